What follows belongs to an exercise in optimizing a design on an open flow for small area; a production flow would make more cautious choices.
In this exercise RTL edits were held to simulation tests only and were not proved equivalent to the original.
Order is by start time. A run may have started before the one above it ended, and the first run may already hold edits.
The series may have gaps, and a smaller design here may also do less where the tests do not look.

==> flow/run.sh <==
#!/bin/bash
# synth_recipe.tcl (not shown) runs the flow's synth.tcl, then flattens the netlist and writes it again
# the make line also repeats each setting of config.mk as NAME=value (left out here)
make -C /OpenROAD-flow-scripts/flow DESIGN_CONFIG=/design/flow/config.mk WORK_HOME=/design/flow/orfs CLKGATE_MAP_FILE= SYNTH_SCRIPT=/design/flow/synth_recipe.tcl finish
==> flow/config.mk <==
export PLATFORM = sky130hd
export DESIGN_NAME = prio_dispatch
export DESIGN_NICKNAME = prio_dispatch
export VERILOG_FILES = /design/flow/design.v
export SDC_FILE = /design/flow/constraint.sdc
export NUM_CORES = 4
export LEC_CHECK = 0
export CAP_MARGIN = 20
export CELL_PAD_IN_SITES_DETAIL_PLACEMENT = 1
export CELL_PAD_IN_SITES_GLOBAL_PLACEMENT = 2
export CORE_MARGIN = 2
export CORE_UTILIZATION = 30
export PLACE_DENSITY = 0.45
export SLEW_MARGIN = 20
==> flow/constraint.sdc <==
create_clock -name core_clock -period 6.0 [get_ports {c_clk}]
set_input_delay 1.2000 -clock core_clock [delete_from_list [all_inputs] [get_ports {c_clk}]]
set_output_delay 1.2000 -clock core_clock [all_outputs]
set_load 0.01 [all_outputs]
==> flow/design.v <==
package calc_cmd_pkg;
   typedef enum logic [4-1:0] {
      OP_NONE = 0,
      OP_ADD  = 1,
      OP_SUB  = 2,
      OP_SHL  = 5,
      OP_SHR  = 6
   } opcode_e;
   typedef logic [2-1:0] req_tag_t;
   typedef logic [32-1:0] operand_t;
   typedef logic [2+2-1:0] out_tag_t;
endpackage
package prio_queue_pkg;
   typedef logic [2-1:0] port_id_t;
   typedef logic [4+2+2+2*32-1:0] queue_entry_t;
   typedef logic [$clog2(16+1)-1:0] queue_count_t;
   typedef logic [4-1:0] port_req_t;
endpackage
`timescale 1ns/1ps
module port_decode (
   input  logic                  c_clk,
   input  logic                  rst_n,
   input  calc_cmd_pkg::opcode_e cmd,
   input  calc_cmd_pkg::req_tag_t tag,
   output logic                  add_req,
   output logic                  shift_req,
   output logic                  invalid_op,
   output calc_cmd_pkg::req_tag_t invalid_tag
);
   logic is_invalid;
   assign add_req    = (cmd == calc_cmd_pkg::OP_ADD) || (cmd == calc_cmd_pkg::OP_SUB);
   assign shift_req  = (cmd == calc_cmd_pkg::OP_SHL) || (cmd == calc_cmd_pkg::OP_SHR);
   assign is_invalid = (cmd != calc_cmd_pkg::OP_NONE) && !add_req && !shift_req;
   always_ff @(posedge c_clk) begin
      if (!rst_n) begin
         invalid_op  <= 1'b0;
         invalid_tag <= '0;
      end else begin
         invalid_op  <= is_invalid;
         invalid_tag <= is_invalid ? tag : '0;
      end
   end
endmodule
`timescale 1ns/1ps
module issue_queue #(
   parameter int DEPTH = 16
) (
   input  logic                         c_clk,
   input  logic                         rst_n,
   input  prio_queue_pkg::port_req_t    req,
   input  prio_queue_pkg::queue_entry_t [4-1:0] entry,
   output calc_cmd_pkg::opcode_e        head_cmd,
   output calc_cmd_pkg::out_tag_t       head_tag,
   output calc_cmd_pkg::operand_t       head_data1,
   output calc_cmd_pkg::operand_t       head_data2,
   output logic                         head_vld
);
   prio_queue_pkg::queue_entry_t slot     [DEPTH];
   prio_queue_pkg::queue_entry_t slot_nxt [DEPTH];
   prio_queue_pkg::queue_count_t ins_pos  [4];
   prio_queue_pkg::queue_count_t count;
   prio_queue_pkg::queue_count_t count_nxt;
   logic         pop;
   logic [4-1:0] head_cmd_raw;
   assign pop = (count != '0);
   always_comb begin
      prio_queue_pkg::queue_count_t pos;
      pos = count - prio_queue_pkg::queue_count_t'(pop);
      for (int p = 0; p < 4; p++) begin
         ins_pos[p] = pos;
         pos = pos + prio_queue_pkg::queue_count_t'(req[p]);
      end
      count_nxt = pos;
   end
   always_comb begin
      for (int i = 0; i < DEPTH - 1; i++) begin
         slot_nxt[i] = slot[i + 1];
      end
      slot_nxt[DEPTH - 1] = slot[DEPTH - 1];
      for (int i = 0; i < DEPTH; i++) begin
         for (int p = 0; p < 4; p++) begin
            if (req[p] && (ins_pos[p] == prio_queue_pkg::queue_count_t'(i))) begin
               slot_nxt[i] = entry[p];
            end
         end
      end
   end
   always_ff @(posedge c_clk) begin
      for (int i = 0; i < DEPTH; i++) begin
         slot[i] <= slot_nxt[i];
      end
   end
   always_ff @(posedge c_clk) begin
      if (!rst_n) begin
         count <= '0;
      end else begin
         count <= count_nxt;
      end
   end
   assign {head_cmd_raw, head_tag, head_data1, head_data2} = slot[0];
   assign head_cmd = calc_cmd_pkg::opcode_e'(head_cmd_raw);
   assign head_vld = (count != '0);
endmodule
`timescale 1ns/1ps
module prio_dispatch (
   input  logic                   c_clk,
   input  logic                   rst_n,
   input  logic [4-1:0] hold1_cmd,
   input  logic [4-1:0] hold2_cmd,
   input  logic [4-1:0] hold3_cmd,
   input  logic [4-1:0] hold4_cmd,
   input  calc_cmd_pkg::req_tag_t hold1_tag,
   input  calc_cmd_pkg::req_tag_t hold2_tag,
   input  calc_cmd_pkg::req_tag_t hold3_tag,
   input  calc_cmd_pkg::req_tag_t hold4_tag,
   input  calc_cmd_pkg::operand_t hold1_data1,
   input  calc_cmd_pkg::operand_t hold2_data1,
   input  calc_cmd_pkg::operand_t hold3_data1,
   input  calc_cmd_pkg::operand_t hold4_data1,
   input  calc_cmd_pkg::operand_t hold1_data2,
   input  calc_cmd_pkg::operand_t hold2_data2,
   input  calc_cmd_pkg::operand_t hold3_data2,
   input  calc_cmd_pkg::operand_t hold4_data2,
   output calc_cmd_pkg::opcode_e  prio_adder_cmd,
   output calc_cmd_pkg::out_tag_t prio_adder_tag,
   output calc_cmd_pkg::operand_t prio_adder_data1,
   output calc_cmd_pkg::operand_t prio_adder_data2,
   output logic                   prio_adder_out_vld,
   output calc_cmd_pkg::opcode_e  prio_shift_cmd,
   output calc_cmd_pkg::out_tag_t prio_shift_tag,
   output calc_cmd_pkg::operand_t prio_shift_data1,
   output calc_cmd_pkg::operand_t prio_shift_data2,
   output logic                   prio_shift_out_vld,
   output logic                   port1_invalid_op,
   output logic                   port2_invalid_op,
   output logic                   port3_invalid_op,
   output logic                   port4_invalid_op,
   output calc_cmd_pkg::req_tag_t port1_invalid_tag,
   output calc_cmd_pkg::req_tag_t port2_invalid_tag,
   output calc_cmd_pkg::req_tag_t port3_invalid_tag,
   output calc_cmd_pkg::req_tag_t port4_invalid_tag
);
   logic [4-1:0] hold_cmd [4];
   calc_cmd_pkg::req_tag_t               hold_tag [4];
   calc_cmd_pkg::operand_t               hold_d1  [4];
   calc_cmd_pkg::operand_t               hold_d2  [4];
   prio_queue_pkg::port_req_t              add_req;
   prio_queue_pkg::port_req_t              shift_req;
   prio_queue_pkg::port_req_t              invalid_op;
   calc_cmd_pkg::req_tag_t               invalid_tag [4];
   prio_queue_pkg::queue_entry_t [4-1:0] entry;
   assign hold_cmd[0] = hold1_cmd;
   assign hold_cmd[1] = hold2_cmd;
   assign hold_cmd[2] = hold3_cmd;
   assign hold_cmd[3] = hold4_cmd;
   assign hold_tag[0] = hold1_tag;
   assign hold_tag[1] = hold2_tag;
   assign hold_tag[2] = hold3_tag;
   assign hold_tag[3] = hold4_tag;
   assign hold_d1[0]  = hold1_data1;
   assign hold_d1[1]  = hold2_data1;
   assign hold_d1[2]  = hold3_data1;
   assign hold_d1[3]  = hold4_data1;
   assign hold_d2[0]  = hold1_data2;
   assign hold_d2[1]  = hold2_data2;
   assign hold_d2[2]  = hold3_data2;
   assign hold_d2[3]  = hold4_data2;
   for (genvar i = 0; i < 4; i++) begin : g_port
      port_decode u_decode (
         .c_clk       (c_clk),
         .rst_n       (rst_n),
         .cmd         (calc_cmd_pkg::opcode_e'(hold_cmd[i])),
         .tag         (hold_tag[i]),
         .add_req     (add_req[i]),
         .shift_req   (shift_req[i]),
         .invalid_op  (invalid_op[i]),
         .invalid_tag (invalid_tag[i])
      );
      assign entry[i] = {hold_cmd[i], calc_cmd_pkg::out_tag_t'({prio_queue_pkg::port_id_t'(i), hold_tag[i]}),
                         hold_d1[i], hold_d2[i]};
   end
   issue_queue #(.DEPTH(16)) u_add_queue (
      .c_clk      (c_clk),
      .rst_n      (rst_n),
      .req        (add_req),
      .entry      (entry),
      .head_cmd   (prio_adder_cmd),
      .head_tag   (prio_adder_tag),
      .head_data1 (prio_adder_data1),
      .head_data2 (prio_adder_data2),
      .head_vld   (prio_adder_out_vld)
   );
   issue_queue #(.DEPTH(16)) u_shift_queue (
      .c_clk      (c_clk),
      .rst_n      (rst_n),
      .req        (shift_req),
      .entry      (entry),
      .head_cmd   (prio_shift_cmd),
      .head_tag   (prio_shift_tag),
      .head_data1 (prio_shift_data1),
      .head_data2 (prio_shift_data2),
      .head_vld   (prio_shift_out_vld)
   );
   assign {port4_invalid_op, port3_invalid_op, port2_invalid_op, port1_invalid_op} = invalid_op;
   assign port1_invalid_tag = invalid_tag[0];
   assign port2_invalid_tag = invalid_tag[1];
   assign port3_invalid_tag = invalid_tag[2];
   assign port4_invalid_tag = invalid_tag[3];
endmodule
==> results of run 1 <==
[flip-flops by register name, summed over array words and instances, names as in the netlist]
register	cells
u_add_queue.slot	1152
u_shift_queue.slot	1152
g_port.u_decode.invalid_tag	8
u_add_queue.count	5
u_shift_queue.count	5
g_port.u_decode.invalid_op	4
[kinds of logic (layout without fill, tap and decap cells)]
family / after synthesis / count (layout) / share of synthesized area, %
AO/OA/AOI/OAI: 3486 / 3486 / 13.50
XOR/XNOR: 40 / 40 / 0.3091
adder cells (fa/ha/maj): 18 / 18 / 0.1533
buffers and inverters: 2367 / 2164 / 6.259
flip-flops: 2326 / 2326 / 32.64
multiplexers: 4632 / 4632 / 34.06
other: 0 / 11 / 0
AND/OR/NAND/NOR: 4466 / 4466 / 13.07
[cell type report]
| type | instances | area (µm²) | share of cell area (%) |
|---|---|---|---|
| clock buffers | 521 | 10110 | 5.757 |
| flip-flops and latches | 2326 | 47970 | 27.32 |
| diodes | 11 | 27.53 | 0.01568 |
| repair buffers | 1549 | 17280 | 9.842 |
| inverters | 24 | 91.34 | 0.05202 |
| multi-input cells | 12640 | 91230 | 51.96 |
| clock inverters | 70 | 768.2 | 0.4376 |
| well taps | 6475 | 8102 | 4.614 |
[layer usage]
| metal | global-route usage [%] | vias up | part of all wire (%) |
|---|---|---|---|
| li1 | - | 60640 | - |
| met1 | 45.79 | 73660 | 44 |
| met2 | 58.32 | 5098 | 46 |
| met3 | 5.010 | 1486 | 5.2 |
| met4 | 16.53 | 6 | 5.3 |
| met5 | 0 | - | 0.0050 |
[worst max-delay path, stage by stage (launching register included)]
cell and delay [ns]:
dfxtp_1 0.66, nor2_1 0.14, nand2_1 0.42, ha_1 0.34, ha_1 0.49, nor3b_1 0.43, xnor2_1 0.23, and4_2 0.60
nand2_4 0.46, buf_12 0.38, mux2i_1 0.21, a211oi_1 0.45, a21oi_1 0.11, a21oi_1 0.51
[Yosys cell counts (13+ instances only)]
library cell | count | share of area [%]
mux2i_1 | 1686 | 11
dfxtp_1 | 2186 | 30
nand3_1 | 560 | 1.9
nand2_1 | 1672 | 4.3
inv_1 | 21 | 0.054
mux2_2 | 2918 | 22
xor2_1 | 13 | 0.077
nor3_1 | 646 | 2.2
a311oi_1 | 134 | 0.80
xnor2_1 | 18 | 0.11
nand2b_1 | 14 | 0.060
a31oi_1 | 269 | 1.1
edfxtp_1 | 140 | 2.9
a21oi_1 | 1928 | 6.6
or3_1 | 17 | 0.072
a211oi_1 | 147 | 0.75
buf_1 | 114 | 0.29
nor2b_1 | 14 | 0.060
ha_1 | 18 | 0.15
buf_2 | 246 | 0.84
clkbuf_1 | 1982 | 5.1
o21ai_0 | 573 | 2.0
mux2_1 | 28 | 0.21
and2_1 | 44 | 0.19
and3_1 | 24 | 0.10
and4_1 | 31 | 0.18
a21boi_0 | 16 | 0.082
nor4_1 | 78 | 0.33
nor2_1 | 1295 | 3.3
o211ai_1 | 342 | 1.7
nand4_1 | 16 | 0.068
[worst max-delay path by stage]
stage	startpoint	end	slack (ns)
floorplan	hold1_cmd[3]	u_add_queue.slot[15][0]$_DFFE_PP_	-0.64
global placement	hold1_cmd[0]	u_shift_queue.slot[3][60]$_DFF_P_	-0.18
detailed placement	hold1_cmd[0]	u_shift_queue.slot[8][38]$_DFF_P_	-0.11
CTS	u_add_queue.count[2]$_SDFF_PN0_	u_add_queue.slot[0][19]$_DFF_P_	0.04
global route	u_add_queue.count[2]$_SDFF_PN0_	u_add_queue.slot[0][19]$_DFF_P_	0.16
finish	u_add_queue.count[2]$_SDFF_PN0_	u_add_queue.slot[0][19]$_DFF_P_	0.25
[per-stage QoR]
stage | hold WS (ns) | utilization [%] | instances | setup WS [ns] | setup TNS, ns
6_report | 0.4165 | 35.92 | 23620 | 0.2516 | 0
4_1_cts | 0.4077 | 35.92 | 23610 | 0.04040 | 0
5_1_grt | 0.4253 | 35.92 | 23610 | 0.1644 | 0
3_5_place_dp | 0.4045 | 33.69 | 23020 | -0.1067 | -1.538
2_1_floorplan | 0.3908 | - | 17340 | -0.6398 | -83.44
3_3_place_gp | 0.4058 | 33.69 | 23020 | -0.1757 | -4.228
[repair_timing]
item / 4_1_cts / 5_1_grt
hold buffers: 0 / 0
gates resized for setup: 0 / 1
setup endpoints to repair: 0 / 1
==> out/results.tsv, run 1 <==
metric	value	unit
syn_avg_cell_area	8.477	µm²
fmax	0.1740	GHz
dpl-instance-area	164700	µm²
tightest_slew	1.249	ns
pin_count	440	
rsz0062_at_grt	no	
insertion_delay	1.01	ns
timing.final.crit_period	5.748	ns
root_buffer	clkbuf_16	
die_area	495400	µm²
cts_inserted_buffers	324	
clock_sinks	2326	
r2r-end	u_add_queue.slot[0][19]$_DFF_P_	
criticalPathCategory	reg2reg	
dp_hpwl	565.8	mm
first_pass_iters	5	
holdPathStages	1	
cts_buffer_depth	4	
hold_path.class	reg2reg	
fp-row-count	257	
hold_start	u_shift_queue.slot[12][70]$_DFF_P_	
ys_warn_count	15	
fin_crit_sh	95.81	%
arrival	6.57	ns
postCtsSetupRepairBufs	0	
cp-start-kind	flip-flop	
ys_seq_area_share	32.64	%
grt_first_pass_wirelength	1252	mm
cp-end-kind	flip-flop	
nNetsFinal	17170	
dieWidth	703.9	µm
r2r_start	u_add_queue.count[2]$_SDFF_PN0_	
synth_edf_count	140	
async_reset_ff_share	0	%
hold-path-endpoint	u_shift_queue.slot[11][70]$_DFF_P_	
cts_tree	built	
slew-limit-headroom	16.48	%
final_cell_mix	mux2_2 (2918), dfxtp_1 (2185), a21oi_1 (1925), mux2i_1 (1685), nand2_1 (1638)	
fin_worst_skew	0.03702	ns
drc	0	
vias	140900	
wire_per_inst	38.92	µm
syn-instance-count	17340	
wl	919.1	mm
first_iter_violations	11810	
fill_cells	55280	
rrSetupSlack	0.25	ns
gp_congestion	0.8742	
grtUsageTotal	35.47	%
clkTransAtPathRegs	0.06	ns
area_growth	19.49	%
setup_viol	0	
initial_utilization	30.06	%
io_buffer_count	439	
fp.dieH	703.9	µm
htreeDepth	5	
grt_pass1_vias	146100	
grt-ovfl-total	0	
final_common_cell	mux2_2	
hold_viol_final	0	
antenna_found_initial	50	
grt_max_degree	104	
ant_nets	0	
finalMaxSlewViolations	0	
post-route-cell-area	175600	µm²
crit_fanout	34	
synth_cell_types	83	
layout-drive-gt1-share	27.84	%
worstRegToRegCells	13	
status	finished clean	
core_area	488800	µm²
max_cap_violations	0	
required	6.82	ns
ys_ff_latch	2326	
via_per_inst	5.965	
synth_flop_cell	dfxtp_1	
syn_area	146900	µm²
Power of run 1 is not shown: the default activity estimate is doubtful for this run.
==> inputs of run 2 (changes only) <==
--- a/flow/design.v
+++ b/flow/design.v
@@ -12,7 +12,7 @@
 endpackage
 package prio_queue_pkg;
    typedef logic [2-1:0] port_id_t;
-   typedef logic [4+2+2+2*32-1:0] queue_entry_t;
+   typedef logic [(1 + 2 + 2 + 2 * 32)-1:0] queue_entry_t;
    typedef logic [$clog2(16+1)-1:0] queue_count_t;
    typedef logic [4-1:0] port_req_t;
 endpackage
@@ -32,13 +32,8 @@
    assign shift_req  = (cmd == calc_cmd_pkg::OP_SHL) || (cmd == calc_cmd_pkg::OP_SHR);
    assign is_invalid = (cmd != calc_cmd_pkg::OP_NONE) && !add_req && !shift_req;
    always_ff @(posedge c_clk) begin
-      if (!rst_n) begin
-         invalid_op  <= 1'b0;
-         invalid_tag <= '0;
-      end else begin
-         invalid_op  <= is_invalid;
-         invalid_tag <= is_invalid ? tag : '0;
-      end
+      invalid_op  <= rst_n && is_invalid;
+      invalid_tag <= tag;
    end
 endmodule
 `timescale 1ns/1ps
@@ -49,41 +44,48 @@
    input  logic                         rst_n,
    input  prio_queue_pkg::port_req_t    req,
    input  prio_queue_pkg::queue_entry_t [4-1:0] entry,
-   output calc_cmd_pkg::opcode_e        head_cmd,
-   output calc_cmd_pkg::out_tag_t       head_tag,
-   output calc_cmd_pkg::operand_t       head_data1,
-   output calc_cmd_pkg::operand_t       head_data2,
+   output prio_queue_pkg::queue_entry_t head,
    output logic                         head_vld
 );
+   localparam int NP = 4;
+   localparam int W  = (1 + 2 + 2 + 2 * 32);
    prio_queue_pkg::queue_entry_t slot     [DEPTH];
    prio_queue_pkg::queue_entry_t slot_nxt [DEPTH];
-   prio_queue_pkg::queue_count_t ins_pos  [4];
+   prio_queue_pkg::queue_entry_t lane     [NP];
    prio_queue_pkg::queue_count_t count;
+   prio_queue_pkg::queue_count_t base;
    prio_queue_pkg::queue_count_t count_nxt;
-   logic         pop;
-   logic [4-1:0] head_cmd_raw;
-   assign pop = (count != '0);
+   logic [1:0]                   lane_of [NP];
+   logic [DEPTH-1:0]             wr;
+   assign base = count - prio_queue_pkg::queue_count_t'(count != '0);
    always_comb begin
       prio_queue_pkg::queue_count_t pos;
-      pos = count - prio_queue_pkg::queue_count_t'(pop);
-      for (int p = 0; p < 4; p++) begin
-         ins_pos[p] = pos;
+      pos = base;
+      for (int p = 0; p < NP; p++) begin
+         lane_of[p] = pos[1:0];
          pos = pos + prio_queue_pkg::queue_count_t'(req[p]);
       end
       count_nxt = pos;
    end
    always_comb begin
+      for (int l = 0; l < NP; l++) begin
+         lane[l] = '0;
+         for (int p = 0; p < NP; p++) begin
+            lane[l] = lane[l] | ({W{req[p] && lane_of[p] == l}} & entry[p]);
+         end
+      end
+   end
+   always_comb begin
+      for (int i = 0; i < DEPTH; i++) begin
+         wr[i] = (prio_queue_pkg::queue_count_t'(i) >= base) && (prio_queue_pkg::queue_count_t'(i) < count_nxt);
+      end
+   end
+   always_comb begin
       for (int i = 0; i < DEPTH - 1; i++) begin
-         slot_nxt[i] = slot[i + 1];
-      end
-      slot_nxt[DEPTH - 1] = slot[DEPTH - 1];
-      for (int i = 0; i < DEPTH; i++) begin
-         for (int p = 0; p < 4; p++) begin
-            if (req[p] && (ins_pos[p] == prio_queue_pkg::queue_count_t'(i))) begin
-               slot_nxt[i] = entry[p];
-            end
-         end
-      end
+         if (i % 2 == 1) slot_nxt[i] = ~(wr[i] ? lane[i % NP] : slot[i + 1]);
+         else            slot_nxt[i] = ~(wr[i] ? ~lane[i % NP] : slot[i + 1]);
+      end
+      slot_nxt[DEPTH - 1] = (DEPTH % 2 == 0) ? ~lane[(DEPTH - 1) % NP] : lane[(DEPTH - 1) % NP];
    end
    always_ff @(posedge c_clk) begin
       for (int i = 0; i < DEPTH; i++) begin
@@ -97,8 +99,7 @@
          count <= count_nxt;
       end
    end
-   assign {head_cmd_raw, head_tag, head_data1, head_data2} = slot[0];
-   assign head_cmd = calc_cmd_pkg::opcode_e'(head_cmd_raw);
+   assign head     = slot[0];
    assign head_vld = (count != '0);
 endmodule
 `timescale 1ns/1ps
@@ -149,6 +150,8 @@
    prio_queue_pkg::port_req_t              invalid_op;
    calc_cmd_pkg::req_tag_t               invalid_tag [4];
    prio_queue_pkg::queue_entry_t [4-1:0] entry;
+   prio_queue_pkg::queue_entry_t           add_head;
+   prio_queue_pkg::queue_entry_t           shift_head;
    assign hold_cmd[0] = hold1_cmd;
    assign hold_cmd[1] = hold2_cmd;
    assign hold_cmd[2] = hold3_cmd;
@@ -176,31 +179,29 @@
          .invalid_op  (invalid_op[i]),
          .invalid_tag (invalid_tag[i])
       );
-      assign entry[i] = {hold_cmd[i], calc_cmd_pkg::out_tag_t'({prio_queue_pkg::port_id_t'(i), hold_tag[i]}),
+      assign entry[i] = {hold_cmd[i][1], calc_cmd_pkg::out_tag_t'({prio_queue_pkg::port_id_t'(i), hold_tag[i]}),
                          hold_d1[i], hold_d2[i]};
    end
    issue_queue #(.DEPTH(16)) u_add_queue (
-      .c_clk      (c_clk),
-      .rst_n      (rst_n),
-      .req        (add_req),
-      .entry      (entry),
-      .head_cmd   (prio_adder_cmd),
-      .head_tag   (prio_adder_tag),
-      .head_data1 (prio_adder_data1),
-      .head_data2 (prio_adder_data2),
-      .head_vld   (prio_adder_out_vld)
+      .c_clk    (c_clk),
+      .rst_n    (rst_n),
+      .req      (add_req),
+      .entry    (entry),
+      .head     (add_head),
+      .head_vld (prio_adder_out_vld)
    );
    issue_queue #(.DEPTH(16)) u_shift_queue (
-      .c_clk      (c_clk),
-      .rst_n      (rst_n),
-      .req        (shift_req),
-      .entry      (entry),
-      .head_cmd   (prio_shift_cmd),
-      .head_tag   (prio_shift_tag),
-      .head_data1 (prio_shift_data1),
-      .head_data2 (prio_shift_data2),
-      .head_vld   (prio_shift_out_vld)
+      .c_clk    (c_clk),
+      .rst_n    (rst_n),
+      .req      (shift_req),
+      .entry    (entry),
+      .head     (shift_head),
+      .head_vld (prio_shift_out_vld)
    );
+   assign prio_adder_cmd = calc_cmd_pkg::opcode_e'({2'b00, add_head[(1 + 2 + 2 + 2 * 32)-1], ~add_head[(1 + 2 + 2 + 2 * 32)-1]});
+   assign {prio_adder_tag, prio_adder_data1, prio_adder_data2} = add_head[(1 + 2 + 2 + 2 * 32)-2:0];
+   assign prio_shift_cmd = calc_cmd_pkg::opcode_e'({2'b01, shift_head[(1 + 2 + 2 + 2 * 32)-1], ~shift_head[(1 + 2 + 2 + 2 * 32)-1]});
+   assign {prio_shift_tag, prio_shift_data1, prio_shift_data2} = shift_head[(1 + 2 + 2 + 2 * 32)-2:0];
    assign {port4_invalid_op, port3_invalid_op, port2_invalid_op, port1_invalid_op} = invalid_op;
    assign port1_invalid_tag = invalid_tag[0];
    assign port2_invalid_tag = invalid_tag[1];
==> run 2 against run 1 <==
- routed wire length decreased by 61%
- via count shrank 58%
- largest cell class is now flip-flops and latches
- worst hold slack lost 0.036 ns
- setup slack gained 0.037 ns
- critical endpoint is now u_add_queue.slot[2][45]$_DFF_P_
- first-iteration DRC count decreased by 50%
- maximum frequency up 0.64%
- register-to-register slack better by 0.04 ns
==> out/results.tsv, run 2 <==
metric	value	unit	change
area_growth	25.80	%	was 19.49%
first_iter_violations	5936		was 11810
worstRegToRegCells	18		was 13
fp.dieH	524.9	µm	was 703.9 µm
cts_buffer_depth	4		unchanged
wl_met1	156.3	mm	was 400.5 mm
vias	59120		was 140900
grt_pass1_vias	63010		was 146100
r2r_start	u_add_queue.count[3]$_SDFF_PN0_		was u_add_queue.count[2]$_SDFF_PN0_
cp-end-kind	flip-flop		unchanged
crit_fanout	15		was 34
top_layer_used	met5		unchanged
wl_met3	17.41	mm	was 48.04 mm
final_cells	11180		was 23620
grt_first_pass_wirelength	506.0	mm	was 1252 mm
nNetsFinal	7694		was 17170
layout-drive-gt1-share	13.04	%	was 27.84%
synth_edf_count	0		was 140
hold-path-endpoint	u_add_queue.slot[10][8]$_DFF_P_		was u_shift_queue.slot[11][70]$_DFF_P_
rsz0062_at_grt	no		unchanged
async_reset_ff_share	0	%	unchanged
arrival	6.50	ns	was 6.57 ns
die_area	275500	µm²	was 495400 µm²
fin_worst_skew	0.02688	ns	was 0.03702 ns
synth_area_leader_cell	dfxtp_1		unchanged
initial_utilization	30.12	%	was 30.06%
crit_top_cell	ha_1		
syn-instance-count	6893		was 17340
via_per_inst	5.289		was 5.965
tightest_slew	1.130	ns	was 1.249 ns
setup_viol	0		unchanged
wire_per_inst	32.44	µm	was 38.92 µm
ys_warn_count	16		was 15
post-synth-top-count-cell	dfxtp_1		was mux2_2
routed-wl-met2	178.8	mm	was 422.0 mm
synth_flop_cell	dfxtp_1		unchanged
synth_cell_types	82		was 83
grt-ovfl-total	0		unchanged
wl	362.7	mm	was 919.1 mm
rrSetupSlack	0.29	ns	was 0.25 ns
ys_ff_latch	2230		was 2326
fin_crit_sh	95.19	%	was 95.81%
finalMaxSlewViolations	0		unchanged
final_common_cell	dfxtp_1		was mux2_2
hold_path.class	reg2reg		unchanged
syn_area	81400	µm²	was 146900 µm²
syn_avg_cell_area	11.81	µm²	was 8.477 µm²
criticalPathCategory	reg2reg		unchanged
ant_nets	0		unchanged
dp_hpwl	238.3	mm	was 565.8 mm
synthTopCellsByArea	dfxtp_1 (55%), mux2i_1 (26%), a222oi_1 (6.5%)		was dfxtp_1 (30%), mux2_2 (22%), mux2i_1 (11%)
grt_max_degree	69		was 104
dieWidth	524.9	µm	was 703.9 µm
synthTopCellsByCount	dfxtp_1 (2230), mux2i_1 (2075), nand2_1 (584), a222oi_1 (532), clkbuf_1 (386)		was mux2_2 (2918), dfxtp_1 (2186), clkbuf_1 (1982), a21oi_1 (1928), mux2i_1 (1686)
crit_path_cell_trace	nor4_1 -> nand2_1 -> ha_2 -> inv_1 -> ha_1 -> ha_1 -> ha_1 -> ha_1 -> ha_1 -> or3_1 -> a32oi_1 -> or3_1 -> o211ai_1 -> buf_4 -> o31ai_4 -> buf_12 -> buf_12 -> mux2i_1		was nor2_1 -> nand2_1 -> ha_1 -> ha_1 -> nor3b_1 -> xnor2_1 -> and4_2 -> nand2_4 -> buf_12 -> mux2i_1 -> a211oi_1 -> a21oi_1 -> a21oi_1
timing.final.crit_period	5.712	ns	was 5.748 ns
cts_inserted_buffers	268		was 324
critPathSlowestCell	ha_2		was dfxtp_1
clock_sinks	2230		was 2326
core_area	270300	µm²	was 488800 µm²
slowest_delay	0.52	ns	was 0.66 ns
max_cap_violations	0		unchanged
pin_count	440		unchanged
hold_start	u_add_queue.slot[11][8]$_DFF_P_		was u_shift_queue.slot[12][70]$_DFF_P_
fmax	0.1751	GHz	was 0.1740 GHz
hold_buffers	0		unchanged
holdPathStages	1		unchanged
cp_top_family	adder cells		was simple AND/OR/NAND/NOR gates
clkTransAtPathRegs	0.06	ns	about the same
ctsResizeCount	0		unchanged
io_buffer_count	435		was 439
synth_top_area_share	54.84	%	was 29.78%
status	finished clean		unchanged
slew-limit-headroom	24.02	%	was 16.48%
htreeDepth	5		unchanged
cts_tree	built		unchanged
r2r-end	u_add_queue.slot[2][45]$_DFF_P_		was u_add_queue.slot[0][19]$_DFF_P_
insertion_delay	0.88	ns	was 1.01 ns
fp-row-count	191		was 257
top_regs	u_add_queue.slot (1104), u_shift_queue.slot (1104), g_port.u_decode.invalid_tag (8)		was u_add_queue.slot (1152), u_shift_queue.slot (1152), g_port.u_decode.invalid_tag (8)
final_cell_mix	dfxtp_1 (2230), mux2i_1 (2075), nand2_1 (584), a222oi_1 (532), clkdlybuf4s50_1 (435)		was mux2_2 (2918), dfxtp_1 (2185), a21oi_1 (1925), mux2i_1 (1685), nand2_1 (1638)
root_buffer	clkbuf_16		unchanged
finalSetupTns	0	ns	unchanged
drc	0		unchanged
required	6.79	ns	was 6.82 ns
dp.cells	10690		was 23020
ys_seq_area_share	54.84	%	was 32.64%
crit_buf_inv	4		was 1
antenna_found_initial	24		was 50
postCtsSetupRepairBufs	0		unchanged
grtUsageTotal	25.51	%	was 35.47%
cp-start-kind	flip-flop		unchanged
first_pass_iters	14		was 5
hold_viol_final	0		unchanged
gp_congestion	0.7892		was 0.8742
[run 2: cell count changes in the layout (fill, tap and decap cells not counted), moves of 528 or more]
| cell | previous run | this run |
|---|---|---|
| nand2_1 | 1638 | 584 |
| nor3_1 | 636 | 16 |
| o21ai_0 | 572 | 16 |
| a21oi_1 | 1925 | 19 |
| mux2_2 | 2918 | 0 |
| nor2_1 | 1288 | 29 |
| a222oi_1 | 4 | 532 |
[run 2: area by class of cell]
cell class / instances / area [µm²]
fill: 28360 / 167900
sequential: 2230 / 44640
multi-input combinational: 3808 / 33330
timing repair buffer: 926 / 10410
clock buffer: 384 / 7742
tap: 3570 / 4467
clock inverter: 91 / 1194
inverter: 158 / 593.1
antenna: 12 / 30.03
[run 2: how the worst max path moves through the flow]
stage	startpoint	end	slack [ns]	cells past startpoint
4_1_cts	u_add_queue.count[3]$_SDFF_PN0_	u_add_queue.slot[12][63]$_DFF_P_	0.25	18
5_1_grt	u_add_queue.count[3]$_SDFF_PN0_	u_add_queue.slot[2][45]$_DFF_P_	0.06	18
6_report	u_add_queue.count[3]$_SDFF_PN0_	u_add_queue.slot[2][45]$_DFF_P_	0.29	18
3_3_place_gp	hold1_cmd[0]	u_add_queue.slot[12][28]$_DFF_P_	-0.36	20
2_1_floorplan	hold1_cmd[0]	u_shift_queue.slot[7][58]$_DFF_P_	0.63	19
3_5_place_dp	hold1_cmd[0]	u_add_queue.slot[12][63]$_DFF_P_	-0.33	18
[run 2: logic make-up after synthesis]
logic type	share of synthesized area, %
flip-flops	54.84
multiplexers	25.56
AO/OA/AOI/OAI	10.09
buffers and inverters	4.886
AND/OR/NAND/NOR	3.850
XOR/XNOR	0.4396
adder cells (fa/ha/maj)	0.3197
other	0.009226
[run 2: routing by layer]
metal  GRT usage, %  up-vias
li1               -    26070
met1          32.18    30450
met2          44.63     2051
met3          3.639      554
met4          7.720        4
met5         0.8139        -
[run 2: worst reg2reg max path, delay by kind of cell, from the launching register on]
family,cells,cell delay (ns)
and+or+nand+nor,4,1.16
DFF,1,0.41
AOI/OAI and AO/OA,3,0.88
adders and majority gates,6,2.01
buffers and inverters,4,0.91
muxes,1,0.28
[run 2: metrics by stage]
step	hold slack, ns	utilization (%)	cell area (µm²)	worst slack [ns]
6_report	0.3808	37.89	102400	0.2884
5_1_grt	0.3900	37.88	102400	0.05913
4_1_cts	0.3759	37.87	102400	0.2454
3_5_place_dp	0.3936	34.57	93430	-0.3328
3_3_place_gp	0.3881	34.57	93430	-0.3646
2_1_floorplan	0.3875	-	81410	0.6279
Power of run 2 is not shown: the default activity estimate is doubtful for this run.
==> inputs of run 3 (changes only) <==
--- a/flow/design.v
+++ b/flow/design.v
@@ -52,40 +52,63 @@
    prio_queue_pkg::queue_entry_t slot     [DEPTH];
    prio_queue_pkg::queue_entry_t slot_nxt [DEPTH];
    prio_queue_pkg::queue_entry_t lane     [NP];
-   prio_queue_pkg::queue_count_t count;
-   prio_queue_pkg::queue_count_t base;
-   prio_queue_pkg::queue_count_t count_nxt;
+   logic [DEPTH-1:0]             occ;        
+   logic [DEPTH-1:0]             keep;       
+   logic [DEPTH-1:0]             occ_nxt;
+   logic [DEPTH-1:0]             wr;
+   logic [NP:0]                  num;        
+   logic [NP-1:0]                base_mod;   
    logic [1:0]                   lane_of [NP];
-   logic [DEPTH-1:0]             wr;
-   assign base = count - prio_queue_pkg::queue_count_t'(count != '0);
-   always_comb begin
-      prio_queue_pkg::queue_count_t pos;
-      pos = base;
+   assign keep = {1'b0, occ[DEPTH-1:1]};
+   always_comb begin
+      base_mod = '0;
+      for (int j = 0; j <= DEPTH; j++) begin
+         if ((j == 0 || keep[(j == 0) ? 0 : j - 1]) && (j == DEPTH || !keep[(j == DEPTH) ? 0 : j])) begin
+            base_mod[j % NP] = 1'b1;
+         end
+      end
+   end
+   always_comb begin
+      logic [1:0]  at;
+      logic [NP:0] cnt;
+      at  = {base_mod[3] | base_mod[2], base_mod[3] | base_mod[1]};
+      cnt = '0;
+      cnt[0] = 1'b1;
       for (int p = 0; p < NP; p++) begin
-         lane_of[p] = pos[1:0];
-         pos = pos + prio_queue_pkg::queue_count_t'(req[p]);
-      end
-      count_nxt = pos;
-   end
-   always_comb begin
-      for (int l = 0; l < NP; l++) begin
-         lane[l] = '0;
-         for (int p = 0; p < NP; p++) begin
-            lane[l] = lane[l] | ({W{req[p] && lane_of[p] == l}} & entry[p]);
+         lane_of[p] = at;
+         if (req[p]) begin
+            at  = at + 2'd1;
+            cnt = {cnt[NP-1:0], 1'b0};
          end
       end
+      num = cnt;
+   end
+   for (genvar l = 0; l < NP; l++) begin : g_lane
+      logic [NP-1:0] sel;
+      for (genvar p = 0; p < NP; p++) begin : g_sel
+         assign sel[p] = req[p] && lane_of[p] == l;
+      end
+      queue_lane #(.INV(l % 2 == 0)) u_lane (
+         .sel   (sel),
+         .entry (entry),
+         .lane  (lane[l])
+      );
    end
    always_comb begin
       for (int i = 0; i < DEPTH; i++) begin
-         wr[i] = (prio_queue_pkg::queue_count_t'(i) >= base) && (prio_queue_pkg::queue_count_t'(i) < count_nxt);
-      end
-   end
-   always_comb begin
-      for (int i = 0; i < DEPTH - 1; i++) begin
-         if (i % 2 == 1) slot_nxt[i] = ~(wr[i] ? lane[i % NP] : slot[i + 1]);
-         else            slot_nxt[i] = ~(wr[i] ? ~lane[i % NP] : slot[i + 1]);
-      end
-      slot_nxt[DEPTH - 1] = (DEPTH % 2 == 0) ? ~lane[(DEPTH - 1) % NP] : lane[(DEPTH - 1) % NP];
+         occ_nxt[i] = 1'b0;
+         for (int k = 0; k <= NP; k++) begin
+            if (num[k] && (i < k || keep[(i < k) ? 0 : i - k])) occ_nxt[i] = 1'b1;
+         end
+      end
+      wr = occ_nxt & ~keep;
+   end
+   always_comb begin
+      for (int i = 0; i < DEPTH - 2; i++) begin
+         slot_nxt[i] = ~(({W{wr[i]}} | slot[i + 1]) & ({W{keep[i]}} | lane[i % NP]));
+      end
+      slot_nxt[DEPTH - 2] = ~(({W{wr[DEPTH - 2]}} | ~slot[DEPTH - 1]) & ({W{keep[DEPTH - 2]}} | lane[(DEPTH - 2) % NP]));
+      slot_nxt[DEPTH - 1] = lane[(DEPTH - 1) % NP];
    end
    always_ff @(posedge c_clk) begin
       for (int i = 0; i < DEPTH; i++) begin
@@ -94,13 +117,39 @@
    end
    always_ff @(posedge c_clk) begin
       if (!rst_n) begin
-         count <= '0;
+         occ <= '0;
       end else begin
-         count <= count_nxt;
+         occ <= occ_nxt;
       end
    end
    assign head     = slot[0];
-   assign head_vld = (count != '0);
+   assign head_vld = occ[0];
+endmodule
+module queue_lane #(
+   parameter bit INV = 1'b0
+) (
+   input  logic [4-1:0]                        sel,
+   input  prio_queue_pkg::queue_entry_t [4-1:0] entry,
+   output prio_queue_pkg::queue_entry_t                      lane
+);
+   prio_queue_pkg::queue_entry_t half_n [2];
+   for (genvar h = 0; h < 2; h++) begin : g_half
+      lane_half u_half (
+         .sel_n  (~sel[2*h +: 2]),
+         .entry0 (entry[2*h]),
+         .entry1 (entry[2*h + 1]),
+         .pick_n (half_n[h])
+      );
+   end
+   assign lane = INV ? (half_n[0] | half_n[1]) : ~(half_n[0] | half_n[1]);
+endmodule
+module lane_half (
+   input  logic [1:0]                   sel_n,
+   input  prio_queue_pkg::queue_entry_t entry0,
+   input  prio_queue_pkg::queue_entry_t entry1,
+   output prio_queue_pkg::queue_entry_t pick_n
+);
+   assign pick_n = ~(({(1 + 2 + 2 + 2 * 32){sel_n[0]}} | entry0) & ({(1 + 2 + 2 + 2 * 32){sel_n[1]}} | entry1));
 endmodule
 `timescale 1ns/1ps
 module prio_dispatch (
--- a/flow/config.mk
+++ b/flow/config.mk
@@ -12,3 +12,4 @@
 export CORE_UTILIZATION = 30
 export PLACE_DENSITY = 0.45
 export SLEW_MARGIN = 20
+export SYNTH_HIERARCHICAL = 1
==> run 3 against run 2 <==
- utilization down 0.65 points
- area after synthesis is 7.4% lower
- clock skew grew 0.028 ns
- worst hold slack better by 0.0079 ns
- final cell count shrank 2.6%
- maximum frequency is 5.2% higher
- global-route usage up 8.2 points
- critical endpoint is now u_shift_queue.slot[4][19]$_DFF_P_
==> out/results.tsv, run 3 <==
metric	value	unit	change
slowest_delay	0.76	ns	was 0.52 ns
dp_hpwl	249.0	mm	was 238.3 mm
wire_per_inst	41.39	µm	was 32.44 µm
crit_fanout	40		was 15
cp-end-kind	flip-flop		unchanged
dieWidth	505.2	µm	was 524.9 µm
post-synth-top-count-cell	o22ai_1		was dfxtp_1
via_per_inst	6.336		was 5.289
top_regs	u_add_queue.slot (1104), u_shift_queue.slot (1104)		was u_add_queue.slot (1104), u_shift_queue.slot (1104), g_port.u_decode.invalid_tag (8)
hold_viol_final	0		unchanged
setup_ws	0.5696	ns	was 0.2884 ns
grt_busiest_layer	met2		unchanged
crit_path_cell_trace	nor2b_1 -> or4_4 -> or4_1 -> ha_1 -> o32ai_1 -> inv_1 -> ha_1 -> nand2_1 -> o21ai_0 -> ha_1 -> or3_1 -> mux2i_1 -> inv_4 -> buf_12 -> o22ai_1 -> or2_1 -> o22ai_1		was nor4_1 -> nand2_1 -> ha_2 -> inv_1 -> ha_1 -> ha_1 -> ha_1 -> ha_1 -> ha_1 -> or3_1 -> a32oi_1 -> or3_1 -> o211ai_1 -> buf_4 -> o31ai_4 -> buf_12 -> buf_12 -> mux2i_1
arrival	6.18	ns	was 6.50 ns
postCtsSetupRepairBufs	0		unchanged
final_common_cell	o22ai_1		was dfxtp_1
required	6.75	ns	was 6.79 ns
async_reset_ff_share	0	%	unchanged
ctsResizeCount	0		unchanged
hold_buffers	0		unchanged
htreeDepth	5		unchanged
cts_buffer_depth	4		unchanged
first_iter_violations	7503		was 5936
grt_max_degree	75		was 69
io_buffer_count	435		unchanged
worstRegToRegCells	17		was 18
grt_first_pass_wirelength	602.9	mm	was 506.0 mm
grt-ovfl-total	0		unchanged
synthTopCellsByArea	dfxtp_1 (60%), o22ai_1 (24%), o22ai_2 (2.7%)		was dfxtp_1 (55%), mux2i_1 (26%), a222oi_1 (6.5%)
synth_cell_types	50		was 82
synth_area_leader_cell	dfxtp_1		unchanged
cts_tree	built		unchanged
fp.dieH	505.2	µm	was 524.9 µm
core_area	249100	µm²	was 270300 µm²
vias	68980		was 59120
critPathSlowestCell	dfxtp_4		was ha_2
final_cell_mix	o22ai_1 (2880), dfxtp_1 (2222), clkdlybuf4s50_1 (435), nor2_1 (286), clkbuf_16 (286)		was dfxtp_1 (2230), mux2i_1 (2075), nand2_1 (584), a222oi_1 (532), clkdlybuf4s50_1 (435)
fill_cells	26870		was 28360
cp-start-kind	flip-flop		unchanged
ys_warn_count	29		was 16
max_cap_violations	0		unchanged
gp_congestion	0.8005		was 0.7892
fp-row-count	183		was 191
clock_sinks	2252		was 2230
grt_use_met1	46.26	%	was 32.18%
timing.final.crit_period	5.430	ns	was 5.712 ns
initial_utilization	30.25	%	was 30.12%
fin_crit_sh	90.51	%	was 95.19%
dp_worst_setup_slack	0.3985	ns	was -0.3328 ns
synth_edf_count	0		unchanged
hold_path.class	reg2reg		unchanged
syn-instance-count	7072		was 6893
ys_ff_latch	2252		was 2230
status	finished clean		unchanged
antenna_found_initial	33		was 24
slew-limit-headroom	19.40	%	was 24.02%
holdPathStages	1		unchanged
insertion_delay	0.93	ns	was 0.88 ns
met2_usage	53.02	%	was 44.63%
syn_area	75360	µm²	was 81400 µm²
setup_viol	0		unchanged
synth_flop_cell	dfxtp_1		unchanged
fin_worst_skew	0.05481	ns	was 0.02688 ns
crit_top_cell	ha_1		unchanged
grtUsageTotal	33.68	%	was 25.51%
grt_pass1_vias	69630		was 63010
layout-drive-gt1-share	11.98	%	was 13.04%
syn_avg_cell_area	10.66	µm²	was 11.81 µm²
ys_seq_area_share	59.83	%	was 54.84%
root_buffer	clkbuf_16		unchanged
first_pass_iters	9		was 14
nNetsFinal	7672		was 7694
synth_top_area_share	59.83	%	was 54.84%
fmax	0.1841	GHz	was 0.1751 GHz
synthTopCellsByCount	o22ai_1 (2880), dfxtp_1 (2252), clkbuf_1 (340), nor2_1 (290), or2_1 (276)		was dfxtp_1 (2230), mux2i_1 (2075), nand2_1 (584), a222oi_1 (532), clkbuf_1 (386)
rsz0062_at_grt	no		unchanged
cts_inserted_buffers	277		was 268
pin_count	440		unchanged
criticalPathCategory	reg2reg		unchanged
clkTransAtPathRegs	0.06	ns	about the same
use_met3	5.942	%	was 3.639%
finalSetupTns	0	ns	unchanged
area_growth	23.10	%	was 25.80%
finalMaxSlewViolations	0		unchanged
ant_nets	0		unchanged
drc	0		unchanged
tightest_slew	1.209	ns	was 1.130 ns
wl	450.5	mm	was 362.7 mm
die_area	255200	µm²	was 275500 µm²
[run 3: changes by cell type in the layout (fill, tap and decap cells not counted), moves of 76 or more]
cell	change
nor2_1	+257
nand2_1	-574
a222oi_1	-512
a21boi_0	-267
buf_12	-76
o22ai_1	+2876
o22ai_2	+160
inv_1	-121
or2_1	+275
mux2i_1	-2065
buf_4	-173
o2bb2ai_1	+138
[run 3: cell families after synthesis]
family                     count (synthesis)  synth area share [%]
AOI/OAI and AO/OA                       3322                 29.58
xor gates and xnor gates                  10                0.1528
adders and majority gates                 28                0.4649
buffers and inverters                    798                 5.406
DFF                                     2252                 59.83
muxes                                     10                0.1328
other                                      2              0.009966
and+or+nand+nor                          650                 4.427
[run 3: final timing paths]
path / startpoint / slack (ns) / end
max: u_shift_queue.occ[8]$_SDFF_PN0_ / 0.57 / u_shift_queue.slot[4][19]$_DFF_P_
min: u_shift_queue.slot[14][51]$_DFF_P_ / 0.39 / u_shift_queue.slot[13][51]$_DFF_P_
max reg2reg: u_shift_queue.occ[8]$_SDFF_PN0_ / 0.57 / u_shift_queue.slot[4][19]$_DFF_P_
min reg2reg: u_shift_queue.slot[14][51]$_DFF_P_ / 0.39 / u_shift_queue.slot[13][51]$_DFF_P_
[run 3: area by class of cell]
type / count / area [µm²] / share of cell area [%]
multi-input cells: 4088 / 26770 / 28.86
clock inverters: 60 / 561.8 / 0.6056
flip-flops and latches: 2252 / 45200 / 48.72
diodes: 11 / 27.53 / 0.02967
well taps: 3330 / 4167 / 4.491
inverters: 66 / 330.3 / 0.3561
repair buffers: 677 / 7585 / 8.176
clock buffers: 402 / 8133 / 8.767
[run 3: modules after synthesis (local to each module, per instance), excerpt]
module	cells inside	flip-flops and latches	copies in the design	area, µm²
port_decode	9	3	4	102.6
lane_half	85	0	16	608.1
prio_dispatch	8	0	1	45.04
[run 3: layer usage]
layer / up-vias / wire (µm)
met4: 19 / 15880
met5: - / 187
li1: 28120 / -
met2: 3871 / 201800
met1: 36060 / 198800
met3: 912 / 33780
[run 3: worst max-delay path, delay by kind of cell (launching register included)]
| kind | cells | cell delay [ns] |
|---|---|---|
| AOI/OAI and AO/OA | 4 | 0.75 |
| adders and majority gates | 3 | 0.98 |
| buffers and inverters | 3 | 0.38 |
| DFF | 1 | 0.76 |
| muxes | 1 | 0.25 |
| and+or+nand+nor | 6 | 2.00 |
[run 3: per-stage QoR]
stage               utilization, %  cell area (µm²)  hold WS (ns)  std cells
floorplan                        -            75610        0.3881       7138
global placement             33.74            84050        0.3891      10410
detailed placement           33.74            84050        0.3956      10410
CTS                          37.23            92740        0.3885      10880
global route                 37.23            92760        0.3960      10880
finish                       37.24            92770        0.3887      10890
Power of run 3 is not shown: the default activity estimate is doubtful for this run.
==> inputs of run 4 (changes only) <==
--- a/flow/config.mk
+++ b/flow/config.mk
@@ -10,6 +10,8 @@
 export CELL_PAD_IN_SITES_GLOBAL_PLACEMENT = 2
 export CORE_MARGIN = 2
 export CORE_UTILIZATION = 30
+export CTS_CLUSTER_DIAMETER = 100
+export CTS_CLUSTER_SIZE = 30
 export PLACE_DENSITY = 0.45
 export SLEW_MARGIN = 20
 export SYNTH_HIERARCHICAL = 1
==> run 4 against run 3 <==
- setup slack improved by 0.043 ns
- critical endpoint is now u_shift_queue.slot[0][27]$_DFF_P_
- count of clock-buffer cells in the layout decreased by 287
- still clean on timing, DRC and antenna
- global-route usage is 0.38 points lower
- utilization is 2.0 points lower
- routed wire length decreased by 1.0%
- worst hold slack gained 0.0031 ns
==> out/results.tsv, run 4 <==
metric	value	unit	change
fmax	0.1856	GHz	was 0.1841 GHz
cp-start-kind	flip-flop		unchanged
worstSetupPathDepth	17		unchanged
via_per_inst	6.392		was 6.336
clkTransAtPathRegs	0.11	ns	was 0.06 ns
synthTopCellsByCount	o22ai_1 (2880), dfxtp_1 (2252), clkbuf_1 (340), nor2_1 (290), or2_1 (276)		unchanged
vias	67840		was 68980
endpoint	u_shift_queue.slot[0][27]$_DFF_P_		was u_shift_queue.slot[4][19]$_DFF_P_
wire_per_inst	42.03	µm	was 41.39 µm
final_cell_mix	o22ai_1 (2880), dfxtp_1 (2222), clkdlybuf4s50_1 (435), nor2_1 (286), or2_1 (276)		was o22ai_1 (2880), dfxtp_1 (2222), clkdlybuf4s50_1 (435), nor2_1 (286), clkbuf_16 (286)
synth_flop_cell	dfxtp_1		unchanged
slew-limit-headroom	19.79	%	was 19.40%
fp-row-count	183		unchanged
rsz0062_at_grt	no		unchanged
grtUsageTotal	33.30	%	was 33.68%
grt_first_pass_wirelength	595.4	mm	was 602.9 mm
cts_inserted_buffers	108		was 277
wl	446.0	mm	was 450.5 mm
grt_pass1_vias	67730		was 69630
rrSetupSlack	0.61	ns	was 0.57 ns
r2r_start	u_shift_queue.occ[8]$_SDFF_PN0_		unchanged
drc	0		unchanged
hold_path.class	reg2reg		unchanged
core_area	249100	µm²	unchanged
finalSetupTns	0	ns	unchanged
startpoint	u_shift_queue.occ[8]$_SDFF_PN0_		unchanged
criticalPathCategory	reg2reg		unchanged
fp.dieH	505.2	µm	unchanged
insertion_delay	0.83	ns	was 0.93 ns
yosys.area_share.simple	4.427	%	unchanged
async_reset_ff_share	0	%	unchanged
synth_edf_count	0		unchanged
syn_avg_cell_area	10.66	µm²	unchanged
dp_hpwl	249.0	mm	unchanged
root_buffer	clkbuf_16		unchanged
arrival	6.03	ns	was 6.18 ns
crit_top_cell	ha_1		unchanged
postCtsSetupRepairBufs	0		unchanged
wl_met3	32.31	mm	was 33.78 mm
first_pass_iters	7		was 9
synth_cell_types	50		unchanged
syn_area	75360	µm²	unchanged
synthTopCellsByArea	dfxtp_1 (60%), o22ai_1 (24%), o22ai_2 (2.7%)		unchanged
crit_fanout	40		unchanged
syn-instance-count	7072		unchanged
crit_path_cell_trace	nor2b_1 -> or4_4 -> or4_1 -> ha_1 -> o32ai_1 -> inv_1 -> ha_1 -> nand2_1 -> o21ai_0 -> ha_1 -> or3_1 -> mux2i_1 -> inv_4 -> buf_12 -> o22ai_1 -> or2_1 -> o22ai_1		unchanged
antenna_found_initial	30		was 33
setup_viol	0		unchanged
synth_comb_area_leader	compound AO/OA/AOI/OAI gates		unchanged
tightest_slew	1.203	ns	was 1.209 ns
post-synth-top-count-cell	o22ai_1		unchanged
layout-drive-gt1-share	9.488	%	was 11.98%
synth_area_leader_cell	dfxtp_1		unchanged
clock_sinks	2252		unchanged
crit_buf_inv	3		unchanged
status	finished clean		unchanged
ys_warn_count	29		unchanged
synth_top_area_share	59.83	%	unchanged
htreeDepth	3		was 5
ctsResizeCount	0		unchanged
grt_max_degree	75		unchanged
synth_xor_area_share	0.1528	%	unchanged
max_cap_violations	0		unchanged
synthAdderAreaFrac	0.4649	%	unchanged
cts_buffer_depth	3		was 4
ys_seq_area_share	59.83	%	unchanged
grt-ovfl-total	0		unchanged
nNetsFinal	7503		was 7672
fin_worst_skew	0.03729	ns	was 0.05481 ns
cp-end-kind	flip-flop		unchanged
wl_met1	198.1	mm	was 198.8 mm
worst_hold_slack	0.3918	ns	was 0.3887 ns
dieWidth	505.2	µm	unchanged
synth-compound-area-share	29.58	%	unchanged
timing.final.crit_period	5.388	ns	was 5.430 ns
first_iter_violations	7698		was 7503
critPathSlowestCell	dfxtp_4		unchanged
post-route-cell-area	87870	µm²	was 92770 µm²
synth.area.mux_share	0.1328	%	unchanged
hold_viol_final	0		unchanged
top_layer_used	met5		unchanged
top_regs	u_add_queue.slot (1104), u_shift_queue.slot (1104)		unchanged
cts_tree	built		unchanged
pin_count	440		unchanged
hold_buffers	0		unchanged
fin_crit_sh	89.79	%	was 90.51%
initial_utilization	30.25	%	unchanged
ys_ff_latch	2252		unchanged
routed-wl-met2	200.6	mm	was 201.8 mm
worstRegToRegCells	17		unchanged
final_common_cell	o22ai_1		unchanged
ant_nets	0		unchanged
gp_congestion	0.8005		unchanged
r2r-end	u_shift_queue.slot[0][27]$_DFF_P_		was u_shift_queue.slot[4][19]$_DFF_P_
final_core_util	35.27	%	was 37.24%
cp_top_family	simple AND/OR/NAND/NOR gates		unchanged
io_buffer_count	435		unchanged
finalMaxSlewViolations	0		unchanged
area_growth	16.60	%	was 23.10%
required	6.64	ns	was 6.75 ns
slowest_delay	0.78	ns	was 0.76 ns
die_area	255200	µm²	unchanged
dpl-instance-area	84050	µm²	unchanged
==> run 4: cell types whose count changed in the layout (fill, tap and decap cells not counted), sizes merged <==
cell | previous run | this run
bufinv | 9 | 2
diode | 11 | 10
inv | 74 | 106
clkinvlp | 3 | 5
clkbuf | 402 | 115
clkinv | 40 | 27
==> run 4: kinds of logic after synthesis <==
family          Yosys count
buf+inv                 798
fa+ha+maj                28
mux                      10
compound gates         3322
flops                  2252
other cells               2
simple gates            650
xor+xnor                 10
==> run 4: metrics by stage <==
step           worst slack, ns  std cells
2_1_floorplan            1.131       7138
3_3_place_gp            0.3241      10410
3_5_place_dp            0.3985      10410
4_1_cts                 0.6996      10600
5_1_grt                 0.4654      10610
6_report                0.6124      10610
==> run 4: cell type report <==
class | count | area [µm²]
fill | 27100 | 161300
antenna | 10 | 25.02
inverter | 66 | 330.3
clock inverter | 74 | 993.5
timing repair buffer | 677 | 7585
sequential | 2252 | 45200
tap | 3330 | 4167
multi-input combinational | 4088 | 26770
clock buffer | 115 | 2803
==> run 4: per-layer routing <==
metal  up-vias  global-route usage [%]
met3       727                   5.398
met2      3670                   52.86
met1     35780                   46.20
li1      27650                       -
met4        16                   10.05
met5         -                       0
==> run 4: worst min path at each step <==
stage / start / endpoint / slack, ns / cells after the start
after floorplan: u_add_queue.slot[1][68]$_DFF_P_ / u_add_queue.slot[0][68]$_DFF_P_ / 0.39 / 1
after global placement: u_shift_queue.slot[13][18]$_DFF_P_ / u_shift_queue.slot[12][18]$_DFF_P_ / 0.39 / 1
after detailed placement: u_add_queue.slot[14][55]$_DFF_P_ / u_add_queue.slot[13][55]$_DFF_P_ / 0.40 / 1
after CTS: u_add_queue.slot[12][53]$_DFF_P_ / u_add_queue.slot[11][53]$_DFF_P_ / 0.39 / 1
after global routing: u_shift_queue.slot[13][3]$_DFF_P_ / u_shift_queue.slot[12][3]$_DFF_P_ / 0.40 / 1
final: u_shift_queue.slot[12][55]$_DFF_P_ / u_shift_queue.slot[11][55]$_DFF_P_ / 0.39 / 1
==> run 4: modules after synthesis, one instance, submodules excluded, excerpt <==
module         flops+latches  area [µm²]  times used  cells
lane_half                  0       608.1          16     85
port_decode                3       102.6           4      9
prio_dispatch              0       45.04           1      8
Power of run 4 is not shown: the default activity estimate is doubtful for this run.
==> inputs of run 5 (changes only) <==
==> flow/flow/run.sh (new file) <==
#!/bin/bash
# The standard layout (standard.sh, with the standard flow's synthesis and config), with
# two changes: ports are buffered with the smallest buffer, and the clock tree
# uses larger sink clusters and no dummy loads.
set -euo pipefail
export BUFFER_PORTS_ARGS="-buffer_cell sky130_fd_sc_hd__buf_1"
export CTS_ARGS="-sink_clustering_enable -repair_clock_nets -dont_use_dummy_load -sink_clustering_size 25 -sink_clustering_max_diameter 80"
bash standard.sh finish > standard.log 2>&1
==> flow/standard.sh (new file) <==
#!/bin/bash
# synth_recipe.tcl (not shown) runs the flow's synth.tcl, then flattens the netlist and writes it again
# the make line also repeats each setting of config.mk as NAME=value (left out here)
make -C /OpenROAD-flow-scripts/flow DESIGN_CONFIG=/design/flow/config.mk WORK_HOME=/design/flow/orfs CLKGATE_MAP_FILE= SYNTH_SCRIPT=/design/flow/synth_recipe.tcl "${@:-finish}"
--- a/flow/config.mk
+++ b/flow/config.mk
@@ -10,8 +10,6 @@
 export CELL_PAD_IN_SITES_GLOBAL_PLACEMENT = 2
 export CORE_MARGIN = 2
 export CORE_UTILIZATION = 30
-export CTS_CLUSTER_DIAMETER = 100
-export CTS_CLUSTER_SIZE = 30
 export PLACE_DENSITY = 0.45
 export SLEW_MARGIN = 20
 export SYNTH_HIERARCHICAL = 1
removed: flow/run.sh
==> run 5 against run 4 <==
- still clean
- synthesized cell count did not move
- global-route usage is 0.34 points higher
- via count fell by 0.86%
- utilization is 1.3 points lower
- setup slack better by 0.040 ns
- clock skew grew 0.051 ns
- final area is 3.6% lower
==> out/results.tsv, run 5 <==
metric	value	unit	change
setup_ws	0.6527	ns	was 0.6124 ns
async_reset_ff_share	0	%	unchanged
hold_viol_final	0		unchanged
ys_seq_area_share	59.83	%	unchanged
r2r-end	u_add_queue.slot[9][24]$_DFF_P_		was u_shift_queue.slot[0][27]$_DFF_P_
hold_start	u_add_queue.slot[12][43]$_DFF_P_		was u_shift_queue.slot[12][55]$_DFF_P_
multi_input_area	26770	µm²	about the same
post-route-cell-area	84680	µm²	was 87870 µm²
max_cap_violations	0		unchanged
worstRegToRegCells	17		unchanged
initial_utilization	30.25	%	unchanged
critPathSlowestCell	or4_1		was dfxtp_4
synth_top_area_share	59.83	%	unchanged
wl	448.7	mm	was 446.0 mm
via_per_inst	6.371		was 6.392
finalMaxSlewViolations	0		unchanged
postCtsSetupRepairBufs	0		unchanged
gp_congestion	0.8025		was 0.8005
ant_nets	0		unchanged
nNetsFinal	7517		was 7503
dp.cells	10400		was 10410
cp_top_family	simple AND/OR/NAND/NOR gates		unchanged
slew-limit-headroom	16.89	%	was 19.79%
cp-end-kind	flip-flop		unchanged
required	6.71	ns	was 6.64 ns
fill_cells	27430		was 27100
arrival	6.06	ns	was 6.03 ns
grt_first_pass_wirelength	599.8	mm	was 595.4 mm
ys_ff_latch	2252		unchanged
rrSetupSlack	0.65	ns	was 0.61 ns
syn_avg_cell_area	10.66	µm²	unchanged
setup_viol	0		unchanged
root_buffer	clkbuf_16		unchanged
crit_fanout	30		was 40
syn-instance-count	7072		unchanged
synthTopCellsByArea	dfxtp_1 (60%), o22ai_1 (24%), o22ai_2 (2.7%)		unchanged
clock_sinks	2252		unchanged
die_area	255200	µm²	unchanged
drc	0		unchanged
fp.dieH	505.2	µm	unchanged
cp-start-kind	flip-flop		unchanged
core_area	249100	µm²	unchanged
dpl-instance-area	81150	µm²	was 84050 µm²
ff_latch_area	45200	µm²	unchanged
grt_max_degree	76		was 75
hold_buffers	0		unchanged
slowest_delay	0.59	ns	was 0.78 ns
criticalPathCategory	reg2reg		unchanged
pin_count	440		unchanged
ys_warn_count	29		unchanged
r2r_start	u_add_queue.occ[11]$_SDFF_PN0_		was u_shift_queue.occ[8]$_SDFF_PN0_
dp_hpwl	250.4	mm	was 249.0 mm
grt-ovfl-total	0		unchanged
grt_pass1_vias	67280		was 67730
htreeDepth	4		was 3
holdPathStages	1		unchanged
status	finished clean		unchanged
top_regs	u_add_queue.slot (1104), u_shift_queue.slot (1104)		unchanged
rsz0062_at_grt	no		unchanged
antenna_found_initial	52		was 30
synth_flop_cell	dfxtp_1		unchanged
tightest_slew	1.247	ns	was 1.203 ns
io_buffer_count	435		unchanged
final_cell_mix	o22ai_1 (2880), dfxtp_1 (2222), buf_1 (435), nor2_1 (286), or2_1 (276)		was o22ai_1 (2880), dfxtp_1 (2222), clkdlybuf4s50_1 (435), nor2_1 (286), or2_1 (276)
first_pass_iters	8		was 7
crit_top_cell	ha_1		unchanged
vias	67260		was 67840
cts_inserted_buffers	139		was 108
area_growth	12.37	%	was 16.60%
clkTransAtPathRegs	0.10	ns	was 0.11 ns
final_common_cell	o22ai_1		unchanged
layout-drive-gt1-share	8.702	%	was 9.488%
synthTopCellsByCount	o22ai_1 (2880), dfxtp_1 (2252), clkbuf_1 (340), nor2_1 (290), or2_1 (276)		unchanged
insertion_delay	0.87	ns	was 0.83 ns
first_iter_violations	7156		was 7698
fin_worst_skew	0.08870	ns	was 0.03729 ns
cts_buffer_depth	3		unchanged
crit_buf_inv	3		unchanged
hold_path.class	reg2reg		unchanged
finalSetupTns	0	ns	unchanged
cts_tree	built		unchanged
syn_area	75360	µm²	unchanged
crit_path_cell_trace	nor2b_1 -> or4_4 -> or4_1 -> ha_1 -> o32ai_1 -> inv_1 -> ha_1 -> nand2_1 -> o21ai_0 -> ha_1 -> or3_1 -> mux2i_1 -> inv_4 -> buf_12 -> o22ai_1 -> nor2_1 -> o22ai_1		was nor2b_1 -> or4_4 -> or4_1 -> ha_1 -> o32ai_1 -> inv_1 -> ha_1 -> nand2_1 -> o21ai_0 -> ha_1 -> or3_1 -> mux2i_1 -> inv_4 -> buf_12 -> o22ai_1 -> or2_1 -> o22ai_1
wire_per_inst	42.50	µm	was 42.03 µm
timing.final.crit_period	5.347	ns	was 5.388 ns
hold-path-endpoint	u_add_queue.slot[11][43]$_DFF_P_		was u_shift_queue.slot[11][55]$_DFF_P_
dieWidth	505.2	µm	unchanged
dp_worst_setup_slack	0.4675	ns	was 0.3985 ns
synth_area_leader_cell	dfxtp_1		unchanged
fmax	0.1870	GHz	was 0.1856 GHz
fin_crit_sh	89.12	%	was 89.79%
grtUsageTotal	33.64	%	was 33.30%
ctsResizeCount	0		unchanged
fp-row-count	183		unchanged
synth_edf_count	0		unchanged
synth_cell_types	50		unchanged
final_cells	10560		was 10610
post-synth-top-count-cell	o22ai_1		unchanged
run 5: Yosys stat by module (local to each module, per instance), a selection:
| module | area [µm²] | flops+latches | copies in the design | cells |
|---|---|---|---|---|
| lane_half | 608.1 | 0 | 16 | 85 |
| port_decode | 102.6 | 3 | 4 | 9 |
| prio_dispatch | 45.04 | 0 | 1 | 8 |
run 5: per-layer routing:
layer | share of wire, % | GRT usage (%)
met5 | 0.054 | 0
met4 | 3.6 | 11.66
met3 | 6.8 | 5.573
met2 | 45 | 52.62
met1 | 45 | 46.67
run 5: worst reg2reg max path, stage by stage, from the launching register on:
cell,delay (ns)
dfxtp_4,0.52
nor2b_1,0.25
or4_4,0.47
or4_1,0.59
ha_1,0.33
o32ai_1,0.16
inv_1,0.12
ha_1,0.31
nand2_1,0.11
o21ai_0,0.17
ha_1,0.35
or3_1,0.40
mux2i_1,0.34
inv_4,0.23
buf_12,0.35
o22ai_1,0.18
nor2_1,0.14
o22ai_1,0.24
run 5: cell type report:
type | instances | area share, %
clock buffer | 139 | 4.108
tap | 3330 | 4.920
timing repair buffer | 660 | 5.533
antenna | 22 | 0.06501
inverter | 66 | 0.3871
multi-input combinational | 4088 | 31.62
sequential | 2252 | 53.37
run 5: worst max path at each step:
stage | start | endpoint | slack (ns) | cells after the start
6_report | u_add_queue.occ[11]$_SDFF_PN0_ | u_add_queue.slot[9][24]$_DFF_P_ | 0.65 | 17
5_1_grt | u_shift_queue.occ[7]$_SDFF_PN0_ | u_shift_queue.slot[8][12]$_DFF_P_ | 0.42 | 18
4_1_cts | u_add_queue.occ[11]$_SDFF_PN0_ | u_add_queue.slot[9][26]$_DFF_P_ | 0.72 | 17
3_5_place_dp | hold1_cmd[1] | u_add_queue.slot[9][26]$_DFF_P_ | 0.47 | 19
3_3_place_gp | hold1_cmd[1] | u_add_queue.slot[9][26]$_DFF_P_ | 0.43 | 19
2_1_floorplan | hold1_cmd[0] | u_shift_queue.slot[0][58]$_DFF_P_ | 1.13 | 19
run 5: stage by stage:
step	util, %	hold slack [ns]
finish	33.99	0.3646
global route	33.98	0.3729
CTS	33.97	0.3651
detailed placement	32.57	0.3958
global placement	32.57	0.3882
floorplan	-	0.3881
run 5: cells by family after synthesis:
kind of cell / Yosys count / share of synthesized area, %
compound gates: 3322 / 29.58
flops: 2252 / 59.83
buf+inv: 798 / 5.406
simple gates: 650 / 4.427
fa+ha+maj: 28 / 0.4649
xor+xnor: 10 / 0.1528
mux: 10 / 0.1328
other cells: 2 / 0.009966
Power of run 5 is not shown: the default activity estimate is doubtful for this run.
==> inputs of run 6 (changes only) <==
--- a/flow/design.v
+++ b/flow/design.v
@@ -49,6 +49,7 @@
 );
    localparam int NP = 4;
    localparam int W  = (1 + 2 + 2 + 2 * 32);
+   localparam int DW = W - 2;
    prio_queue_pkg::queue_entry_t slot     [DEPTH];
    prio_queue_pkg::queue_entry_t slot_nxt [DEPTH];
    prio_queue_pkg::queue_entry_t lane     [NP];
@@ -84,15 +85,28 @@
       num = cnt;
    end
    for (genvar l = 0; l < NP; l++) begin : g_lane
-      logic [NP-1:0] sel;
+      logic [NP-1:0]           sel;
+      logic [NP*DW-1:0]        data;
+      logic [DW-1:0]           pick;
+      logic [2-1:0] port;
       for (genvar p = 0; p < NP; p++) begin : g_sel
-         assign sel[p] = req[p] && lane_of[p] == l;
-      end
-      queue_lane #(.INV(l % 2 == 0)) u_lane (
+         assign sel[p]            = req[p] && lane_of[p] == l;
+         assign data[p*DW +: DW] = {entry[p][W-1], entry[p][W-2-2:0]};
+      end
+      for (genvar b = 0; b < 2; b++) begin : g_port
+         always_comb begin
+            port[b] = 1'b0;
+            for (int p = 0; p < NP; p++) begin
+               if ((p >> b) % 2 == 1) port[b] = port[b] | sel[p];
+            end
+         end
+      end
+      queue_lane #(.INV(l % 2 == 0), .LW(DW)) u_lane (
          .sel   (sel),
-         .entry (entry),
-         .lane  (lane[l])
+         .entry (data),
+         .lane  (pick)
       );
+      assign lane[l] = {pick[DW-1], (l % 2 == 0) ? ~port : port, pick[DW-2:0]};
    end
    always_comb begin
       for (int i = 0; i < DEPTH; i++) begin
@@ -126,30 +140,33 @@
    assign head_vld = occ[0];
 endmodule
 module queue_lane #(
-   parameter bit INV = 1'b0
+   parameter bit INV = 1'b0,
+   parameter int LW  = 1
 ) (
-   input  logic [4-1:0]                        sel,
-   input  prio_queue_pkg::queue_entry_t [4-1:0] entry,
-   output prio_queue_pkg::queue_entry_t                      lane
-);
-   prio_queue_pkg::queue_entry_t half_n [2];
+   input  logic [4-1:0]         sel,
+   input  logic [4*LW-1:0]      entry,
+   output logic [LW-1:0]                      lane
+);
+   logic [LW-1:0] half_n [2];
    for (genvar h = 0; h < 2; h++) begin : g_half
-      lane_half u_half (
+      lane_half #(.LW(LW)) u_half (
          .sel_n  (~sel[2*h +: 2]),
-         .entry0 (entry[2*h]),
-         .entry1 (entry[2*h + 1]),
+         .entry0 (entry[2*h*LW +: LW]),
+         .entry1 (entry[(2*h + 1)*LW +: LW]),
          .pick_n (half_n[h])
       );
    end
    assign lane = INV ? (half_n[0] | half_n[1]) : ~(half_n[0] | half_n[1]);
 endmodule
-module lane_half (
-   input  logic [1:0]                   sel_n,
-   input  prio_queue_pkg::queue_entry_t entry0,
-   input  prio_queue_pkg::queue_entry_t entry1,
-   output prio_queue_pkg::queue_entry_t pick_n
-);
-   assign pick_n = ~(({(1 + 2 + 2 + 2 * 32){sel_n[0]}} | entry0) & ({(1 + 2 + 2 + 2 * 32){sel_n[1]}} | entry1));
+module lane_half #(
+   parameter int LW = 1
+) (
+   input  logic [1:0]    sel_n,
+   input  logic [LW-1:0] entry0,
+   input  logic [LW-1:0] entry1,
+   output logic [LW-1:0] pick_n
+);
+   assign pick_n = ~(({LW{sel_n[0]}} | entry0) & ({LW{sel_n[1]}} | entry1));
 endmodule
 `timescale 1ns/1ps
 module prio_dispatch (
--- a/flow/config.mk
+++ b/flow/config.mk
@@ -5,11 +5,11 @@
 export SDC_FILE = /design/flow/constraint.sdc
 export NUM_CORES = 4
 export LEC_CHECK = 0
-export CAP_MARGIN = 20
+export CAP_MARGIN = 5
 export CELL_PAD_IN_SITES_DETAIL_PLACEMENT = 1
 export CELL_PAD_IN_SITES_GLOBAL_PLACEMENT = 2
 export CORE_MARGIN = 2
 export CORE_UTILIZATION = 30
 export PLACE_DENSITY = 0.45
-export SLEW_MARGIN = 20
+export SLEW_MARGIN = 5
 export SYNTH_HIERARCHICAL = 1
==> run 6 against run 5 <==
- count of clock-buffer cells in the layout increased by 1
- synthesized cell count increased by 3.2%
- critical path depth increased by 1
- area after synthesis decreased by 0.70%
- maximum frequency decreased by 2.5%
- sequential share of layout area increased by 0.12 points
- final area decreased by 0.23%
- final cell count increased by 1.8%
- first-iteration DRC count decreased by 7.0%
- utilization about the same
- worst hold slack got worse by 0.0072 ns
- routed wire length decreased by 2.9%
==> out/results.tsv, run 6 <==
metric	value	unit	change
status	finished clean		unchanged
criticalPathCategory	reg2reg		unchanged
fill_cells	27370		was 27430
ant_nets	0		unchanged
ctsResizeCount	0		unchanged
syn_area	74830	µm²	was 75360 µm²
synth_flop_cell	dfxtp_1		unchanged
max_cap_violations	0		unchanged
first_pass_iters	6		was 8
use_met3	4.978	%	was 5.573%
via_per_inst	6.300		was 6.371
htreeDepth	4		unchanged
grt-ovfl-total	0		unchanged
fmax	0.1824	GHz	was 0.1870 GHz
finalSetupTns	0	ns	unchanged
wire_per_inst	40.53	µm	was 42.50 µm
cts_buffer_depth	3		unchanged
async_reset_ff_share	0	%	unchanged
insertion_delay	0.84	ns	was 0.87 ns
vias	67740		was 67260
ys_ff_latch	2252		unchanged
dieWidth	503.4	µm	was 505.2 µm
cp-start-kind	flip-flop		unchanged
core_area	248400	µm²	was 249100 µm²
synth_area_leader_cell	dfxtp_1		unchanged
grt_pass1_vias	68220		was 67280
fp-row-count	183		unchanged
grt_busiest_layer	met2		unchanged
pin_count	440		unchanged
nNetsFinal	7720		was 7517
ys_warn_count	26		was 29
antenna_found_initial	28		was 52
initial_utilization	30.12	%	was 30.25%
dp_hpwl	249.8	mm	was 250.4 mm
synth_edf_count	0		unchanged
io_buffer_count	435		unchanged
fp.dieH	503.4	µm	was 505.2 µm
rsz0062_at_grt	no		unchanged
grtUsageTotal	33.16	%	was 33.64%
synthAdderAreaFrac	0.4682	%	was 0.4649%
synth_xor_area_share	0.2274	%	was 0.1528%
top_regs	u_add_queue.slot (1104), u_shift_queue.slot (1104)		unchanged
fin_crit_sh	91.39	%	was 89.12%
synth_comb_area_leader	compound AO/OA/AOI/OAI gates		unchanged
met2_usage	54.25	%	was 52.62%
timing.final.crit_period	5.483	ns	was 5.347 ns
hold_viol_final	0		unchanged
grt_first_pass_wirelength	587.9	mm	was 599.8 mm
crit_fanout	29		was 30
required	6.66	ns	was 6.71 ns
cts_tree	built		unchanged
hold_buffers	0		unchanged
slew-limit-headroom	21.07	%	was 16.89%
syn_avg_cell_area	10.26	µm²	was 10.66 µm²
postCtsSetupRepairBufs	0		unchanged
ys_seq_area_share	60.25	%	was 59.83%
tightest_slew	1.184	ns	was 1.247 ns
post-route-cell-area	84490	µm²	was 84680 µm²
drc	0		unchanged
layout-drive-gt1-share	7.222	%	was 8.702%
gp_congestion	0.8121		was 0.8025
first_iter_violations	6658		was 7156
grt_max_degree	79		was 76
post-synth-top-count-cell	o22ai_1		unchanged
cts_inserted_buffers	140		was 139
yosys.area_share.simple	5.488	%	was 4.427%
synthTopCellsByCount	o22ai_1 (3018), dfxtp_1 (2252), clkbuf_1 (444), nor2_1 (310), or2_1 (268)		was o22ai_1 (2880), dfxtp_1 (2252), clkbuf_1 (340), nor2_1 (290), or2_1 (276)
final_common_cell	o22ai_1		unchanged
grt_use_met1	44.24	%	was 46.67%
cp-end-kind	flip-flop		unchanged
arrival	6.14	ns	was 6.06 ns
final_cell_mix	o22ai_1 (3018), dfxtp_1 (2222), buf_1 (435), nor2_1 (294), or2_1 (268)		was o22ai_1 (2880), dfxtp_1 (2222), buf_1 (435), nor2_1 (286), or2_1 (276)
synth.area.mux_share	0.08026	%	was 0.1328%
synthTopCellsByArea	dfxtp_1 (60%), o22ai_1 (25%), or2_1 (2.2%)		was dfxtp_1 (60%), o22ai_1 (24%), o22ai_2 (2.7%)
synth_top_area_share	60.25	%	was 59.83%
wl	435.8	mm	was 448.7 mm
root_buffer	clkbuf_16		unchanged
clkTransAtPathRegs	0.09	ns	was 0.10 ns
area_growth	12.91	%	was 12.37%
final_cells	10750		was 10560
hold_path.class	reg2reg		unchanged
setup_viol	0		unchanged
clock_sinks	2252		unchanged
ff_latch_area	45200	µm²	unchanged
multi_input_area	26190	µm²	was 26770 µm²
finalMaxSlewViolations	0		unchanged
syn-instance-count	7296		was 7072
dpl-instance-area	80950	µm²	was 81150 µm²
fin_worst_skew	0.08007	ns	was 0.08870 ns
die_area	253400	µm²	was 255200 µm²
dp.cells	10600		was 10400
final_core_util	34.01	%	was 33.99%
synth-compound-area-share	28.34	%	was 29.58%
synth_cell_types	57		was 50
## run 6: changes by cell type in the layout (fill, tap and decap cells not counted), moves of 12 or more
| cell | delta |
|---|---|
| a21boi_0 | +16 |
| a21oi_4 | -18 |
| a222oi_1 | -16 |
| buf_4 | +34 |
| conb_1 | -64 |
| nand2_1 | +176 |
| nor2_4 | +12 |
| o21ai_0 | +144 |
| o22ai_1 | +138 |
| o22ai_2 | -160 |
| o2bb2ai_1 | -138 |
## run 6: final cells by class
| class | instances | share of cell area, % |
|---|---|---|
| inverter | 68 | 0.3969 |
| antenna | 14 | 0.04146 |
| tap | 3330 | 4.931 |
| timing repair buffer | 700 | 5.990 |
| multi-input combinational | 4248 | 31.00 |
| clock buffer | 140 | 4.146 |
| sequential | 2252 | 53.49 |
## run 6: kinds of logic after synthesis
family	count (synthesis)
AO/OA/AOI/OAI	3346
adder cells (fa/ha/maj)	28
XOR/XNOR	16
multiplexers	6
other	2
flip-flops	2252
AND/OR/NAND/NOR	848
buffers and inverters	798
## run 6: worst paths after layout
kind	end	from	slack [ns]	cells after the start
setup / recovery	u_add_queue.slot[9][53]$_DFF_P_	u_add_queue.occ[11]$_SDFF_PN0_	0.52	18
hold / removal	u_add_queue.slot[9][67]$_DFF_P_	u_add_queue.slot[10][67]$_DFF_P_	0.36	1
setup reg to reg	u_add_queue.slot[9][53]$_DFF_P_	u_add_queue.occ[11]$_SDFF_PN0_	0.52	18
hold reg to reg	u_add_queue.slot[9][67]$_DFF_P_	u_add_queue.slot[10][67]$_DFF_P_	0.36	1
## run 6: per-module statistics from Yosys, one instance, submodules excluded, excerpt
module,cells,copies in the design
port_decode,9,4
prio_dispatch,8,1
## run 6: routing by layer
| layer | vias up | routed length, µm | part of all wire (%) |
|---|---|---|---|
| met3 | 749 | 27160 | 6.2 |
| li1 | 28180 | - | - |
| met5 | - | 143 | 0.033 |
| met4 | 24 | 15570 | 3.6 |
| met2 | 3182 | 202500 | 46 |
| met1 | 35600 | 190400 | 44 |
## run 6: metrics by stage
step                hold WS, ns  setup slack, ns
floorplan                0.3881            1.156
global placement         0.3891           0.5889
detailed placement       0.3958           0.5500
CTS                      0.3544           0.5446
global route             0.3627           0.2266
finish                   0.3573           0.5166
## run 6: worst max-delay path, stage by stage (launching register included)
cell and delay (ns):
dfxtp_4 0.47, nor2b_4 0.17, or4_4 0.52, or4b_2 0.71, ha_1 0.34, o22ai_1 0.23
inv_1 0.10, ha_1 0.31, nand2_1 0.07, o21ai_0 0.15, ha_1 0.32, a21oi_1 0.09
o41ai_2 0.10, nor2_1 0.14, inv_4 0.60, buf_4 0.32, o22ai_1 0.10, nor2_1 0.43
o22ai_1 0.15
Power of run 6 is not shown: the default activity estimate is doubtful for this run.
==> inputs of run 7 (changes only) <==
==> flow/config.mk (replaced) <==
export PLATFORM = sky130hd
export DESIGN_NAME = prio_dispatch
export DESIGN_NICKNAME = prio_dispatch
export VERILOG_FILES = /design/flow/design.v
export SDC_FILE = /design/flow/constraint.sdc
export NUM_CORES = 4
export LEC_CHECK = 0
export CAP_MARGIN = 20
export CELL_PAD_IN_SITES_DETAIL_PLACEMENT = 1
export CELL_PAD_IN_SITES_GLOBAL_PLACEMENT = 2
export CORE_MARGIN = 2
export CORE_UTILIZATION = 45
export PLACE_DENSITY = 0.55
export SLEW_MARGIN = 20
export SYNTH_HIERARCHICAL = 1
==> run 7 against run 6 <==
- final area decreased by 3.2%
- still clean on timing, DRC and antenna
- final cell count decreased by 11%
- register-to-register slack improved by 0.11 ns
- highest routed layer unchanged
- non-clock buffer count decreased by 35
- critical path type unchanged
==> out/results.tsv, run 7 <==
metric	value	unit	change
synth_edf_count	0		unchanged
nNetsFinal	7663		was 7720
worst_hold_slack	0.3640	ns	was 0.3573 ns
timing.final.crit_period	5.374	ns	was 5.483 ns
antenna_found_initial	17		was 28
first_pass_iters	8		was 6
fp-row-count	149		was 183
wire_per_inst	39.60	µm	was 40.53 µm
grt_max_degree	70		was 79
root_buffer	clkbuf_16		unchanged
status	finished clean		unchanged
cts_tree	built		unchanged
fmax	0.1861	GHz	was 0.1824 GHz
hold_path.class	reg2reg		unchanged
synth_area_leader_cell	dfxtp_1		unchanged
insertion_delay	0.79	ns	was 0.84 ns
hold_buffers	0		unchanged
dpl-instance-area	78750	µm²	was 80950 µm²
max_cap_violations	0		unchanged
cts_inserted_buffers	118		was 140
htreeDepth	3		was 4
finalSetupTns	0	ns	unchanged
die_area	169600	µm²	was 253400 µm²
cp-end-kind	flip-flop		unchanged
gp_congestion	0.8747		was 0.8121
drc	0		unchanged
synth_flop_cell	dfxtp_1		unchanged
via_per_inst	7.355		was 6.300
final_cell_mix	o22ai_1 (3018), dfxtp_1 (2222), buf_1 (435), nor2_1 (294), or2_1 (268)		unchanged
crit_path_cell_trace	nor2b_1 -> or4_4 -> or4b_2 -> ha_1 -> o22ai_1 -> inv_1 -> ha_1 -> nand2_1 -> o21ai_0 -> ha_1 -> a21oi_1 -> o41ai_2 -> nor2_1 -> clkinv_2 -> buf_12 -> o22ai_1 -> nor2_1 -> o22ai_1		was nor2b_4 -> or4_4 -> or4b_2 -> ha_1 -> o22ai_1 -> inv_1 -> ha_1 -> nand2_1 -> o21ai_0 -> ha_1 -> a21oi_1 -> o41ai_2 -> nor2_1 -> inv_4 -> buf_4 -> o22ai_1 -> nor2_1 -> o22ai_1
cp-start-kind	flip-flop		unchanged
ant_nets	0		unchanged
required	6.62	ns	was 6.66 ns
synth_cell_types	57		unchanged
core_area	165000	µm²	was 248400 µm²
tightest_slew	1.151	ns	was 1.184 ns
cts_buffer_depth	3		unchanged
postCtsSetupRepairBufs	0		unchanged
initial_utilization	45.35	%	was 30.12%
clock_sinks	2252		unchanged
setup_viol	0		unchanged
fill_cells	17910		was 27370
slowest_delay	0.71	ns	about the same
fp.dieH	411.8	µm	was 503.4 µm
ys_ff_latch	2252		unchanged
io_buffer_count	435		unchanged
hold_viol_final	0		unchanged
vias	70240		was 67740
first_iter_violations	10470		was 6658
area_growth	9.247	%	was 12.91%
layout-drive-gt1-share	6.503	%	was 7.222%
grt_first_pass_wirelength	521.7	mm	was 587.9 mm
fin_worst_skew	0.07355	ns	was 0.08007 ns
syn_area	74830	µm²	unchanged
crit_fanout	38		was 29
ys_warn_count	26		unchanged
grt_pass1_vias	68980		was 68220
dp_hpwl	215.5	mm	was 249.8 mm
top_regs	u_add_queue.slot (1104), u_shift_queue.slot (1104)		unchanged
critPathSlowestCell	or4b_2		unchanged
criticalPathCategory	reg2reg		unchanged
grt-ovfl-total	0		unchanged
syn-instance-count	7296		unchanged
post-synth-top-count-cell	o22ai_1		unchanged
cp_top_family	simple AND/OR/NAND/NOR gates		unchanged
rsz0062_at_grt	no		unchanged
dieWidth	411.8	µm	was 503.4 µm
synthTopCellsByArea	dfxtp_1 (60%), o22ai_1 (25%), or2_1 (2.2%)		unchanged
synthTopCellsByCount	o22ai_1 (3018), dfxtp_1 (2252), clkbuf_1 (444), nor2_1 (310), or2_1 (268)		unchanged
ctsResizeCount	0		unchanged
finalMaxSlewViolations	0		unchanged
ys_seq_area_share	60.25	%	unchanged
async_reset_ff_share	0	%	unchanged
final_common_cell	o22ai_1		unchanged
fin_crit_sh	89.56	%	was 91.39%
setup_ws	0.6262	ns	was 0.5166 ns
post-route-cell-area	81750	µm²	was 84490 µm²
wl	378.1	mm	was 435.8 mm
slew-limit-headroom	22.46	%	was 21.07%
crit_buf_inv	3		unchanged
arrival	5.99	ns	was 6.14 ns
clkTransAtPathRegs	0.10	ns	was 0.09 ns
syn_avg_cell_area	10.26	µm²	unchanged
dp_worst_setup_slack	0.7171	ns	was 0.5500 ns
pin_count	440		unchanged
synth_top_area_share	60.25	%	unchanged
grtUsageTotal	42.58	%	was 33.16%
==> run 7: cell counts after synthesis <==
Identical to the previous run, type by type.
==> run 7: worst register-to-register path, stage by stage (launching register included) <==
cell and delay [ns]:
dfxtp_4 0.35, nor2b_1 0.13, or4_4 0.56, or4b_2 0.71, ha_1 0.34, o22ai_1 0.35
inv_1 0.12, ha_1 0.32, nand2_1 0.07, o21ai_0 0.16, ha_1 0.34, a21oi_1 0.09
o41ai_2 0.21, nor2_1 0.15, clkinv_2 0.14, buf_12 0.27, o22ai_1 0.24, nor2_1 0.55
o22ai_1 0.17
==> run 7: metal layers <==
| metal | vias to the layer above | share of wire (%) | GRT usage (%) |
|---|---|---|---|
| met2 | 5295 | 42 | 63.09 |
| li1 | 28040 | - | - |
| met5 | - | 0.015 | 0 |
| met3 | 1149 | 11 | 9.352 |
| met1 | 35740 | 41 | 57.78 |
| met4 | 12 | 5.8 | 22.88 |
==> run 7: per-module statistics from Yosys, one instance, submodules excluded, excerpt <==
module,cell area [µm²],times used,flops+latches,cells inside
port_decode,102.6,4,3,9
prio_dispatch,45.04,1,0,8
==> run 7: layout make-up <==
class | count | area [µm²] | area share (%)
Timing Repair Buffer | 665 | 4348 | 5.319
Antenna cell | 9 | 22.52 | 0.02755
Sequential cell | 2252 | 45200 | 55.29
Clock buffer | 118 | 2953 | 3.612
Multi-Input combinational cell | 4248 | 26190 | 32.04
Tap cell | 2189 | 2739 | 3.350
Inverter | 68 | 295.3 | 0.3612
==> run 7: final timing paths <==
kind,from,endpoint,slack (ns),cells past startpoint
max reg2reg,u_shift_queue.occ[7]$_SDFF_PN0_,u_shift_queue.slot[1][31]$_DFF_P_,0.63,18
max,u_shift_queue.occ[7]$_SDFF_PN0_,u_shift_queue.slot[1][31]$_DFF_P_,0.63,18
min reg2reg,u_shift_queue.slot[13][56]$_DFF_P_,u_shift_queue.slot[12][56]$_DFF_P_,0.36,1
min,u_shift_queue.slot[13][56]$_DFF_P_,u_shift_queue.slot[12][56]$_DFF_P_,0.36,1
==> run 7: cells by family (layout without fill, tap and decap cells) <==
group,after synthesis,in the layout,share of synthesized area [%]
buffers and inverters,798,851,5.133
other,2,13,0.01004
muxes,6,6,0.08027
DFF,2252,2252,60.25
and+or+nand+nor,848,848,5.488
adders and majority gates,28,28,0.4682
AOI/OAI and AO/OA,3346,3346,28.34
xor gates and xnor gates,16,16,0.2274
==> run 7: stage by stage <==
step           std cells  utilization (%)
3_3_place_gp        9421            47.73
4_1_cts             9539            49.52
6_report            9549            49.55
5_1_grt             9545            49.54
2_1_floorplan       7298                -
3_5_place_dp        9421            47.73
Power of run 7 is not shown: the default activity estimate is doubtful for this run.
==> inputs of run 8 (changes only) <==
--- a/flow/config.mk
+++ b/flow/config.mk
@@ -9,7 +9,7 @@
 export CELL_PAD_IN_SITES_DETAIL_PLACEMENT = 1
 export CELL_PAD_IN_SITES_GLOBAL_PLACEMENT = 2
 export CORE_MARGIN = 2
-export CORE_UTILIZATION = 45
-export PLACE_DENSITY = 0.55
+export CORE_UTILIZATION = 60
+export PLACE_DENSITY = 0.68
 export SLEW_MARGIN = 20
 export SYNTH_HIERARCHICAL = 1
==> run 8 against run 7 <==
- the run now fails in global placement without I/O
- area after synthesis stayed put
- synthesized cell count stayed put
==> out/results.tsv, run 8 <==
metric	value	unit	change
status	aborted with a tool error		was finished clean
failing_step	global placement without I/O		
stop_error	[ERROR GPL-0301] Utilization 102.027 % exceeds 100%.		
ys_ff_latch	2252		unchanged
syn_area	74830	µm²	unchanged
synth_area_leader_cell	dfxtp_1		unchanged
synthTopCellsByCount	o22ai_1 (3018), dfxtp_1 (2252), clkbuf_1 (444), nor2_1 (310), or2_1 (268)		unchanged
ys_seq_area_share	60.25	%	unchanged
initial_utilization	60.44	%	was 45.35%
fp.dieH	357.1	µm	was 411.8 µm
syn-instance-count	7296		unchanged
synth_edf_count	0		unchanged
synth_cell_types	57		unchanged
fp-row-count	129		was 149
synthTopCellsByArea	dfxtp_1 (60%), o22ai_1 (25%), or2_1 (2.2%)		unchanged
ys_warn_count	26		unchanged
synth_flop_cell	dfxtp_1		unchanged
async_reset_ff_share	0	%	unchanged
synth_top_area_share	60.25	%	unchanged
syn_avg_cell_area	10.26	µm²	unchanged
post-synth-top-count-cell	o22ai_1		unchanged
dieWidth	357.1	µm	was 411.8 µm
## run 8: modules after synthesis (local to each module, per instance), a selection
module,cells inside,times used,flip-flops and latches
port_decode,9,4,3
prio_dispatch,8,1,0
## run 8: logic make-up after synthesis
kind of cell	count (synthesis)	synth area share (%)
DFF	2252	60.25
xor gates and xnor gates	16	0.2274
AOI/OAI and AO/OA	3346	28.34
buffers and inverters	798	5.133
adders and majority gates	28	0.4682
other	2	0.01004
and+or+nand+nor	848	5.488
muxes	6	0.08027
==> inputs of run 9 (changes only) <==
==> flow/flow/run.sh (replaced) <==
#!/bin/bash
# The standard layout (standard.sh, with the standard flow's synthesis and config), with
# two changes: ports are buffered with the smallest buffer, and the clock tree
# uses smaller leaf buffers, larger sink clusters and no dummy loads.
set -euo pipefail
export BUFFER_PORTS_ARGS="-buffer_cell sky130_fd_sc_hd__buf_1"
export CTS_ARGS="-sink_clustering_enable -repair_clock_nets -dont_use_dummy_load -sink_clustering_size 16 -sink_clustering_max_diameter 50 -buf_list sky130_fd_sc_hd__clkbuf_8 -root_buf sky130_fd_sc_hd__clkbuf_16"
bash standard.sh finish > standard.log 2>&1
--- a/flow/config.mk
+++ b/flow/config.mk
@@ -9,7 +9,7 @@
 export CELL_PAD_IN_SITES_DETAIL_PLACEMENT = 1
 export CELL_PAD_IN_SITES_GLOBAL_PLACEMENT = 2
 export CORE_MARGIN = 2
-export CORE_UTILIZATION = 60
-export PLACE_DENSITY = 0.68
+export CORE_UTILIZATION = 45
+export PLACE_DENSITY = 0.55
 export SLEW_MARGIN = 20
 export SYNTH_HIERARCHICAL = 1
==> run 9 against run 8 <==
- now clean on timing, DRC and antenna
- area after synthesis unchanged
- synthesized cell count unchanged
==> out/results.tsv, run 9 <==
metric	value	unit	change
use_met3	9.982	%	
setup_ws	0.5817	ns	
hold_viol_final	0		
yosys.area_share.simple	5.488	%	unchanged
hold_start	u_add_queue.slot[14][4]$_DFF_P_		
grt_max_degree	70		
hold_path.class	reg2reg		
dp_worst_setup_slack	0.7171	ns	
synth_area_leader_cell	dfxtp_1		unchanged
hold_buffers	0		
clock_sinks	2252		
required	6.65	ns	
grtUsageTotal	42.74	%	
wire_per_inst	39.27	µm	
synth.area.mux_share	0.08026	%	unchanged
critPathSlowestCell	or4b_2		
area_growth	8.956	%	
crit_fanout	41		
worst_hold_slack	0.3568	ns	
postCtsSetupRepairBufs	0		
ys_ff_latch	2252		unchanged
syn_area	74830	µm²	unchanged
synth_flop_cell	dfxtp_1		unchanged
synth_cell_types	57		unchanged
rrSetupSlack	0.58	ns	
fin_crit_sh	90.30	%	
via_per_inst	7.300		
final_cell_mix	o22ai_1 (3018), dfxtp_1 (2222), buf_1 (435), nor2_1 (294), or2_1 (268)		
tightest_slew	1.181	ns	
first_iter_violations	10740		
r2r-end	u_add_queue.slot[8][47]$_DFF_P_		
top_regs	u_add_queue.slot (1104), u_shift_queue.slot (1104)		
setup_viol	0		
first_pass_iters	6		
ys_seq_area_share	60.25	%	unchanged
synthAdderAreaFrac	0.4682	%	unchanged
cts_tree	built		
cp-start-kind	flip-flop		
insertion_delay	0.87	ns	
synthTopCellsByArea	dfxtp_1 (60%), o22ai_1 (25%), or2_1 (2.2%)		unchanged
grt_pass1_vias	69290		
fin_worst_skew	0.08818	ns	
layout-drive-gt1-share	7.497	%	
ctsResizeCount	0		
drc	0		
final_common_cell	o22ai_1		
pin_count	440		
root_buffer	clkbuf_16		
finalSetupTns	0	ns	
cp_top_family	buffers and inverters		
synth_top_area_share	60.25	%	unchanged
timing.final.crit_period	5.418	ns	
dp_hpwl	215.5	mm	
vias	70320		
post-synth-top-count-cell	o22ai_1		unchanged
fill_cells	18010		
antenna_found_initial	16		
synthTopCellsByCount	o22ai_1 (3018), dfxtp_1 (2252), clkbuf_1 (444), nor2_1 (310), or2_1 (268)		unchanged
io_buffer_count	435		
htreeDepth	4		
crit_buf_inv	6		
fmax	0.1846	GHz	
cts_inserted_buffers	197		
cp-end-kind	flip-flop		
rsz0062_at_grt	no		
criticalPathCategory	reg2reg		
grt_use_met1	57.80	%	
status	finished clean		was aborted with a tool error
holdPathStages	1		
die_area	169600	µm²	
clkTransAtPathRegs	0.10	ns	
arrival	6.07	ns	
ys_warn_count	26		unchanged
fp.dieH	411.8	µm	was 357.1 µm
finalMaxSlewViolations	0		
slowest_delay	0.65	ns	
met2_usage	63.14	%	
syn-instance-count	7296		unchanged
synth-compound-area-share	28.34	%	unchanged
initial_utilization	45.35	%	was 60.44%
grt_first_pass_wirelength	522.3	mm	
cts_buffer_depth	3		
final_core_util	49.41	%	
worstRegToRegCells	18		
gp_congestion	0.8747		
grt-ovfl-total	0		
synth_comb_area_leader	compound AO/OA/AOI/OAI gates		unchanged
synth_edf_count	0		unchanged
async_reset_ff_share	0	%	unchanged
core_area	165000	µm²	
dieWidth	411.8	µm	was 357.1 µm
synth_xor_area_share	0.2274	%	unchanged
max_cap_violations	0		
hold-path-endpoint	u_add_queue.slot[13][4]$_DFF_P_		
ant_nets	0		
fp-row-count	149		was 129
slew-limit-headroom	21.27	%	
syn_avg_cell_area	10.26	µm²	unchanged
wl	378.3	mm	
nNetsFinal	7742		
crit_path_cell_trace	buf_4 -> nand2b_1 -> or4b_2 -> ha_1 -> o22ai_1 -> inv_1 -> ha_1 -> nand2_1 -> o21ai_0 -> inv_1 -> ha_1 -> and2_1 -> clkinv_2 -> buf_12 -> buf_12 -> o22ai_1 -> or2_1 -> o22ai_1		
r2r_start	u_add_queue.occ[7]$_SDFF_PN0_		
grt_busiest_layer	met2		
## run 9: cell counts after synthesis
No cell type changed its count.
## run 9: per-module statistics from Yosys (local to each module, per instance), excerpt
module | flip-flops and latches | times used | area, µm² | cells inside
prio_dispatch | 0 | 1 | 45.04 | 8
port_decode | 3 | 4 | 102.6 | 9
## run 9: per-layer routing
| metal | part of all wire, % | routed length, µm |
|---|---|---|
| met1 | 40 | 152900 |
| met2 | 43 | 160800 |
| met3 | 11 | 43040 |
| met4 | 5.7 | 21480 |
| met5 | 0.019 | 73 |
## run 9: kinds of logic (layout without fill, tap and decap cells)
kind of cell	count (synthesis)	count (layout)
XOR/XNOR	16	16
buffers and inverters	798	930
other	2	18
AND/OR/NAND/NOR	848	848
adder cells (fa/ha/maj)	28	28
AO/OA/AOI/OAI	3346	3346
multiplexers	6	6
flip-flops	2252	2252
## run 9: worst max-delay path by stage
stage | startpoint | endpoint | depth (start not counted)
after CTS | u_shift_queue.occ[7]$_SDFF_PN0_ | u_shift_queue.slot[0][36]$_DFF_P_ | 19
after global placement | u_add_queue.occ[7]$_SDFF_PN0_ | u_add_queue.slot[0][54]$_DFF_P_ | 18
after detailed placement | u_shift_queue.occ[7]$_SDFF_PN0_ | u_shift_queue.slot[1][31]$_DFF_P_ | 18
after global routing | u_shift_queue.occ[7]$_SDFF_PN0_ | u_shift_queue.slot[0][36]$_DFF_P_ | 19
after floorplan | hold1_cmd[1] | u_shift_queue.slot[10][56]$_DFF_P_ | 18
final | u_add_queue.occ[7]$_SDFF_PN0_ | u_add_queue.slot[8][47]$_DFF_P_ | 18
## run 9: layout make-up
type                       count  area, µm²  area share (%)
sequential                  2252      45200           55.44
multi-input combinational   4248      26190           32.13
timing repair buffer         665       4348           5.333
tap                         2189       2739           3.359
clock buffer                 197       2723           3.339
inverter                      68      295.3          0.3622
antenna                       14      35.03         0.04297
## run 9: worst register-to-register path, stage by stage (launching register included)
cell and delay (ns):
dfxtp_4 0.35, buf_4 0.59, nand2b_1 0.22, or4b_2 0.65, ha_1 0.35, o22ai_1 0.24, inv_1 0.11, ha_1 0.31
nand2_1 0.07, o21ai_0 0.15, inv_1 0.12, ha_1 0.15, and2_1 0.21, clkinv_2 0.42, buf_12 0.37, buf_12 0.25
o22ai_1 0.24, or2_1 0.29, o22ai_1 0.13
## run 9: stage by stage
stage               std cells  cell area [µm²]
finish                   9633            81530
global route             9624            81510
CTS                      9618            81470
detailed placement       9421            78750
global placement         9421            78750
floorplan                7298            74830
Power of run 9 is not shown: the default activity estimate is doubtful for this run.
==> inputs of run 10 (changes only) <==
--- a/flow/design.v
+++ b/flow/design.v
@@ -59,7 +59,7 @@
    logic [DEPTH-1:0]             wr;
    logic [NP:0]                  num;        
    logic [NP-1:0]                base_mod;   
-   logic [1:0]                   lane_of [NP];
+   logic [NP-1:0]                lane_of [NP];   
    assign keep = {1'b0, occ[DEPTH-1:1]};
    always_comb begin
       base_mod = '0;
@@ -70,15 +70,15 @@
       end
    end
    always_comb begin
-      logic [1:0]  at;
-      logic [NP:0] cnt;
-      at  = {base_mod[3] | base_mod[2], base_mod[3] | base_mod[1]};
+      logic [NP-1:0] at;
+      logic [NP:0]   cnt;
+      at  = base_mod;
       cnt = '0;
       cnt[0] = 1'b1;
       for (int p = 0; p < NP; p++) begin
          lane_of[p] = at;
          if (req[p]) begin
-            at  = at + 2'd1;
+            at  = {at[NP-2:0], at[NP-1]};
             cnt = {cnt[NP-1:0], 1'b0};
          end
       end
@@ -90,7 +90,7 @@
       logic [DW-1:0]           pick;
       logic [2-1:0] port;
       for (genvar p = 0; p < NP; p++) begin : g_sel
-         assign sel[p]            = req[p] && lane_of[p] == l;
+         assign sel[p]            = req[p] && lane_of[p][l];
          assign data[p*DW +: DW] = {entry[p][W-1], entry[p][W-2-2:0]};
       end
       for (genvar b = 0; b < 2; b++) begin : g_port
==> run 10 against run 9 <==
- via count increased by 0.39%
- critical endpoint is now u_shift_queue.slot[0][58]$_DFF_P_
- final cell count fell by 2.4%
- setup slack improved by 0.86 ns
==> out/results.tsv, run 10 <==
metric	value	unit	change
hold_buffers	0		unchanged
cts_buffer_depth	3		unchanged
synth.area.mux_share	0.05363	%	was 0.08026%
max_cap_violations	0		unchanged
synth_top_area_share	60.39	%	was 60.25%
syn_avg_cell_area	10.54	µm²	was 10.26 µm²
area_growth	7.925	%	was 8.956%
insertion_delay	0.85	ns	was 0.87 ns
worst_hold_slack	0.3621	ns	was 0.3568 ns
synth_comb_area_leader	compound AO/OA/AOI/OAI gates		unchanged
root_buffer	clkbuf_16		unchanged
async_reset_ff_share	0	%	unchanged
criticalPathCategory	in2reg		was reg2reg
vias	70600		was 70320
syn-instance-count	7082		was 7296
htreeDepth	4		unchanged
via_per_inst	7.512		was 7.300
synthTopCellsByArea	dfxtp_1 (60%), o22ai_1 (25%), or2_1 (2.2%)		unchanged
first_pass_iters	8		was 6
rsz0062_at_grt	no		unchanged
die_area	169200	µm²	was 169600 µm²
slew-limit-headroom	18.61	%	was 21.27%
finalSetupTns	0	ns	unchanged
synth_flop_cell	dfxtp_1		unchanged
cts_inserted_buffers	194		was 197
synth-compound-area-share	29.34	%	was 28.34%
gp_congestion	0.8752		was 0.8747
hold_viol_final	0		unchanged
grt-ovfl-total	0		unchanged
grtUsageTotal	44.32	%	was 42.74%
top_regs	u_add_queue.slot (1104), u_shift_queue.slot (1104)		unchanged
syn_area	74660	µm²	was 74830 µm²
fp.dieH	411.3	µm	was 411.8 µm
post-synth-top-count-cell	o22ai_1		unchanged
dieWidth	411.3	µm	was 411.8 µm
first_iter_violations	10590		was 10740
yosys.area_share.simple	4.830	%	was 5.488%
cts_tree	built		unchanged
layout-drive-gt1-share	7.668	%	was 7.497%
fp-row-count	149		unchanged
pin_count	440		unchanged
cp_top_family	buffers and inverters		unchanged
required	6.70	ns	was 6.65 ns
status	finished clean		unchanged
tightest_slew	1.221	ns	was 1.181 ns
grt_pass1_vias	69190		was 69290
postCtsSetupRepairBufs	0		unchanged
dp_hpwl	213.1	mm	was 215.5 mm
post-route-cell-area	80580	µm²	was 81530 µm²
wl	391.4	mm	was 378.3 mm
clock_sinks	2252		unchanged
final_cell_mix	o22ai_1 (2938), dfxtp_1 (2222), buf_1 (435), nor2_1 (296), or2_1 (268)		was o22ai_1 (3018), dfxtp_1 (2222), buf_1 (435), nor2_1 (294), or2_1 (268)
cp-end-kind	flip-flop		unchanged
drc	0		unchanged
crit_path_cell_trace	buf_1 -> buf_4 -> xnor2_1 -> nor3b_1 -> buf_4 -> xor2_1 -> nor2b_1 -> nor3_1 -> o21a_1 -> clkinv_2 -> buf_4 -> o22ai_1 -> or2_1 -> o22ai_1		was buf_4 -> nand2b_1 -> or4b_2 -> ha_1 -> o22ai_1 -> inv_1 -> ha_1 -> nand2_1 -> o21ai_0 -> inv_1 -> ha_1 -> and2_1 -> clkinv_2 -> buf_12 -> buf_12 -> o22ai_1 -> or2_1 -> o22ai_1
final_core_util	48.89	%	was 49.41%
slowest_delay	0.56	ns	was 0.65 ns
initial_utilization	45.30	%	was 45.35%
synthTopCellsByCount	o22ai_1 (2938), dfxtp_1 (2252), clkbuf_1 (378), nor2_1 (302), or2_1 (268)		was o22ai_1 (3018), dfxtp_1 (2252), clkbuf_1 (444), nor2_1 (310), or2_1 (268)
nNetsFinal	7474		was 7742
grt_first_pass_wirelength	536.1	mm	was 522.3 mm
wire_per_inst	41.65	µm	was 39.27 µm
critPathSlowestCell	buf_4		was or4b_2
crit_top_cell	buf_4		
final_common_cell	o22ai_1		unchanged
dpl-instance-area	77840	µm²	was 78750 µm²
synth_cell_types	59		was 57
arrival	5.27	ns	was 6.07 ns
timing.final.crit_period	4.562	ns	was 5.418 ns
clkTransAtPathRegs	0.09	ns	was 0.10 ns
fmax	0.2192	GHz	was 0.1846 GHz
antenna_found_initial	32		was 16
ys_warn_count	26		unchanged
io_buffer_count	435		unchanged
fin_crit_sh	76.04	%	was 90.30%
synthAdderAreaFrac	0.06704	%	was 0.4682%
synth_xor_area_share	0.09385	%	was 0.2274%
ctsResizeCount	0		unchanged
ant_nets	0		unchanged
synth_area_leader_cell	dfxtp_1		unchanged
hold_path.class	reg2reg		unchanged
grt_max_degree	70		unchanged
fin_worst_skew	0.06129	ns	was 0.08818 ns
core_area	164800	µm²	was 165000 µm²
crit_fanout	20		was 41
ys_seq_area_share	60.39	%	was 60.25%
synth_edf_count	0		unchanged
ys_ff_latch	2252		unchanged
finalMaxSlewViolations	0		unchanged
setup_viol	0		unchanged
crit_buf_inv	5		was 6
fill_cells	17940		was 18010
cp-start-kind	primary input		was flip-flop
run 10: cell types whose count changed after synthesis, moves of 14 or more:
| cell | before | now |
|---|---|---|
| buf_1 | 28 | 4 |
| buf_2 | 124 | 176 |
| clkbuf_1 | 444 | 378 |
| ha_1 | 28 | 4 |
| inv_1 | 68 | 50 |
| nand2_1 | 186 | 38 |
| nor2b_1 | 16 | 30 |
| o21ai_0 | 152 | 12 |
| o22ai_1 | 3018 | 2938 |
| o22ai_2 | 0 | 64 |
| o2bb2ai_1 | 0 | 138 |
run 10: routing by layer:
metal / global-route usage (%) / vias up / share of wire [%]
li1: - / 27660 / -
met1: 59.50 / 36030 / 40
met2: 64.63 / 5613 / 42
met3: 12.09 / 1275 / 12
met4: 23.93 / 14 / 5.7
met5: 0 / - / 0.022
run 10: final timing paths:
path / cells past startpoint / endpoint / slack, ns / from
max: 14 / u_shift_queue.slot[0][58]$_DFF_P_ / 1.44 / hold2_cmd[1]
min: 1 / u_add_queue.slot[0][23]$_DFF_P_ / 0.36 / u_add_queue.slot[1][23]$_DFF_P_
min reg2reg: 1 / u_add_queue.slot[0][23]$_DFF_P_ / 0.36 / u_add_queue.slot[1][23]$_DFF_P_
max reg2reg: 10 / u_shift_queue.slot[0][58]$_DFF_P_ / 1.44 / u_shift_queue.occ[12]$_SDFF_PN0_
run 10: kinds of logic after synthesis:
family / Yosys count
simple gates: 706
flops: 2252
mux: 4
compound gates: 3342
xor+xnor: 8
buf+inv: 764
fa+ha+maj: 4
other cells: 2
run 10: per-module statistics from Yosys (local to each module, per instance), a selection:
module | cell area (µm²) | cells inside | times used
port_decode | 102.6 | 9 | 4
prio_dispatch | 45.04 | 8 | 1
run 10: metrics by stage:
stage | setup slack (ns) | instances
after CTS | 1.555 | 9375
after global routing | 1.379 | 9388
after detailed placement | 0.6854 | 9181
after floorplan | 2.010 | 7084
final | 1.438 | 9398
after global placement | 0.5295 | 9181
run 10: cell type report:
class / count / area, µm² / share of cell area [%]
clock buffers: 194 / 2681 / 3.328
inverters: 52 / 235.2 / 0.2919
well taps: 2189 / 2739 / 3.399
multi-input cells: 4068 / 25940 / 32.20
repair buffers: 620 / 3722 / 4.620
flip-flops and latches: 2252 / 45200 / 56.09
diodes: 23 / 57.56 / 0.07143
Power of run 10 is not shown: the default activity estimate is doubtful for this run.
==> inputs of run 11 (changes only) <==
==> flow/config.mk (replaced) <==
export PLATFORM = sky130hd
export DESIGN_NAME = prio_dispatch
export DESIGN_NICKNAME = prio_dispatch
export VERILOG_FILES = /design/flow/design.v
export SDC_FILE = /design/flow/constraint.sdc
export NUM_CORES = 4
export LEC_CHECK = 0
export CAP_MARGIN = 20
export CELL_PAD_IN_SITES_DETAIL_PLACEMENT = 0
export CELL_PAD_IN_SITES_GLOBAL_PLACEMENT = 0
export CORE_MARGIN = 2
export CORE_UTILIZATION = 60
export PLACE_DENSITY = 0.72
export SLEW_MARGIN = 20
export SYNTH_HIERARCHICAL = 1
==> run 11 against run 10 <==
- final cell count is 6.0% lower
- flip-flop and latch count unchanged
- largest cell class unchanged
- first-iteration DRC count is 45% higher
==> out/results.tsv, run 11 <==
metric	value	unit	change
antenna_found_initial	32		unchanged
critPathSlowestCell	nor3_1		was buf_4
hold_viol_final	0		unchanged
r2r_start	u_shift_queue.occ[1]$_SDFF_PN0_		was u_shift_queue.occ[12]$_SDFF_PN0_
wl_met3	54.75	mm	was 46.92 mm
rrSetupSlack	1.44	ns	about the same
timing.final.crit_period	4.605	ns	was 4.562 ns
initial_utilization	60.39	%	was 45.30%
cp-start-kind	primary input		unchanged
multi_input_area	25950	µm²	was 25940 µm²
top_layer_used	met5		unchanged
first_pass_iters	13		was 8
cp-end-kind	flip-flop		unchanged
crit_fanout	29		was 20
pin_count	440		unchanged
r2r-end	u_shift_queue.slot[6][9]$_DFF_P_		was u_shift_queue.slot[0][58]$_DFF_P_
worstRegToRegCells	11		was 10
hold_path.class	reg2reg		unchanged
startpoint	hold2_cmd[0]		was hold2_cmd[1]
synth_top_area_share	60.39	%	unchanged
tightest_slew	1.268	ns	was 1.221 ns
post-synth-top-count-cell	o22ai_1		unchanged
synth_edf_count	0		unchanged
required	6.71	ns	was 6.70 ns
finalSetupTns	0	ns	unchanged
crit_path_cell_trace	buf_1 -> xnor2_1 -> nor3_1 -> buf_4 -> xor2_1 -> nor2b_1 -> nor3_1 -> o21a_1 -> clkinv_2 -> buf_4 -> o22ai_1 -> or2_1 -> o22ai_1		was buf_1 -> buf_4 -> xnor2_1 -> nor3b_1 -> buf_4 -> xor2_1 -> nor2b_1 -> nor3_1 -> o21a_1 -> clkinv_2 -> buf_4 -> o22ai_1 -> or2_1 -> o22ai_1
cts_tree	built		unchanged
die_area	127300	µm²	was 169200 µm²
synthTopCellsByCount	o22ai_1 (2938), dfxtp_1 (2252), clkbuf_1 (378), nor2_1 (302), or2_1 (268)		unchanged
ys_warn_count	26		unchanged
synthTopCellsByArea	dfxtp_1 (60%), o22ai_1 (25%), or2_1 (2.2%)		unchanged
core_area	123600	µm²	was 164800 µm²
slowest_delay	0.68	ns	was 0.56 ns
nNetsFinal	7459		was 7474
ff_latch_area	45200	µm²	unchanged
arrival	5.31	ns	was 5.27 ns
ys_ff_latch	2252		unchanged
routed-wl-met2	131.8	mm	was 166.0 mm
clkTransAtPathRegs	0.10	ns	was 0.09 ns
io_buffer_count	435		unchanged
fin_crit_sh	76.76	%	was 76.04%
wire_per_inst	37.05	µm	was 41.65 µm
setup_viol	0		unchanged
via_per_inst	8.047		was 7.512
postCtsSetupRepairBufs	0		unchanged
drc	0		unchanged
layout-drive-gt1-share	7.461	%	was 7.668%
grt-ovfl-total	0		unchanged
synth_area_leader_cell	dfxtp_1		unchanged
area_growth	6.494	%	was 7.925%
endpoint	u_add_queue.slot[0][44]$_DFF_P_		was u_shift_queue.slot[0][58]$_DFF_P_
async_reset_ff_share	0	%	unchanged
fp-row-count	129		was 149
hold_buffers	0		unchanged
ant_nets	0		unchanged
htreeDepth	4		unchanged
grt_max_degree	66		was 70
dp_hpwl	185.0	mm	was 213.1 mm
fin_worst_skew	0.1160	ns	was 0.06129 ns
grt_first_pass_wirelength	457.1	mm	was 536.1 mm
insertion_delay	0.85	ns	about the same
fp.dieH	356.8	µm	was 411.3 µm
top_regs	u_add_queue.slot (1104), u_shift_queue.slot (1104)		unchanged
wl	327.4	mm	was 391.4 mm
vias	71110		was 70600
ctsResizeCount	0		unchanged
clock_sinks	2252		unchanged
final_common_cell	o22ai_1		unchanged
fill_cells	9997		was 17940
finalMaxSlewViolations	0		unchanged
cts_buffer_depth	3		unchanged
ys_seq_area_share	60.39	%	unchanged
wl_met1	112.3	mm	was 156.1 mm
syn_avg_cell_area	10.54	µm²	unchanged
first_iter_violations	15400		was 10590
grtUsageTotal	49.00	%	was 44.32%
root_buffer	clkbuf_16		unchanged
synth_flop_cell	dfxtp_1		unchanged
synth_cell_types	59		unchanged
slew-limit-headroom	15.44	%	was 18.61%
criticalPathCategory	in2reg		unchanged
rsz0062_at_grt	no		unchanged
fmax	0.2171	GHz	was 0.2192 GHz
syn-instance-count	7082		unchanged
grt_pass1_vias	66980		was 69190
status	finished clean		unchanged
cts_inserted_buffers	177		was 194
syn_area	74660	µm²	unchanged
final_cell_mix	o22ai_1 (2938), dfxtp_1 (2222), buf_1 (435), nor2_1 (296), or2_1 (268)		unchanged
dieWidth	356.8	µm	was 411.3 µm
max_cap_violations	0		unchanged
gp_congestion	0.9872		was 0.8752
==> run 11: critical path, delay by kind of cell <==
kind | cells | cell delay (ns)
xor+xnor | 2 | 0.45
simple gates | 4 | 1.54
buf+inv | 4 | 1.42
compound gates | 3 | 0.62
==> run 11: cells by family after synthesis <==
family / synth area share (%)
AO/OA/AOI/OAI: 29.34
XOR/XNOR: 0.09384
adder cells (fa/ha/maj): 0.06704
buffers and inverters: 5.222
flip-flops: 60.39
multiplexers: 0.05363
other: 0.01006
AND/OR/NAND/NOR: 4.830
==> run 11: stage by stage <==
| stage | instances | setup WS [ns] | utilization (%) | hold slack, ns | cell area [µm²] |
|---|---|---|---|---|---|
| final | 8837 | 1.395 | 64.31 | 0.3052 | 79510 |
| after global routing | 8832 | 1.369 | 64.30 | 0.2974 | 79500 |
| after CTS | 8808 | 1.734 | 64.24 | 0.3165 | 79430 |
| after detailed placement | 8631 | 0.9151 | 62.26 | 0.3942 | 76980 |
| after global placement | 8631 | 0.9227 | 62.26 | 0.3890 | 76980 |
| after floorplan | 7084 | 2.010 | - | 0.3881 | 74670 |
==> run 11: cell type report <==
cell class,instances,area share [%]
multi-input combinational,4068,32.63
antenna,29,0.09127
inverter,52,0.2959
clock buffer,177,3.078
timing repair buffer,622,4.480
tap,1637,2.576
sequential,2252,56.84
==> run 11: per-module statistics from Yosys, one instance, submodules excluded, a selection <==
module	times used	cells
port_decode	4	9
prio_dispatch	1	8
==> run 11: metal layers <==
metal	vias up	track usage, %
li1	27610	-
met1	33430	60.64
met2	7846	68.16
met3	2208	19.89
met4	20	36.63
met5	-	1.556
==> run 11: worst min path at each step <==
stage / startpoint / endpoint / slack [ns] / cells after the start
2_1_floorplan: u_add_queue.slot[1][66]$_DFF_P_ / u_add_queue.slot[0][66]$_DFF_P_ / 0.39 / 1
3_3_place_gp: u_shift_queue.slot[14][36]$_DFF_P_ / u_shift_queue.slot[13][36]$_DFF_P_ / 0.39 / 1
3_5_place_dp: u_add_queue.slot[12][13]$_DFF_P_ / u_add_queue.slot[11][13]$_DFF_P_ / 0.39 / 1
4_1_cts: u_add_queue.slot[3][68]$_DFF_P_ / u_add_queue.slot[2][68]$_DFF_P_ / 0.32 / 1
5_1_grt: u_add_queue.slot[3][68]$_DFF_P_ / u_add_queue.slot[2][68]$_DFF_P_ / 0.30 / 1
6_report: u_add_queue.slot[3][68]$_DFF_P_ / u_add_queue.slot[2][68]$_DFF_P_ / 0.31 / 1
Power of run 11 is not shown: the default activity estimate is doubtful for this run.

## static timing again, ports no longer ideal
How much do the figures lean on ideal ports? The routed layouts below were timed once more, with nothing changed but the port constraints. Step 1 (the two cells are an assumption about what drives the block):
set clk [get_ports {c_clk}]
set_driving_cell -lib_cell sky130_fd_sc_hd__clkbuf_16 $clk
set_driving_cell -lib_cell sky130_fd_sc_hd__buf_2 [delete_from_list [all_inputs] $clk]
Step 2 adds t to the input delays and takes it off the output delays; t is the mean of the earliest and latest rising clock arrival at the registers after step 1. Input paths then give back, and output paths get back, about the clock's delay inside the block. Slacks: ideal ports / drivers / drivers and shift; pairs: ideal ports / drivers.
| run | t (ns) | setup slack, ns | worst setup path at the end |
|---|---|---|---|
| run 1 | 1.109 | 0.252 / 0.252 / -0.148 | input to register |
| run 2 | 0.974 | 0.288 / 0.288 / -0.310 | input to register |
| run 3 | 1.002 | 0.570 / 0.570 / 0.139 | input to register |
| run 4 | 0.905 | 0.612 / 0.612 / 0.207 | input to register |
| run 5 | 0.923 | 0.653 / 0.653 / 0.292 | input to register |
| run 6 | 0.895 | 0.517 / 0.517 / 0.517 | register to register |
| run 7 | 0.843 | 0.626 / 0.626 / 0.626 | register to register |
| run 9 | 0.913 | 0.582 / 0.582 / 0.582 | register to register |
| run 10 | 0.920 | 1.438 / 1.439 / 0.582 | input to register |
| run 11 | 0.869 | 1.395 / 1.436 / 0.579 | input to register |
Met with ideal ports but missed after step 2: setup timing in run 1 and run 2. The setup slack of run 10, which loses most, moves by +0.001 ns with the drivers and by -0.856 ns with both steps.
